Context: an optimization exercise on an open-source flow, tuned for a short achievable clock period and few clock cycles. The choices shown serve that exercise and are no tape-out recipe.
In this exercise RTL edits were held to simulation tests only and were not proved equivalent to the original.
Runs are listed by start time; runs that overlapped did not see each other's results, and the first one shown may already differ from the original design.
Not every run is shown, and edits may drop behaviour that the tests do not exercise.
Power is estimated from default activity; no workload was simulated.

**run.sh**
```bash
#!/bin/bash
# synth_recipe.tcl (not shown) runs the flow's synth.tcl, then flattens the netlist and writes it again
# the make line also repeats each setting of config.mk as NAME=value (left out here)
make -C /OpenROAD-flow-scripts/flow DESIGN_CONFIG=/design/flow/config.mk WORK_HOME=/design/flow/orfs CLKGATE_MAP_FILE= SYNTH_SCRIPT=/design/flow/synth_recipe.tcl finish
```
**config.mk**
```make
export PLATFORM = sky130hd
export DESIGN_NAME = processor
export DESIGN_NICKNAME = processor
export VERILOG_FILES = /design/flow/design.v
export SDC_FILE = /design/flow/constraint.sdc
export NUM_CORES = 4
export LEC_CHECK = 0
export CAP_MARGIN = 20
export CORE_MARGIN = 2
export CORE_UTILIZATION = 40
export SETUP_SLACK_MARGIN = 0.3
export SLEW_MARGIN = 20
```
**constraint.sdc**
```tcl
create_clock -name core_clock -period 9.5 [get_ports {clock}]
set_input_delay 1.9000 -clock core_clock [delete_from_list [all_inputs] [get_ports {clock}]]
set_output_delay 1.9000 -clock core_clock [all_outputs]
set_load 0.01 [all_outputs]
```
**design.v**
```verilog
package proc_pkg;
    typedef logic [32-1:0] word_t;
    typedef logic [5-1:0] reg_idx_t;
    typedef logic [5-1:0] opcode_t;    
    typedef logic [5-1:0] alu_op_t;
    typedef logic [5-1:0] shamt_t;      
endpackage
module fetch_stage (
    input  logic            clock,
    input  logic            rst_n,
    input  logic            stall,           
    input  logic            redirect,        
    input  proc_pkg::word_t target,
    output proc_pkg::word_t address_imem,
    input  proc_pkg::word_t q_imem,
    output proc_pkg::word_t fd_ir,
    output proc_pkg::word_t fd_pc
);
    proc_pkg::word_t pc;           
    proc_pkg::word_t pc_plus_1;
    proc_pkg::word_t next_pc;
    logic  primed;       
    assign pc_plus_1 = pc + 32'd1;
    always_comb begin
        if (redirect) begin
            next_pc = target;
        end else if (stall || !primed) begin
            next_pc = pc;
        end else begin
            next_pc = pc_plus_1;
        end
    end
    assign address_imem = next_pc;       
    always_ff @(posedge clock) begin
        if (!rst_n) begin
            pc     <= '0;
            primed <= 1'b0;
            fd_ir  <= '0;
        end else begin
            pc     <= next_pc;
            primed <= 1'b1;
            if (redirect || !primed) begin
                fd_ir <= '0;             
            end else if (!stall) begin
                fd_ir <= q_imem;
            end                          
        end
    end
    always_ff @(posedge clock) begin
        if (!stall) begin
            fd_pc <= pc_plus_1;          
        end
    end
endmodule
module decode_stage (
    input  logic               clock,
    input  logic               rst_n,
    input  logic               redirect,
    input  proc_pkg::word_t    fd_ir,
    input  proc_pkg::word_t    fd_pc,
    output proc_pkg::reg_idx_t ctrl_read_reg_a,
    output proc_pkg::reg_idx_t ctrl_read_reg_b,
    input  proc_pkg::word_t    data_read_reg_a,
    input  proc_pkg::word_t    data_read_reg_b,
    output logic               stall,
    output proc_pkg::word_t    dx_ir,
    output proc_pkg::word_t    dx_pc,
    output proc_pkg::word_t    dx_a,
    output proc_pkg::word_t    dx_b
);
    proc_pkg::opcode_t  d_op;
    proc_pkg::reg_idx_t d_rd;
    proc_pkg::reg_idx_t d_rs;
    proc_pkg::reg_idx_t d_rt;
    proc_pkg::opcode_t  x_op;          
    proc_pkg::reg_idx_t x_rd;
    logic     b_from_rd;     
    logic     uses_rs;
    logic     uses_b;
    assign d_op = fd_ir[31:27];
    assign d_rd = fd_ir[26:22];
    assign d_rs = fd_ir[21:17];
    assign d_rt = fd_ir[16:12];
    assign x_op = dx_ir[31:27];
    assign x_rd = dx_ir[26:22];
    assign b_from_rd = (d_op == 5'd7) || (d_op == 5'd2) ||
                       (d_op == 5'd6) || (d_op == 5'd4);
    assign ctrl_read_reg_a = d_rs;
    assign ctrl_read_reg_b = b_from_rd ? d_rd : d_rt;
    assign uses_rs = !((d_op == 5'd1) || (d_op == 5'd3) || (d_op == 5'd4));
    assign uses_b  = b_from_rd || (d_op == 5'd0);
    assign stall = (x_op == 5'd8) && (x_rd != '0) &&
                   ((uses_rs && (d_rs == x_rd)) ||
                    (uses_b && (d_op != 5'd7) && (ctrl_read_reg_b == x_rd)));
    always_ff @(posedge clock) begin
        if (!rst_n) begin
            dx_ir <= '0;
        end else if (stall || redirect) begin
            dx_ir <= '0;             
        end else begin
            dx_ir <= fd_ir;
        end
    end
    always_ff @(posedge clock) begin
        dx_pc <= fd_pc;
        dx_a  <= data_read_reg_a;
        dx_b  <= data_read_reg_b;
    end
endmodule
module alu (
    input  proc_pkg::word_t   operand_a,
    input  proc_pkg::word_t   operand_b,
    input  proc_pkg::alu_op_t alu_op,
    input  proc_pkg::shamt_t  shamt,
    output proc_pkg::word_t   result,
    output logic              not_equal,
    output logic              less_than
);
    always_comb begin
        case (alu_op)
            5'd0: begin
                result = operand_a + operand_b;      
            end
            5'd1: begin
                result = operand_a - operand_b;
            end
            5'd2: begin
                result = operand_a & operand_b;
            end
            5'd3: begin
                result = operand_a | operand_b;
            end
            5'd4: begin
                result = operand_a << shamt;         
            end
            5'd5: begin
                result = $signed(operand_a) >>> shamt;   
            end
            default: begin
                result = '0;                         
            end
        endcase
    end
    assign not_equal = operand_a != operand_b;
    assign less_than = $signed(operand_a) < $signed(operand_b);
endmodule
module execute_stage (
    input  logic               clock,
    input  logic               rst_n,
    input  proc_pkg::word_t    dx_ir,
    input  proc_pkg::word_t    dx_pc,
    input  proc_pkg::word_t    dx_a,
    input  proc_pkg::word_t    dx_b,
    input  logic               wb_en,
    input  proc_pkg::reg_idx_t wb_rd,
    input  proc_pkg::word_t    wb_data,
    output logic               redirect,
    output proc_pkg::word_t    target,
    output proc_pkg::word_t    xm_ir,
    output proc_pkg::word_t    xm_o,
    output proc_pkg::word_t    xm_b
);
    proc_pkg::opcode_t  x_op;
    proc_pkg::reg_idx_t x_rd;
    proc_pkg::reg_idx_t x_rs;
    proc_pkg::reg_idx_t x_rt;
    proc_pkg::reg_idx_t src_b;         
    proc_pkg::word_t    x_imm;
    proc_pkg::word_t    x_jump_target;
    proc_pkg::opcode_t  m_op;
    proc_pkg::reg_idx_t m_rd;
    logic     m_writes;      
    logic     is_branch;
    logic     use_imm;
    logic     taken;
    proc_pkg::word_t    a_val;
    proc_pkg::word_t    b_val;
    proc_pkg::word_t    alu_a;
    proc_pkg::word_t    alu_b;
    proc_pkg::alu_op_t  alu_op;
    proc_pkg::word_t    alu_result;
    logic     not_equal;
    logic     less_than;
    proc_pkg::word_t    xm_ir_next;
    function automatic proc_pkg::word_t bypass(input proc_pkg::reg_idx_t idx, input proc_pkg::word_t latched);
        proc_pkg::word_t val;
        val = latched;
        if (idx != '0) begin
            if (m_writes && (m_rd == idx)) begin
                val = xm_o;
            end else if (wb_en && (wb_rd == idx)) begin
                val = wb_data;
            end
        end
        bypass = val;
    endfunction
    assign x_op          = dx_ir[31:27];
    assign x_rd          = dx_ir[26:22];
    assign x_rs          = dx_ir[21:17];
    assign x_rt          = dx_ir[16:12];
    assign x_imm         = {{(32 - 17){dx_ir[17-1]}}, dx_ir[16:0]};
    assign x_jump_target = {{(32 - 27){1'b0}}, dx_ir[26:0]};
    assign m_op          = xm_ir[31:27];
    assign m_rd          = xm_ir[26:22];
    assign m_writes = ((m_op == 5'd0) || (m_op == 5'd5) || (m_op == 5'd3)) &&
                      (m_rd != '0);
    assign is_branch = (x_op == 5'd2) || (x_op == 5'd6);
    assign use_imm   = (x_op == 5'd5) || (x_op == 5'd8) || (x_op == 5'd7);
    assign src_b     = (is_branch || (x_op == 5'd7) || (x_op == 5'd4)) ? x_rd : x_rt;
    always_comb begin
        a_val = bypass(x_rs, dx_a);
        b_val = bypass(src_b, dx_b);
    end
    assign alu_a  = is_branch ? b_val : a_val;
    assign alu_b  = use_imm ? x_imm : (is_branch ? a_val : b_val);
    assign alu_op = (x_op == 5'd0) ? dx_ir[6:2] : 5'd0;
    alu u_alu (
        .operand_a (alu_a),
        .operand_b (alu_b),
        .alu_op    (alu_op),
        .shamt     (dx_ir[11:7]),
        .result    (alu_result),
        .not_equal (not_equal),
        .less_than (less_than)
    );
    assign taken = ((x_op == 5'd2) && not_equal) || ((x_op == 5'd6) && less_than);
    always_comb begin
        redirect = 1'b0;
        target   = dx_pc + x_imm;        
        if (taken) begin
            redirect = 1'b1;
        end else if ((x_op == 5'd1) || (x_op == 5'd3)) begin
            redirect = 1'b1;
            target   = x_jump_target;
        end else if (x_op == 5'd4) begin
            redirect = 1'b1;
            target   = b_val;            
        end
    end
    always_comb begin
        xm_ir_next = dx_ir;
        if (x_op == 5'd3) begin
            xm_ir_next[26:22] = 5'd31;
        end
    end
    always_ff @(posedge clock) begin
        if (!rst_n) begin
            xm_ir <= '0;
        end else begin
            xm_ir <= xm_ir_next;
        end
    end
    always_ff @(posedge clock) begin
        xm_o <= (x_op == 5'd3) ? dx_pc : alu_result;    
        xm_b <= b_val;                                      
    end
endmodule
module memory_writeback_stage (
    input  logic               clock,
    input  logic               rst_n,
    input  proc_pkg::word_t    xm_ir,
    input  proc_pkg::word_t    xm_o,
    input  proc_pkg::word_t    xm_b,
    output proc_pkg::word_t    address_dmem,
    output proc_pkg::word_t    data,
    output logic               wren,
    input  proc_pkg::word_t    q_dmem,
    output logic               ctrl_write_enable,
    output proc_pkg::reg_idx_t ctrl_write_reg,
    output proc_pkg::word_t    data_write_reg,
    output logic               wb_en,
    output proc_pkg::reg_idx_t wb_rd,
    output proc_pkg::word_t    wb_data
);
    proc_pkg::opcode_t  m_op;
    proc_pkg::reg_idx_t m_rd;
    proc_pkg::word_t    mw_ir;         
    proc_pkg::word_t    mw_o;
    proc_pkg::opcode_t  w_op;
    proc_pkg::reg_idx_t w_rd;
    logic     w_writes;
    proc_pkg::word_t    w_data;
    assign m_op = xm_ir[31:27];
    assign m_rd = xm_ir[26:22];
    assign address_dmem = xm_o;
    assign wren         = (m_op == 5'd7);
    assign data         = (w_writes && (w_rd == m_rd)) ? w_data : xm_b;
    always_ff @(posedge clock) begin
        if (!rst_n) begin
            mw_ir <= '0;
        end else begin
            mw_ir <= xm_ir;
        end
    end
    always_ff @(posedge clock) begin
        mw_o <= xm_o;
    end
    assign w_op = mw_ir[31:27];
    assign w_rd = mw_ir[26:22];
    assign w_writes = ((w_op == 5'd0) || (w_op == 5'd5) ||
                       (w_op == 5'd8) || (w_op == 5'd3)) && (w_rd != '0);
    assign w_data   = (w_op == 5'd8) ? q_dmem : mw_o;
    assign ctrl_write_enable = w_writes;
    assign ctrl_write_reg    = w_rd;
    assign data_write_reg    = w_data;
    assign wb_en   = w_writes;
    assign wb_rd   = w_rd;
    assign wb_data = w_data;
endmodule
module processor (
    input  logic               clock,
    input  logic               rst_n,
    output proc_pkg::word_t    address_imem,
    input  proc_pkg::word_t    q_imem,
    output proc_pkg::word_t    address_dmem,
    output proc_pkg::word_t    data,
    output logic               wren,
    input  proc_pkg::word_t    q_dmem,
    output logic               ctrl_write_enable,
    output proc_pkg::reg_idx_t ctrl_write_reg,
    output proc_pkg::reg_idx_t ctrl_read_reg_a,
    output proc_pkg::reg_idx_t ctrl_read_reg_b,
    output proc_pkg::word_t    data_write_reg,
    input  proc_pkg::word_t    data_read_reg_a,
    input  proc_pkg::word_t    data_read_reg_b
);
    logic     stall;         
    logic     redirect;      
    proc_pkg::word_t    target;
    logic     wb_en;         
    proc_pkg::reg_idx_t wb_rd;
    proc_pkg::word_t    wb_data;
    proc_pkg::word_t    fd_ir;         
    proc_pkg::word_t    fd_pc;
    proc_pkg::word_t    dx_ir;         
    proc_pkg::word_t    dx_pc;
    proc_pkg::word_t    dx_a;
    proc_pkg::word_t    dx_b;
    proc_pkg::word_t    xm_ir;         
    proc_pkg::word_t    xm_o;
    proc_pkg::word_t    xm_b;
    fetch_stage u_fetch (
        .clock        (clock),
        .rst_n        (rst_n),
        .stall        (stall),
        .redirect     (redirect),
        .target       (target),
        .address_imem (address_imem),
        .q_imem       (q_imem),
        .fd_ir        (fd_ir),
        .fd_pc        (fd_pc)
    );
    decode_stage u_decode (
        .clock           (clock),
        .rst_n           (rst_n),
        .redirect        (redirect),
        .fd_ir           (fd_ir),
        .fd_pc           (fd_pc),
        .ctrl_read_reg_a (ctrl_read_reg_a),
        .ctrl_read_reg_b (ctrl_read_reg_b),
        .data_read_reg_a (data_read_reg_a),
        .data_read_reg_b (data_read_reg_b),
        .stall           (stall),
        .dx_ir           (dx_ir),
        .dx_pc           (dx_pc),
        .dx_a            (dx_a),
        .dx_b            (dx_b)
    );
    execute_stage u_execute (
        .clock    (clock),
        .rst_n    (rst_n),
        .dx_ir    (dx_ir),
        .dx_pc    (dx_pc),
        .dx_a     (dx_a),
        .dx_b     (dx_b),
        .wb_en    (wb_en),
        .wb_rd    (wb_rd),
        .wb_data  (wb_data),
        .redirect (redirect),
        .target   (target),
        .xm_ir    (xm_ir),
        .xm_o     (xm_o),
        .xm_b     (xm_b)
    );
    memory_writeback_stage u_memory_writeback (
        .clock             (clock),
        .rst_n             (rst_n),
        .xm_ir             (xm_ir),
        .xm_o              (xm_o),
        .xm_b              (xm_b),
        .address_dmem      (address_dmem),
        .data              (data),
        .wren              (wren),
        .q_dmem            (q_dmem),
        .ctrl_write_enable (ctrl_write_enable),
        .ctrl_write_reg    (ctrl_write_reg),
        .data_write_reg    (data_write_reg),
        .wb_en             (wb_en),
        .wb_rd             (wb_rd),
        .wb_data           (wb_data)
    );
endmodule
```
==> results of run 1 <==
[path summary, 6_finish.rpt]
| path | startpoint | endpoint | slack [ps] |
|---|---|---|---|
| max | u_decode.dx_ir[16] | address_imem[31] | 420 |
| min | u_fetch.fd_pc[23] | u_decode.dx_pc[23] | 320 |
| max reg2reg | u_memory_writeback.mw_ir[23] | u_execute.xm_o[31] | 1550 |
| min reg2reg | u_fetch.fd_pc[23] | u_decode.dx_pc[23] | 320 |
[final cells by class]
| class | instances | area (sq um) |
|---|---|---|
| sequential | 341 | 7160 |
| antenna | 9 | 22.5 |
| clock inverter | 16 | 160 |
| timing repair buffer | 527 | 4800 |
| multi-input combinational | 2483 | 17600 |
| clock buffer | 51 | 1140 |
| fill | 6175 | 31800 |
| tap | 855 | 1070 |
| inverter | 154 | 578 |
[timing repair]
item / 4_1_cts / 5_1_grt
gates resized for setup: 39 / 32
setup endpoints to repair: 32 / 32
setup buffers: 2 / 5
pin swaps: 3 / 7
[logic make-up after synthesis]
logic type,after synthesis
simple gates,1007
compound gates,973
buf+inv,394
flops,341
mux,221
fa+ha+maj,151
xor+xnor,131
[power groups by stage]
stage          registers [mW]  clock network [mW]  logic [mW]
6_report                 1.89                1.55        3.35
5_1_grt                  1.90                1.61        3.43
4_1_cts                  1.88                1.56        3.16
3_5_place_dp             1.91                   0        3.13
3_3_place_gp             1.89                   0        3.13
2_1_floorplan            1.83                   0        1.53
[stage by stage]
| step | setup slack (ps) | TNS, ps | util (%) | hold WS [ps] | power (mW) |
|---|---|---|---|---|---|
| after global routing | 196 | 0 | 50.5 | 331 | 6.95 |
| after floorplan | 1500 | 0 | - | 323 | 3.36 |
| final | 419 | 0 | 50.6 | 320 | 6.78 |
| after global placement | -117 | -117 | 48.0 | 325 | 5.03 |
| after detailed placement | -187 | -297 | 48.0 | 327 | 5.03 |
| after CTS | 294 | 0 | 50.2 | 307 | 6.60 |
[registers in the layout (all words and copies together), names as in the netlist]
register,flops
u_decode.dx_a,32
u_decode.dx_b,32
u_decode.dx_ir,32
u_decode.dx_pc,32
u_execute.xm_b,32
u_execute.xm_ir,10
u_execute.xm_o,32
u_fetch.fd_ir,32
u_fetch.fd_pc,32
u_fetch.pc,32
u_fetch.primed,1
u_memory_writeback.mw_ir,10
u_memory_writeback.mw_o,32
[routing by layer]
| layer | track usage, % | wire [microns] |
|---|---|---|
| met1 | 55.1 | 58300 |
| met2 | 64.9 | 63000 |
| met3 | 15.8 | 19900 |
| met4 | 22.7 | 9870 |
| met5 | 0 | 181 |
[placed cells by master (no fill, tap or decap), types with 32 or more instances in the layout]
cell / instances
xnor2_1: 67
mux2_2: 82
a211oi_1: 33
a21o_1: 39
dfxtp_1: 299
buf_4: 240
and2_1: 96
ha_1: 144
nor3_1: 65
o21ai_0: 167
nand3_1: 71
o22ai_1: 55
nand2_1: 250
clkbuf_16: 42
nand4_1: 35
xor2_1: 64
a21oi_1: 223
o211ai_1: 44
inv_1: 136
edfxtp_1: 32
mux2i_1: 113
clkdlybuf4s50_1: 271
nor2_1: 303
==> notes.md, run 1 <==
Flop pwr share -> 27.8%
Row cnt -> 93
Compound-Gate Fraction of Synth Area -> 25.6%
Area growth syn-to-layout -> 25.4%
Nets -> 3825
Root Buffer -> clkbuf_16
Overall global routing resource usage -> 43.6%
Crit path kind -> flip-flop to output port
Startpoint Class -> flip-flop
Avg Cell Area, Syn -> 8.05 sq um
Yosys reg bits -> 341
Core ar. -> 64200 sq um
Status -> no timing/DRC/antenna violations
Tcrit/Tclk final -> 95.6%
Setup crit end kind -> output port
Die Y -> 259 microns
CP Data Arrival Time -> 7180 ps
Peak VDD IR -> 0.172 mV
Vias in the first global route -> 28100
Max frequency -> 110 MHz
Clock power share -> 22.8%
Drt first pass iters -> 13
Final setup vio count -> 0
H-tree depth -> 2
XOR/XNOR Fraction of Synth Area -> 4.43%
Residual DRC -> 0
Initial DRC Count -> 4509
Sw frac -> 43.2%
Logic pwr share -> 49.4%
Mapped Cells -> 3218
Count of flip-flops with a built-in enable after synthesis -> 32
Crit path depth -> 24
FFs w/ async S/R, synth -> 0%
Clock skew -> 46.9 ps
Main combinational cell family by area after synthesis -> compound AO/OA/AOI/OAI gates
Share of layout cells above drive strength 1 -> 15.4%
Maximum clock insertion buffer count -> 3
CP most frequent cell -> o21ai_0
Sequential area share after synthesis -> 27.6%
Post-synth top area share -> 23.9%
CP delay by family, top -> compound AO/OA/AOI/OAI gates
Crit path buf inv count -> 5
Hold path cells -> 0
Mapped cell area -> 25900 sq um
Worst path required time -> 7600 ps
Pleak -> 13.5 nW
Routed len/inst -> 34.1 microns
Critical path's slowest cell -> dfxtp_1
Post-synthesis adder-cell area fraction -> 7.36%
Area after DPL -> 30800 sq um
Final hold violation count -> 0
Multiplexer share of the synthesized area -> 10.1%
Post-synthesis simple-gate area fraction -> 18.7%
Fin cells -> 4436
Antenna violations before repair -> 15
Port bufs -> 274
Most instantiated cells after synthesis -> dfxtp_1, nor2_1, nand2_1
Synth Warn # -> 5
Top post-synthesis cells by area -> dfxtp_1, ha_1, a21oi_1
Pint -> 3.86 mW
Total gr overflow -> 0
Cell area after layout -> 32500 sq um
Largest net degree at the start of global routing -> 56
Crit-path max FO -> 22
Antenna violation net count after detailed routing -> 0
Crit path time final -> 9080 ps
Die width -> 259 microns
Drt total wl -> 151000 microns
Sw power -> 2.93 mW
Die area -> 66800 sq um
Worst-Skew Late Latency -> 580 ps
RSZ-0062 raised after global routing -> true
Initial core utilization -> 40.3%
Dpl hpwl -> 119000 microns
Final Slew Violations -> 0
Vias -> 29600
Worst-case reg-to-reg path depth -> 28
CTS Sinks -> 341
Count of cell types in the netlist -> 98
I/O pins -> 275
Global-route wire length before repair -> 211000 microns
Worst-Margin Slew -> 1170 ps
Post-DR vias/cell -> 6.67
GP Congestion -> 1.13
Critical path's largest stage delay -> 630 ps
Synth Net Count -> 3497
Cell Chain, Critical Path -> xor2_1 > a221o_1 > o21ai_0 > and4_1 > and3_1 > buf_12 > buf_4 > o31a_2 > a21oi_1 > o21ai_0 > inv_1 > ha_1 > o21ai_0 > a21oi_1 > o21bai_1 > a21oi_1 > o21ai_2 > a31oi_1 > a211oi_4 > nand2b_4 > o21ai_0 > o32ai_1 > buf_4 > clkdlybuf4s50_1
Worst-path clk slew -> 60 ps
Area leader, netlist -> dfxtp_1
Top FF cell, synth -> dfxtp_1
CTS tree -> built
Post-CTS Hold Buffers -> 0
Num CTS Buffers -> 39
Power Density -> 209 nW/um^2
Max-cap viol count -> 0
Post-Place Cells -> 4353
HP Class -> flip-flop to flip-flop
Max-slew headroom -> 21.7%
Testbench counts, summed over its fixed seeds: cycles 41,476.
==> run 2, diff against run 1 <==
==> design.v (replaced) <==
package proc_pkg;
    typedef logic [32-1:0] word_t;
    typedef logic [5-1:0] reg_idx_t;
    typedef logic [5-1:0] opcode_t;    
    typedef logic [5-1:0] alu_op_t;
    typedef logic [5-1:0] shamt_t;      
endpackage
module alu (
    input  logic [31:0] a,
    input  logic [31:0] b,
    input  logic [4:0]  sh,
    input  logic [31:0] pc1,
    input  logic        s_add,
    input  logic        s_sub,
    input  logic        s_and,
    input  logic        s_or,
    input  logic        s_sll,
    input  logic        s_sra,
    input  logic        s_link,
    output logic [31:0] y
);
    logic [31:0] sum, diff, sl, sr;
    assign sum  = a + b;
    assign diff = a - b;
    assign sl   = a << sh;
    assign sr   = $signed(a) >>> sh;
    assign y = ({32{s_add}}  & sum)  |
               ({32{s_sub}}  & diff) |
               ({32{s_and}}  & (a & b)) |
               ({32{s_or}}   & (a | b)) |
               ({32{s_sll}}  & sl)   |
               ({32{s_sra}}  & sr)   |
               ({32{s_link}} & pc1);
endmodule
module processor (
    input  logic               clock,
    input  logic               rst_n,
    output proc_pkg::word_t    address_imem,
    input  proc_pkg::word_t    q_imem,
    output proc_pkg::word_t    address_dmem,
    output proc_pkg::word_t    data,
    output logic               wren,
    input  proc_pkg::word_t    q_dmem,
    output logic               ctrl_write_enable,
    output proc_pkg::reg_idx_t ctrl_write_reg,
    output proc_pkg::reg_idx_t ctrl_read_reg_a,
    output proc_pkg::reg_idx_t ctrl_read_reg_b,
    output proc_pkg::word_t    data_write_reg,
    input  proc_pkg::word_t    data_read_reg_a,
    input  proc_pkg::word_t    data_read_reg_b
);
    localparam int BTB_N = 32;           
    logic        x_redirect;             
    logic [31:0] x_actual;               
    logic        stall;                  
    logic [31:0] ras;                    
    logic [31:0] fpc;
    logic [31:0] fpc1;
    logic        inf;                    
    logic [31:0] f2_pc;
    logic [31:0] f2_pc1;
    logic        f2_bhit;
    logic [BTB_N-1:0]       btb_v;
    logic [BTB_N-1:0][3:0]  btb_tag;
    logic [BTB_N-1:0][31:0] btb_tgt;
    logic [BTB_N-1:0][1:0]  btb_ctr;
    logic [BTB_N-1:0]       btb_ret;
    logic [4:0]  fidx;
    logic        bhit;
    logic [31:0] bp_tgt;
    logic [31:0] pred_next;
    assign fpc1      = fpc + 32'd1;
    assign fidx      = fpc[4:0];
    assign bhit      = btb_v[fidx] && (btb_tag[fidx] == fpc[8:5]) && btb_ctr[fidx][1];
    assign bp_tgt    = btb_ret[fidx] ? ras : btb_tgt[fidx];
    assign pred_next = bhit ? bp_tgt : fpc1;
    assign address_imem = fpc;
    logic [4:0]  q_op;
    logic        f2_isj;
    logic        f2_isret;
    logic        f2_redirect;
    logic [31:0] f2_tgt;
    logic [2:0]  qv;                     
    logic        issue;
    assign q_op        = q_imem[31:27];
    assign f2_isj      = (q_op == 5'd1) || (q_op == 5'd3);
    assign f2_isret    = (q_op == 5'd4) && (q_imem[26:22] == 5'd31);
    assign f2_redirect = inf && !f2_bhit && (f2_isj || f2_isret);
    assign f2_tgt      = f2_isj ? {5'd0, q_imem[26:0]} : ras;
    assign issue = !(qv[2] || (qv[1] && inf));
    always_ff @(posedge clock) begin
        if (!rst_n) begin
            fpc <= '0;
            inf <= 1'b0;
        end else begin
            if (x_redirect) begin
                fpc <= x_actual;
            end else if (f2_redirect) begin
                fpc <= f2_tgt;
            end else if (issue) begin
                fpc <= pred_next;
            end
            inf <= issue && !x_redirect && !f2_redirect;
        end
    end
    always_ff @(posedge clock) begin
        if (issue) begin
            f2_pc   <= fpc;
            f2_pc1  <= fpc1;
            f2_bhit <= bhit;
        end
    end
    always_ff @(posedge clock) begin
        if (!rst_n) begin
            ras <= '0;
        end else if (inf && (q_op == 5'd3)) begin
            ras <= f2_pc1;
        end
    end
    logic [2:0][31:0] q_ir;
    logic [2:0][31:0] q_pc1;
    logic [2:0][31:0] q_pnpc;
    logic [2:0][8:0]  q_pclo;
    logic [2:0][4:0]  q_rb;
    logic [31:0] n_ir, n_pc1, n_pnpc;
    logic [8:0]  n_pclo;
    logic [4:0]  n_rb;
    logic        push, pop;
    logic        dpop;                   
    assign n_ir   = q_imem;
    assign n_pc1  = f2_pc1;
    assign n_pnpc = f2_redirect ? f2_tgt : fpc;
    assign n_pclo = f2_pc[8:0];
    assign n_rb   = (q_op == 5'd0) ? q_imem[16:12] : q_imem[26:22];
    assign push = inf && !x_redirect;
    assign pop  = qv[0] && !stall && !x_redirect;
    assign dpop = qv[0] && !stall;
    always_ff @(posedge clock) begin
        if (!rst_n || x_redirect) begin
            qv <= '0;
        end else begin
            case ({pop, push})
                2'b10: qv <= {1'b0, qv[2:1]};
                2'b01: qv <= {qv[1:0], 1'b1};
                default: qv <= qv;
            endcase
        end
    end
    always_ff @(posedge clock) begin
        for (int k = 0; k < 3; k++) begin
            logic take_new;
            logic shift;
            shift    = dpop && (k < 2);
            if (k == 0) begin
                take_new = dpop ? !qv[1] : !qv[0];
            end else if (k == 1) begin
                take_new = dpop ? (qv[1] && !qv[2]) : (qv[0] && !qv[1]);
            end else begin
                take_new = dpop ? 1'b0 : (qv[1] && !qv[2]);
            end
            if (take_new) begin
                q_ir[k]   <= n_ir;
                q_pc1[k]  <= n_pc1;
                q_pnpc[k] <= n_pnpc;
                q_pclo[k] <= n_pclo;
                q_rb[k]   <= n_rb;
            end else if (shift) begin
                q_ir[k]   <= q_ir[k+1];
                q_pc1[k]  <= q_pc1[k+1];
                q_pnpc[k] <= q_pnpc[k+1];
                q_pclo[k] <= q_pclo[k+1];
                q_rb[k]   <= q_rb[k+1];
            end
        end
    end
    logic [31:0] d_ir;
    logic [4:0]  d_op, d_rd, d_rs, d_rb, d_dest;
    logic        d_r, d_addi, d_lw, d_sw, d_bne, d_blt, d_j, d_jal, d_jr;
    logic        d_uses_a, d_uses_b, d_wr, d_useimm;
    logic [4:0]  d_fn;
    logic [31:0] d_imm;
    logic [31:0] d_tgt;
    logic        x_valid, x_wr, x_isld;
    logic [4:0]  x_dest;
    logic        m_wr, m_isld, m_isst;
    logic [4:0]  m_dest;
    logic [31:0] xm_res, xm_sd;
    logic        mw_wr, mw_isld;
    logic [4:0]  mw_dest;
    logic [31:0] mw_res;
    logic [31:0] mw_val;
    assign d_ir   = q_ir[0];
    assign d_op   = d_ir[31:27];
    assign d_rd   = d_ir[26:22];
    assign d_rs   = d_ir[21:17];
    assign d_rb   = q_rb[0];
    assign d_fn   = d_ir[6:2];
    assign d_imm  = {{(32 - 17){d_ir[17-1]}}, d_ir[16:0]};
    assign d_r    = (d_op == 5'd0);
    assign d_addi = (d_op == 5'd5);
    assign d_lw   = (d_op == 5'd8);
    assign d_sw   = (d_op == 5'd7);
    assign d_bne  = (d_op == 5'd2);
    assign d_blt  = (d_op == 5'd6);
    assign d_j    = (d_op == 5'd1);
    assign d_jal  = (d_op == 5'd3);
    assign d_jr   = (d_op == 5'd4);
    assign d_uses_a = d_r || d_addi || d_lw || d_sw || d_bne || d_blt;
    assign d_uses_b = d_r || d_sw || d_bne || d_blt || d_jr;
    assign d_dest   = d_jal ? 5'd31 : d_rd;
    assign d_wr     = (d_r || d_addi || d_lw || d_jal) && (d_dest != 5'd0);
    assign d_useimm = d_addi || d_lw || d_sw;
    assign d_tgt    = (d_j || d_jal) ? {5'd0, d_ir[26:0]} : (q_pc1[0] + d_imm);
    assign ctrl_read_reg_a = d_rs;
    assign ctrl_read_reg_b = d_rb;
    assign stall = qv[0] && (
        (x_valid && x_isld && x_wr &&
         ((d_uses_a && (d_rs == x_dest)) || (d_uses_b && (d_rb == x_dest)))) ||
        (m_isld && m_wr &&
         ((d_uses_a && (d_rs == m_dest)) || (d_uses_b && (d_rb == m_dest)))));
    assign mw_val = mw_isld ? q_dmem : mw_res;
    function automatic logic [31:0] dbyp(input logic [4:0] idx, input logic [31:0] rf);
        if (m_wr && !m_isld && (m_dest == idx)) begin
            dbyp = xm_res;
        end else if (mw_wr && (mw_dest == idx)) begin
            dbyp = mw_val;
        end else begin
            dbyp = rf;
        end
    endfunction
    logic [31:0] d_va, d_vb;
    logic        d_sela, d_selb;
    assign d_va   = dbyp(d_rs, data_read_reg_a);
    assign d_vb   = dbyp(d_rb, data_read_reg_b);
    assign d_sela = x_valid && x_wr && !x_isld && (x_dest == d_rs);
    assign d_selb = x_valid && x_wr && !x_isld && (x_dest == d_rb);
    logic [31:0] x_a, x_b, x_o2, x_pc1, x_pnpc, x_tgt;
    logic        x_sela, x_selb, x_selo2;
    logic [4:0]  x_sh;
    logic        x_add, x_sub, x_and, x_or, x_sll, x_sra, x_link;
    logic        x_isst, x_bne, x_blt, x_j, x_jr, x_ret;
    logic [8:0]  x_pclo;
    always_ff @(posedge clock) begin
        if (!rst_n) begin
            x_valid <= 1'b0;
        end else begin
            x_valid <= pop;
        end
    end
    always_ff @(posedge clock) begin
        x_a     <= d_va;
        x_b     <= d_vb;
        x_o2    <= d_useimm ? d_imm : d_vb;
        x_sela  <= d_sela;
        x_selb  <= d_selb;
        x_selo2 <= d_selb && !d_useimm;
        x_sh    <= d_ir[11:7];
        x_pc1   <= q_pc1[0];
        x_pnpc  <= q_pnpc[0];
        x_tgt   <= d_tgt;
        x_pclo  <= q_pclo[0];
        x_dest  <= d_dest;
        x_wr    <= d_wr;
        x_isld  <= d_lw;
        x_isst  <= d_sw;
        x_bne   <= d_bne;
        x_blt   <= d_blt;
        x_j     <= d_j || d_jal;
        x_jr    <= d_jr;
        x_ret   <= d_jr && (d_rd == 5'd31);
        x_add   <= d_addi || d_lw || d_sw || (d_r && (d_fn == 5'd0));
        x_sub   <= d_r && (d_fn == 5'd1);
        x_and   <= d_r && (d_fn == 5'd2);
        x_or    <= d_r && (d_fn == 5'd3);
        x_sll   <= d_r && (d_fn == 5'd4);
        x_sra   <= d_r && (d_fn == 5'd5);
        x_link  <= d_jal;
    end
    logic [31:0] a_val, b_val, o2_val, x_res;
    logic        x_ne, x_lt, x_taken, x_isct, x_mis, x_tk;
    logic        x_eq_tgt, x_eq_seq, x_tgt_seq;
    assign a_val  = x_sela  ? xm_res : x_a;
    assign b_val  = x_selb  ? xm_res : x_b;
    assign o2_val = x_selo2 ? xm_res : x_o2;
    alu u_alu (
        .a      (a_val),
        .b      (o2_val),
        .sh     (x_sh),
        .pc1    (x_pc1),
        .s_add  (x_add),
        .s_sub  (x_sub),
        .s_and  (x_and),
        .s_or   (x_or),
        .s_sll  (x_sll),
        .s_sra  (x_sra),
        .s_link (x_link),
        .y      (x_res)
    );
    logic ne_rr, ne_fr, ne_rf, lt_rr, lt_fr, lt_rf, jne_r, jne_f;
    assign ne_rr = (x_b != x_a);
    assign ne_fr = (xm_res != x_a);
    assign ne_rf = (x_b != xm_res);
    assign lt_rr = ($signed(x_b) < $signed(x_a));
    assign lt_fr = ($signed(xm_res) < $signed(x_a));
    assign lt_rf = ($signed(x_b) < $signed(xm_res));
    assign jne_r = (x_b != x_pnpc);
    assign jne_f = (xm_res != x_pnpc);
    always_comb begin
        case ({x_selb, x_sela})
            2'b00:   begin x_ne = ne_rr; x_lt = lt_rr; end
            2'b10:   begin x_ne = ne_fr; x_lt = lt_fr; end
            2'b01:   begin x_ne = ne_rf; x_lt = lt_rf; end
            default: begin x_ne = 1'b0;  x_lt = 1'b0;  end
        endcase
    end
    assign x_taken = (x_bne && x_ne) || (x_blt && x_lt);
    assign x_isct  = x_bne || x_blt || x_j || x_jr;
    assign x_eq_tgt  = (x_tgt == x_pnpc);
    assign x_eq_seq  = (x_pc1 == x_pnpc);
    assign x_tgt_seq = (x_tgt == x_pc1);
    always_comb begin
        if (x_jr) begin
            x_actual = b_val;
            x_mis    = x_selb ? jne_f : jne_r;
            x_tk     = (b_val != x_pc1);
        end else if (x_j || x_taken) begin
            x_actual = x_tgt;
            x_mis    = !x_eq_tgt;
            x_tk     = !x_tgt_seq;
        end else begin
            x_actual = x_pc1;
            x_mis    = !x_eq_seq;
            x_tk     = 1'b0;
        end
    end
    assign x_redirect = x_valid && x_mis;
    logic        m_upd, m_tk, m_isct, m_ret;
    logic [8:0]  m_pclo;
    logic [31:0] m_actual;
    always_ff @(posedge clock) begin
        if (!rst_n) begin
            m_wr   <= 1'b0;
            m_isld <= 1'b0;
            m_isst <= 1'b0;
            m_upd  <= 1'b0;
        end else begin
            m_wr   <= x_valid && x_wr;
            m_isld <= x_valid && x_isld;
            m_isst <= x_valid && x_isst;
            m_upd  <= x_valid && (x_isct || x_mis);
        end
    end
    always_ff @(posedge clock) begin
        m_dest   <= x_dest;
        xm_res   <= x_res;
        xm_sd    <= b_val;
        m_tk     <= x_tk;
        m_isct   <= x_isct;
        m_ret    <= x_ret;
        m_pclo   <= x_pclo;
        m_actual <= x_actual;
    end
    assign address_dmem = xm_res;
    assign data         = xm_sd;
    assign wren         = m_isst;
    logic [4:0] uidx;
    logic       umatch;
    assign uidx   = m_pclo[4:0];
    assign umatch = btb_v[uidx] && (btb_tag[uidx] == m_pclo[8:5]);
    always_ff @(posedge clock) begin
        if (!rst_n) begin
            btb_v <= '0;
        end else if (m_upd && m_tk) begin
            btb_v[uidx] <= 1'b1;
        end
    end
    always_ff @(posedge clock) begin
        if (m_upd) begin
            if (m_tk) begin
                btb_tag[uidx] <= m_pclo[8:5];
                btb_tgt[uidx] <= m_actual;
                btb_ret[uidx] <= m_ret;
                btb_ctr[uidx] <= umatch ? ((btb_ctr[uidx] == 2'd3) ? 2'd3 : btb_ctr[uidx] + 2'd1)
                                        : 2'd2;
            end else if (umatch) begin
                btb_ctr[uidx] <= (m_isct && (btb_ctr[uidx] != 2'd0)) ? btb_ctr[uidx] - 2'd1
                                                                     : 2'd0;
            end
        end
    end
    logic        w_wr;
    logic [4:0]  w_dest;
    logic [31:0] w_data;
    always_ff @(posedge clock) begin
        if (!rst_n) begin
            mw_wr <= 1'b0;
            w_wr  <= 1'b0;
        end else begin
            mw_wr <= m_wr;
            w_wr  <= mw_wr;
        end
    end
    always_ff @(posedge clock) begin
        mw_isld <= m_isld;
        mw_dest <= m_dest;
        mw_res  <= xm_res;
        w_dest  <= mw_dest;
        w_data  <= mw_val;
    end
    assign ctrl_write_enable = w_wr;
    assign ctrl_write_reg    = w_dest;
    assign data_write_reg    = w_data;
endmodule
--- a/config.mk
+++ b/config.mk
@@ -6,7 +6,8 @@
 export NUM_CORES = 4
 export LEC_CHECK = 0
+export ABC_CLOCK_PERIOD_IN_PS = 4000
 export CAP_MARGIN = 20
 export CORE_MARGIN = 2
 export CORE_UTILIZATION = 40
-export SETUP_SLACK_MARGIN = 0.3
+export SETUP_SLACK_MARGIN = 5
 export SLEW_MARGIN = 20
==> run 2 against run 1 <==
Compared with the run above: still clean; power rose to 4.5 times the previous value; core utilization is 4.7 points lower; combinational power rose to 2.6 times the previous value; synthesized cell count increased to 2.7 times the previous value; sequential share of layout area grew 25 points; sequential power rose to 6.5 times the previous value; register-to-register slack gained 3500 ps; clock-buffer cell count is 264 higher; clock power grew to 5.9 times the previous value; first-iteration DRC count is 94% higher; clock skew grew 33 ps; critical endpoint is now xm_res[22]; largest cell class is now sequential cells.
==> notes.md, run 2 <==
Crit-path max FO -> 26
Mapped cell area -> 112000 sq um
Worst path required time -> 10250 ps
Antenna violations before repair -> 24
Yosys reg bits -> 2144
Maximum clock insertion buffer count -> 4
Max-cap viol count -> 0
Reg-to-reg critical path startpoint -> x_sela
I/O pins -> 275
FFs w/ async S/R, synth -> 0%
Drt total wl -> 392000 microns
HP Class -> flip-flop to flip-flop
CTS tree -> built
Commonest non-fill, non-tap cell in the layout -> edfxtp_1
DP Worst Slack -> 3630 ps
Sequential area share after synthesis -> 53.0%
Core ar. -> 277000 sq um
Post-synth top area share -> 43.6%
Commonest non-fill, non-tap cells in the layout -> edfxtp_1, mux2_2, nand2_1
Nets -> 9204
RSZ-0062 raised after global routing -> true
Top post-synthesis cells by area -> edfxtp_1, mux2_2, dfxtp_1
Worst-path clk slew -> 60 ps
Worst reg2reg setup slack -> 5020 ps
Residual DRC -> 0
Crit path buf inv count -> 2
Most instantiated cells after synthesis -> edfxtp_1, mux2_2, nand2_1
Hold Crit Start -> x_pclo[4]
CP Data Arrival Time -> 5230 ps
Area growth syn-to-layout -> 13.8%
Crit path time final -> 4480 ps
Setup WS post-layout -> 5020 ps
Count of cell types in the netlist -> 92
Top FF cell, synth -> edfxtp_1
Share of layout cells above drive strength 1 -> 27.7%
Root Buffer -> clkbuf_16
Synth Net Count -> 9111
Total power -> 30.4 mW
Crit path kind -> flip-flop to flip-flop
Post-layout util -> 45.8%
Peak VDD IR -> 0.195 mV
Max-slew headroom -> 20.5%
Drt first pass iters -> 6
Vias in the first global route -> 75000
Max frequency -> 223 MHz
Synth Warn # -> 6
Avg Cell Area, Syn -> 12.8 sq um
Die Y -> 532 microns
Startpoint Class -> flip-flop
Max reg flops -> 1024
Largest net degree at the start of global routing -> 197
Die area -> 283000 sq um
Vias -> 76600
Regs by FF count -> btb_tgt: 1024 flops, btb_tag: 128 flops
Final Slew Violations -> 0
Die width -> 532 microns
Worst-case reg-to-reg path depth -> 14
Worst-Margin Slew -> 1190 ps
Initial core utilization -> 40.3%
Setup TNS -> 0 ps
Post-DR vias/cell -> 6.01
H-tree depth -> 4
Overall global routing resource usage -> 26.7%
Area leader, netlist -> edfxtp_1
Critical path's largest stage delay -> 480 ps
Count of flip-flops with a built-in enable after synthesis -> 1620
Routed len/inst -> 30.7 microns
Cell Chain, Critical Path -> buf_12 > mux2i_4 > inv_1 > ha_1 > fa_1 > a21oi_1 > o2111ai_2 > a221o_1 > a21oi_1 > o211ai_1 > a211oi_1 > nor3_1 > a221o_1 > a221o_1
Final setup vio count -> 0
Most numerous cell in the Yosys netlist -> edfxtp_1
Reg-to-Reg End -> xm_res[22]
Clock skew -> 79.9 ps
CP most frequent cell -> a221o_1
Critical path's slowest cell -> fa_1
GP Congestion -> 0.978
Num CTS Buffers -> 235
Worst-Skew Late Latency -> 900 ps
CTS Sinks -> 2144
Area after DPL -> 118000 sq um
Port bufs -> 274
Tcrit/Tclk final -> 47.1%
Row cnt -> 193
Final hold violation count -> 0
Global-route wire length before repair -> 555000 microns
Hold path cells -> 0
Most flop-heavy register -> btb_tgt
Power Density -> 239 nW/um^2
Status -> no timing/DRC/antenna violations
Cell area after layout -> 127000 sq um
Dpl hpwl -> 256000 microns
CP delay by family, top -> compound AO/OA/AOI/OAI gates
Mapped Cells -> 8749
Initial DRC Count -> 8767
Pleak -> 44.1 nW
Total gr overflow -> 0
Setup crit end kind -> flip-flop
Antenna violation net count after detailed routing -> 0
Hold Path End -> m_pclo[4]
[run 2: cell count changes after synthesis, moves of 196 or more]
| cell | change |
|---|---|
| clkbuf_1 | +217 |
| dfxtp_1 | +215 |
| edfxtp_1 | +1588 |
| mux2_2 | +1247 |
| mux2i_1 | +201 |
| mux4_2 | +382 |
| nand2_1 | +764 |
| o21ai_0 | +196 |
[run 2: what timing repair did]
action,CTS,global route
setup buffers,19,15
cloned,4,1
gates resized for setup,89,51
pin swaps,10,4
setup endpoints to repair,993,783
hold endpoints to repair,0,0
hold buffers,0,0
[run 2: through the flow]
stage | hold WS (ps) | instances
3_5_place_dp | 315 | 12300
4_1_cts | 328 | 12700
2_1_floorplan | 310 | 8749
5_1_grt | 340 | 12700
6_report | 327 | 12800
3_3_place_gp | 315 | 12300
[run 2: cell families (layout without fill, tap and decap cells)]
group	count (synthesis)	in the layout	share of synthesized area (%)
flip-flops	2144	2144	53.0
AO/OA/AOI/OAI	1274	1276	7.28
other	0	11	0
multiplexers	2051	2051	24.5
adder cells (fa/ha/maj)	232	232	2.62
buffers and inverters	987	1274	3.65
AND/OR/NAND/NOR	1796	1797	6.93
XOR/XNOR	265	265	2.08
[run 2: area by class of cell]
cell class	count	area (sq um)
timing repair buffer	525	5220
sequential	2144	59200
fill	24800	150000
clock buffer	315	6520
clock inverter	119	1090
tap	3705	4640
multi-input combinational	5621	49100
antenna	11	27.5
inverter	315	1200
[run 2: how the worst max path moves through the flow]
stage | startpoint | cells after the start | slack (ps) | end
floorplan | q_ir[28] | 7 | 4560 | q_ir[64]
global placement | q_imem[31] | 9 | 3620 | fpc[1]
detailed placement | q_imem[29] | 9 | 3630 | fpc[1]
CTS | x_selb | 16 | 5000 | qv[1]
global route | x_sela | 14 | 4910 | xm_res[22]
finish | x_sela | 14 | 5020 | xm_res[22]
[run 2: metal layers]
layer | vias to the layer above | GRT usage, % | share of wire [%]
met4 | 14 | 12.0 | 4.9
met2 | 3605 | 41.9 | 46
li1 | 33000 | - | -
met3 | 732 | 4.89 | 8.3
met1 | 39300 | 35.9 | 41
met5 | - | 0 | 0.023
[run 2: power by group]
| part | switching, mW | total (mW) | leakage (nW) | internal (mW) |
|---|---|---|---|---|
| registers | 1.48 | 12.3 | 19.4 | 10.9 |
| logic | 5.35 | 8.82 | 21.0 | 3.46 |
| clock network | 3.92 | 9.21 | 3.73 | 5.28 |
Testbench counts for the RTL of run 2, summed over its fixed seeds: cycles 32,839.
==> run 3, diff against run 2 <==
--- a/design.v
+++ b/design.v
@@ -7,6 +7,9 @@
 endpackage
 module alu (
-    input  logic [31:0] a,
-    input  logic [31:0] b,
+    input  logic [31:0] ra,
+    input  logic [31:0] rb,
+    input  logic [31:0] fwd,
+    input  logic        sel_a,
+    input  logic        sel_b,
     input  logic [4:0]  sh,
     input  logic [31:0] pc1,
@@ -20,9 +23,26 @@
     output logic [31:0] y
 );
-    logic [31:0] sum, diff, sl, sr;
-    assign sum  = a + b;
-    assign diff = a - b;
-    assign sl   = a << sh;
-    assign sr   = $signed(a) >>> sh;
+    logic [31:0] a, b, sum, diff, sl, sr;
+    logic [31:0] sum_rr, sum_fr, sum_rf, sum_ff;
+    logic [31:0] dif_rr, dif_fr, dif_rf;
+    assign a = sel_a ? fwd : ra;
+    assign b = sel_b ? fwd : rb;
+    assign sum_rr = ra + rb;
+    assign sum_fr = fwd + rb;
+    assign sum_rf = ra + fwd;
+    assign sum_ff = fwd + fwd;
+    assign dif_rr = ra - rb;
+    assign dif_fr = fwd - rb;
+    assign dif_rf = ra - fwd;
+    always_comb begin
+        case ({sel_a, sel_b})
+            2'b00:   begin sum = sum_rr; diff = dif_rr; end
+            2'b10:   begin sum = sum_fr; diff = dif_fr; end
+            2'b01:   begin sum = sum_rf; diff = dif_rf; end
+            default: begin sum = sum_ff; diff = '0;     end
+        endcase
+    end
+    assign sl = a << sh;
+    assign sr = $signed(a) >>> sh;
     assign y = ({32{s_add}}  & sum)  |
                ({32{s_sub}}  & diff) |
@@ -284,6 +304,9 @@
     assign o2_val = x_selo2 ? xm_res : x_o2;
     alu u_alu (
-        .a      (a_val),
-        .b      (o2_val),
+        .ra     (x_a),
+        .rb     (x_o2),
+        .fwd    (xm_res),
+        .sel_a  (x_sela),
+        .sel_b  (x_selo2),
         .sh     (x_sh),
         .pc1    (x_pc1),
==> flow/run.sh (new file) <==
#!/bin/bash
set -euo pipefail
bash standard.sh SETUP_SLACK_MARGIN=6 finish > make_finish.log 2>&1
==> standard.sh (new file) <==
#!/bin/bash
# synth_recipe.tcl (not shown) runs the flow's synth.tcl, then flattens the netlist and writes it again
# the make line also repeats each setting of config.mk as NAME=value (left out here)
make -C /OpenROAD-flow-scripts/flow DESIGN_CONFIG=/design/flow/config.mk WORK_HOME=/design/flow/orfs CLKGATE_MAP_FILE= SYNTH_SCRIPT=/design/flow/synth_recipe.tcl "${@:-finish}"
--- a/config.mk
+++ b/config.mk
@@ -6,8 +6,7 @@
 export NUM_CORES = 4
 export LEC_CHECK = 0
-export ABC_CLOCK_PERIOD_IN_PS = 4000
+export ABC_CLOCK_PERIOD_IN_PS = 3000
 export CAP_MARGIN = 20
 export CORE_MARGIN = 2
 export CORE_UTILIZATION = 40
-export SETUP_SLACK_MARGIN = 5
 export SLEW_MARGIN = 20
removed: run.sh
==> run 3 against run 2 <==
Compared with the run above: synthesized cell count grew 2.9%; routed wire length grew 14%; die area grew 3.6%; synthesized area grew 3.6%; final cell count grew 5.9%; global-route usage grew 2.3 points; clock-buffer cell count shrank 33; critical path depth grew 1; largest power group unchanged; highest routed layer unchanged.
==> notes.md, run 3 <==
Status -> no timing/DRC/antenna violations
Hold Crit Start -> x_pclo[3]
Share of layout cells above drive strength 1 -> 37.0%
Post-synth top area share -> 42.1%
Cell area after layout -> 140000 sq um
Drt total wl -> 447000 microns
Sequential area share after synthesis -> 51.2%
Drt first pass iters -> 8
Top FF cell, synth -> edfxtp_1
Hold Path End -> m_pclo[3]
Worst-Margin Slew -> 1300 ps
Area leader, netlist -> edfxtp_1
Pleak -> 49.5 nW
Worst-case reg-to-reg path depth -> 15
Initial DRC Count -> 11000
Dpl hpwl -> 281000 microns
Critical path's largest stage delay -> 600 ps
Max reg flops -> 1024
Antenna violation net count after detailed routing -> 0
Yosys reg bits -> 2144
Reg-to-Reg End -> fpc[31]
Final hold violation count -> 0
HP Class -> flip-flop to flip-flop
Main combinational cell family by area after synthesis -> multiplexers
Peak VDD IR -> 0.179 mV
Largest net degree at the start of global routing -> 197
Global-route wire length before repair -> 616000 microns
Die width -> 542 microns
Commonest non-fill, non-tap cell in the layout -> edfxtp_1
WL met3 -> 44300 microns
GP Congestion -> 0.990
Area after DPL -> 122000 sq um
Worst-path clk slew -> 60 ps
XOR/XNOR Fraction of Synth Area -> 2.64%
Mapped Cells -> 9007
Final setup vio count -> 0
Setup WS post-layout -> 5130 ps
Num CTS Buffers -> 232
Hold path cells -> 0
Core ar. -> 288000 sq um
Final Slew Violations -> 0
WL met2 -> 197000 microns
Overall global routing resource usage -> 29.0%
Maximum clock insertion buffer count -> 4
Cell Chain, Critical Path -> inv_1 > ha_1 > nand2_1 > or4_4 > or3_4 > o311a_1 > a211oi_2 > o41ai_2 > buf_4 > or4b_4 > a21oi_4 > buf_4 > buf_16 > a211oi_2 > a311oi_2
Routed len/inst -> 33.1 microns
Post-Place Cells -> 12600
DP Worst Slack -> 3740 ps
I/O pins -> 275
CTS Sinks -> 2144
Fillers -> 24700
Post-DR vias/cell -> 6.26
Crit path time final -> 4370 ps
RSZ-0062 raised after global routing -> true
Initial core utilization -> 40.2%
Tcrit/Tclk final -> 46.0%
Mapped cell area -> 116000 sq um
Synth Warn # -> 7
Most flop-heavy register -> btb_tgt
Residual DRC -> 0
Power Density -> 200 nW/um^2
Worst path required time -> 10290 ps
Port bufs -> 274
Setup crit end kind -> flip-flop
Crit path kind -> flip-flop to flip-flop
Root Buffer -> clkbuf_16
Multiplexer share of the synthesized area -> 25.5%
Post-synthesis adder-cell area fraction -> 2.92%
CP Data Arrival Time -> 5160 ps
Uppermost layer routed -> met5
Synth Net Count -> 9404
Register area -> 59400 sq um
Wl on met1 -> 184000 microns
Area growth syn-to-layout -> 21.3%
Most instantiated cells after synthesis -> edfxtp_1, mux2_2, nand2_1
Commonest non-fill, non-tap cells in the layout -> edfxtp_1, mux2_2, nand2_1
Post-synthesis simple-gate area fraction -> 5.93%
Antenna violations before repair -> 33
Max-slew headroom -> 11.1%
CTS tree -> built
Count of cell types in the netlist -> 88
Worst reg2reg setup slack -> 5130 ps
Max frequency -> 229 MHz
Vias -> 84600
Startpoint Class -> flip-flop
Compound-Gate Fraction of Synth Area -> 8.69%
Vias in the first global route -> 80400
Count of flip-flops with a built-in enable after synthesis -> 1620
Crit-path max FO -> 14
H-tree depth -> 4
Critical path's slowest cell -> or4_4
Multi-input gate area -> 56100 sq um
Worst-Skew Late Latency -> 960 ps
Most numerous cell in the Yosys netlist -> edfxtp_1
Avg Cell Area, Syn -> 12.8 sq um
WHS -> 327 ps
Die area -> 293000 sq um
Nets -> 9920
Setup TNS -> 0 ps
Row cnt -> 197
Total gr overflow -> 0
Regs by FF count -> btb_tgt: 1024 flops, btb_tag: 128 flops
Reg-to-reg critical path startpoint -> xm_res[22]
Clock skew -> 128 ps
FFs w/ async S/R, synth -> 0%
Fin cells -> 13500
Die Y -> 542 microns
Max-cap viol count -> 0
Top post-synthesis cells by area -> edfxtp_1, mux2_2, dfxtp_1
-- run 3: changes by cell type after synthesis, sizes merged, moves of 75 or more --
cell,before,now
inv,311,216
a22oi,21,96
a21oi,325,433
mux2i,315,418
mux2,1329,1531
nor2,324,422
nand2,1014,537
-- run 3: repair_timing --
item / CTS / global route
gates resized for setup: 1246 / 397
endpoints found under the setup margin: 2006 / 988
pin swaps: 145 / 108
setup buffers: 276 / 115
hold buffers: 0 / 0
gates cloned: 47 / 23
-- run 3: report_power, final --
group	switching, mW	total, mW	internal (mW)
Sequential	0.926	11.4	10.5
Combinational	4.14	7.17	3.04
Clock	4.09	9.43	5.34
-- run 3: through the flow --
stage	utilization, %	power (mW)
2_1_floorplan	-	14.9
3_3_place_gp	42.5	17.4
3_5_place_dp	42.6	17.4
4_1_cts	47.6	27.6
5_1_grt	48.7	28.7
6_report	48.7	28.1
-- run 3: cell type report --
type | count | share of cell area [%]
Sequential cell | 2144 | 42.4
Antenna cell | 13 | 0.0232
Inverter | 221 | 0.634
Clock buffer | 282 | 4.37
Clock inverter | 143 | 1.14
Multi-Input combinational cell | 5974 | 40.0
Tap cell | 3781 | 3.37
Timing Repair Buffer | 950 | 8.10
-- run 3: cell families (layout without fill, tap and decap cells) --
family | count (synthesis) | in the layout
AO/OA/AOI/OAI | 1549 | 1549
XOR/XNOR | 348 | 348
adder cells (fa/ha/maj) | 267 | 267
buffers and inverters | 891 | 1596
flip-flops | 2144 | 2144
multiplexers | 2307 | 2307
other | 0 | 13
AND/OR/NAND/NOR | 1501 | 1503
-- run 3: metal layers --
layer | up-vias | track usage [%]
li1 | 35600 | -
met1 | 43400 | 40.5
met2 | 4607 | 44.0
met3 | 897 | 5.61
met4 | 6 | 11.8
met5 | - | 0
-- run 3: worst max-delay path: cells and delay by family, from the launching register on --
kind                       cells  cell delay [ps]
DFF                            1              380
buffers and inverters          4              680
and+or+nand+nor                4             1690
adders and majority gates      1              280
AOI/OAI and AO/OA              6             1240
-- run 3: worst max path at each step --
stage / start / to / slack, ps / cells after the start
floorplan: x_sela / xm_res[28] / 4980 / 17
global route: x_a[31] / qv[1] / 5010 / 19
detailed placement: x_selo2 / xm_res[31] / 3740 / 15
finish: xm_res[22] / fpc[31] / 5130 / 15
CTS: xm_res[25] / fpc[4] / 5070 / 15
global placement: x_selo2 / xm_res[28] / 3540 / 14
Testbench counts for the RTL of run 3, summed over its fixed seeds: cycles 32,839.
==> run 4, diff against run 3 <==
--- a/design.v
+++ b/design.v
@@ -7,9 +7,6 @@
 endpackage
 module alu (
-    input  logic [31:0] ra,
-    input  logic [31:0] rb,
-    input  logic [31:0] fwd,
-    input  logic        sel_a,
-    input  logic        sel_b,
+    input  logic [31:0] a,
+    input  logic [31:0] b,
     input  logic [4:0]  sh,
     input  logic [31:0] pc1,
@@ -23,26 +20,9 @@
     output logic [31:0] y
 );
-    logic [31:0] a, b, sum, diff, sl, sr;
-    logic [31:0] sum_rr, sum_fr, sum_rf, sum_ff;
-    logic [31:0] dif_rr, dif_fr, dif_rf;
-    assign a = sel_a ? fwd : ra;
-    assign b = sel_b ? fwd : rb;
-    assign sum_rr = ra + rb;
-    assign sum_fr = fwd + rb;
-    assign sum_rf = ra + fwd;
-    assign sum_ff = fwd + fwd;
-    assign dif_rr = ra - rb;
-    assign dif_fr = fwd - rb;
-    assign dif_rf = ra - fwd;
-    always_comb begin
-        case ({sel_a, sel_b})
-            2'b00:   begin sum = sum_rr; diff = dif_rr; end
-            2'b10:   begin sum = sum_fr; diff = dif_fr; end
-            2'b01:   begin sum = sum_rf; diff = dif_rf; end
-            default: begin sum = sum_ff; diff = '0;     end
-        endcase
-    end
-    assign sl = a << sh;
-    assign sr = $signed(a) >>> sh;
+    logic [31:0] sum, diff, sl, sr;
+    assign sum  = a + b;
+    assign diff = a - b;
+    assign sl   = a << sh;
+    assign sr   = $signed(a) >>> sh;
     assign y = ({32{s_add}}  & sum)  |
                ({32{s_sub}}  & diff) |
@@ -203,11 +183,8 @@
     logic        x_valid, x_wr, x_isld;
     logic [4:0]  x_dest;
-    logic        m_wr, m_isld, m_isst;
+    logic        m_wr, m_isld;
     logic [4:0]  m_dest;
-    logic [31:0] xm_res, xm_sd;
-    logic        mw_wr, mw_isld;
-    logic [4:0]  mw_dest;
-    logic [31:0] mw_res;
-    logic [31:0] mw_val;
+    logic [31:0] xm_res;
+    logic [31:0] m_val;
     assign d_ir   = q_ir[0];
     assign d_op   = d_ir[31:27];
@@ -234,15 +211,16 @@
     assign ctrl_read_reg_a = d_rs;
     assign ctrl_read_reg_b = d_rb;
+    logic d_agu, x_hit_a, x_hit_b;
+    assign d_agu   = d_lw || d_sw;
+    assign x_hit_a = x_valid && x_wr && (x_dest == d_rs);
+    assign x_hit_b = x_valid && x_wr && (x_dest == d_rb);
     assign stall = qv[0] && (
-        (x_valid && x_isld && x_wr &&
-         ((d_uses_a && (d_rs == x_dest)) || (d_uses_b && (d_rb == x_dest)))) ||
-        (m_isld && m_wr &&
-         ((d_uses_a && (d_rs == m_dest)) || (d_uses_b && (d_rb == m_dest)))));
-    assign mw_val = mw_isld ? q_dmem : mw_res;
+        (x_isld && ((d_uses_a && x_hit_a) || (d_uses_b && x_hit_b))) ||
+        (d_agu && x_hit_a) ||
+        (d_sw && x_hit_b));
+    assign m_val = m_isld ? q_dmem : xm_res;
     function automatic logic [31:0] dbyp(input logic [4:0] idx, input logic [31:0] rf);
-        if (m_wr && !m_isld && (m_dest == idx)) begin
-            dbyp = xm_res;
-        end else if (mw_wr && (mw_dest == idx)) begin
-            dbyp = mw_val;
+        if (m_wr && (m_dest == idx)) begin
+            dbyp = m_val;
         end else begin
             dbyp = rf;
@@ -259,14 +237,25 @@
     logic [4:0]  x_sh;
     logic        x_add, x_sub, x_and, x_or, x_sll, x_sra, x_link;
-    logic        x_isst, x_bne, x_blt, x_j, x_jr, x_ret;
+    logic        x_bne, x_blt, x_j, x_jr, x_ret;
     logic [8:0]  x_pclo;
+    logic [31:0] x_addr, x_sd;
+    logic        x_wren;
     always_ff @(posedge clock) begin
         if (!rst_n) begin
             x_valid <= 1'b0;
+            x_wren  <= 1'b0;
         end else begin
             x_valid <= pop;
+            x_wren  <= pop && d_sw;
         end
     end
     always_ff @(posedge clock) begin
+        x_addr <= d_va + d_imm;
+        x_sd   <= d_vb;
+    end
+    assign address_dmem = x_addr;
+    assign data         = x_sd;
+    assign wren         = x_wren;
+    always_ff @(posedge clock) begin
         x_a     <= d_va;
         x_b     <= d_vb;
@@ -283,5 +272,4 @@
         x_wr    <= d_wr;
         x_isld  <= d_lw;
-        x_isst  <= d_sw;
         x_bne   <= d_bne;
         x_blt   <= d_blt;
@@ -289,5 +277,5 @@
         x_jr    <= d_jr;
         x_ret   <= d_jr && (d_rd == 5'd31);
-        x_add   <= d_addi || d_lw || d_sw || (d_r && (d_fn == 5'd0));
+        x_add   <= d_addi || (d_r && (d_fn == 5'd0));
         x_sub   <= d_r && (d_fn == 5'd1);
         x_and   <= d_r && (d_fn == 5'd2);
@@ -304,9 +292,6 @@
     assign o2_val = x_selo2 ? xm_res : x_o2;
     alu u_alu (
-        .ra     (x_a),
-        .rb     (x_o2),
-        .fwd    (xm_res),
-        .sel_a  (x_sela),
-        .sel_b  (x_selo2),
+        .a      (a_val),
+        .b      (o2_val),
         .sh     (x_sh),
         .pc1    (x_pc1),
@@ -365,10 +350,8 @@
             m_wr   <= 1'b0;
             m_isld <= 1'b0;
-            m_isst <= 1'b0;
             m_upd  <= 1'b0;
         end else begin
             m_wr   <= x_valid && x_wr;
             m_isld <= x_valid && x_isld;
-            m_isst <= x_valid && x_isst;
             m_upd  <= x_valid && (x_isct || x_mis);
         end
@@ -377,5 +360,4 @@
         m_dest   <= x_dest;
         xm_res   <= x_res;
-        xm_sd    <= b_val;
         m_tk     <= x_tk;
         m_isct   <= x_isct;
@@ -384,7 +366,4 @@
         m_actual <= x_actual;
     end
-    assign address_dmem = xm_res;
-    assign data         = xm_sd;
-    assign wren         = m_isst;
     logic [4:0] uidx;
     logic       umatch;
@@ -417,17 +396,12 @@
     always_ff @(posedge clock) begin
         if (!rst_n) begin
-            mw_wr <= 1'b0;
-            w_wr  <= 1'b0;
+            w_wr <= 1'b0;
         end else begin
-            mw_wr <= m_wr;
-            w_wr  <= mw_wr;
+            w_wr <= m_wr;
         end
     end
     always_ff @(posedge clock) begin
-        mw_isld <= m_isld;
-        mw_dest <= m_dest;
-        mw_res  <= xm_res;
-        w_dest  <= mw_dest;
-        w_data  <= mw_val;
+        w_dest <= m_dest;
+        w_data <= m_val;
     end
     assign ctrl_write_enable = w_wr;
==> run.sh (new file) <==
#!/bin/bash
# synth_recipe.tcl (not shown) runs the flow's synth.tcl, then flattens the netlist and writes it again
# the make line also repeats each setting of config.mk as NAME=value (left out here)
make -C /OpenROAD-flow-scripts/flow DESIGN_CONFIG=/design/flow/config.mk WORK_HOME=/design/flow/orfs CLKGATE_MAP_FILE= SYNTH_SCRIPT=/design/flow/synth_recipe.tcl finish
--- a/config.mk
+++ b/config.mk
@@ -6,7 +6,8 @@
 export NUM_CORES = 4
 export LEC_CHECK = 0
-export ABC_CLOCK_PERIOD_IN_PS = 3000
+export ABC_CLOCK_PERIOD_IN_PS = 4000
 export CAP_MARGIN = 20
 export CORE_MARGIN = 2
 export CORE_UTILIZATION = 40
+export SETUP_SLACK_MARGIN = 5
 export SLEW_MARGIN = 20
removed: flow/run.sh
removed: standard.sh
==> run 4 against run 3 <==
Compared with the run above: via count fell by 3.5%; non-clock buffer count fell by 394; worst setup slack got worse by 180 ps; first-iteration DRC count fell by 2.5%; worst hold slack got worse by 6.9 ps; sequential share of layout area rose by 4.4 points; synthesized area fell by 5.2%; flip-flop and latch count fell by 40; routed wire length fell by 2.7%; cell area fell by 11%; register-to-register slack got worse by 180 ps; combinational power rose by 15%; critical path type unchanged; highest routed layer unchanged.
==> notes.md, run 4 <==
Status -> no timing/DRC/antenna violations
Area growth syn-to-layout -> 14.0%
Multiplexer share of the synthesized area -> 16.1%
Post-synthesis simple-gate area fraction -> 6.81%
Post-synth top area share -> 44.4%
Total gr overflow -> 0
Max frequency -> 220 MHz
Drt total wl -> 435000 microns
Crit path time final -> 4550 ps
Hold Crit Start -> x_pclo[2]
Core ar. -> 273000 sq um
Synth Warn # -> 6
CP Data Arrival Time -> 5240 ps
CTS Sinks -> 2104
Max-cap viol count -> 0
Setup crit end kind -> flip-flop
Worst-Skew Late Latency -> 930 ps
Area leader, netlist -> edfxtp_1
Reg-to-reg critical path startpoint -> x_selo2
Dpl hpwl -> 278000 microns
Worst reg2reg setup slack -> 4950 ps
Vias in the first global route -> 78800
Peak VDD IR -> 0.255 mV
Row cnt -> 192
Num CTS Buffers -> 234
Startpoint Class -> flip-flop
Final hold violation count -> 0
Initial core utilization -> 40.1%
Final Slew Violations -> 0
Port bufs -> 274
Antenna violation net count after detailed routing -> 0
RSZ-0062 raised after global routing -> true
Vias -> 81600
Fillers -> 24500
Nets -> 9173
Drt first pass iters -> 6
Crit path kind -> flip-flop to flip-flop
Crit path from -> x_selo2
I/O pins -> 275
Post-synthesis adder-cell area fraction -> 3.08%
Compound-Gate Fraction of Synth Area -> 14.6%
Residual DRC -> 0
Post-CTS Hold Buffers -> 0
Routed len/inst -> 34.6 microns
Setup TNS -> 0 ps
Top post-synthesis cells by area -> edfxtp_1, dfxtp_1, mux4_2
Most flop-heavy register -> btb_tgt
Yosys reg bits -> 2104
Clock skew -> 93.3 ps
XOR/XNOR Fraction of Synth Area -> 2.18%
Post-Place Cells -> 12100
Synth Net Count -> 9135
Count of cell types in the netlist -> 94
Maximum clock insertion buffer count -> 4
Root Buffer -> clkbuf_16
Commonest non-fill, non-tap cell in the layout -> edfxtp_1
Commonest non-fill, non-tap cells in the layout -> edfxtp_1, a22o_1, nand2_1
Power Density -> 228 nW/um^2
Fin cells -> 12600
Die Y -> 527 microns
Max-slew headroom -> 16.0%
Overall global routing resource usage -> 30.2%
CTS tree -> built
H-tree depth -> 4
FFs w/ async S/R, synth -> 0%
Die area -> 278000 sq um
Post-DR vias/cell -> 6.49
Share of layout cells above drive strength 1 -> 20.1%
Pleak -> 45.8 nW
Global-route wire length before repair -> 608000 microns
Die width -> 527 microns
Count of flip-flops with a built-in enable after synthesis -> 1620
Tcrit/Tclk final -> 47.9%
Avg Cell Area, Syn -> 12.5 sq um
Max reg flops -> 1024
GP Congestion -> 0.988
Crit-path max FO -> 32
Mapped Cells -> 8738
Top FF cell, synth -> edfxtp_1
Main combinational cell family by area after synthesis -> multiplexers
Final setup vio count -> 0
Mapped cell area -> 110000 sq um
Sequential area share after synthesis -> 53.2%
Largest net degree at the start of global routing -> 216
Antenna violations before repair -> 28
Worst-path clk slew -> 60 ps
Most numerous cell in the Yosys netlist -> edfxtp_1
Worst path required time -> 10190 ps
HP Class -> flip-flop to flip-flop
Most instantiated cells after synthesis -> edfxtp_1, nand2_1, a22o_1
Regs by FF count -> btb_tgt: 1024 flops, btb_tag: 128 flops
Initial DRC Count -> 10700
Worst-Margin Slew -> 1260 ps
## run 4: cell types whose count changed after synthesis, sizes merged, moves of 82 or more
cell and delta:
xnor2 -82, clkbuf +126, inv +92, mux2 -1047
o211ai -98, a22o +792, nand2 +285, a21oi -157
a32o +109, mux2i -144
## run 4: where the power goes
group | leakage (nW) | internal [mW] | switching, mW | total, mW
Combinational | 23.1 | 2.96 | 5.30 | 8.26
Sequential | 19.0 | 10.5 | 0.805 | 11.3
Clock | 3.61 | 5.04 | 3.92 | 8.96
Total | 45.8 | 18.5 | 10.0 | 28.5
## run 4: critical path, cell delays in order, from the launching register on
cell	delay, ps
dfxtp_2	340
buf_12	250
mux2i_1	840
ha_1	490
nor3_1	400
nand2_1	130
nor2_1	240
o2111ai_2	210
nand4_1	180
a31oi_1	150
o21ai_0	280
mux2_2	380
a221oi_1	230
o21ai_1	200
## run 4: worst paths after layout
| check | end | cells after the start |
|---|---|---|
| max | xm_res[24] | 13 |
| min | m_pclo[2] | 0 |
| max reg2reg | xm_res[24] | 13 |
| min reg2reg | m_pclo[2] | 0 |
## run 4: what timing repair did
action | CTS | global route
pin swaps | 16 | 24
setup buffers | 25 | 32
gates cloned | 6 | 1
endpoints found under the setup margin | 1146 | 439
gates resized for setup | 143 | 88
## run 4: area by class of cell
cell class	count	area [sq um]	share of cell area [%]
clock inverters	122	998	0.799
inverters	311	1180	0.943
well taps	3589	4490	3.59
repair buffers	556	5520	4.42
flip-flops and latches	2104	58400	46.7
clock buffers	307	6350	5.08
multi-input cells	5569	48000	38.4
diodes	12	30.0	0.0240
## run 4: kinds of logic after synthesis
logic type	count (synthesis)
buf+inv	1067
compound gates	2152
simple gates	1697
mux	1180
xor+xnor	271
fa+ha+maj	267
flops	2104
## run 4: routing by layer
layer | part of all wire [%] | GRT usage, % | wire length [microns] | up-vias
met5 | 0.039 | 0 | 169 | -
met4 | 7.3 | 18.4 | 31600 | 24
met3 | 9.7 | 6.39 | 42200 | 1077
met2 | 45 | 47.6 | 198000 | 4926
met1 | 38 | 38.1 | 163000 | 41700
li1 | - | - | - | 33800
## run 4: metrics by stage
step                      utilization [%]  setup WS [ps]  hold slack (ps)  area, sq um  total power [mW]
after floorplan                         -          -9200              310       110000              15.7
after global placement               42.4           3480              314       116000              19.1
after detailed placement             42.4           3440              312       116000              19.1
after CTS                            45.5           4970              320       124000              28.2
after global routing                 45.8           4870              336       125000              29.1
final                                45.8           4950              320       125000              28.5
Testbench counts for the RTL of run 4, summed over its fixed seeds: cycles 32,107.
==> run 5, diff against run 4 <==
--- a/design.v
+++ b/design.v
@@ -50,5 +50,5 @@
     input  proc_pkg::word_t    data_read_reg_b
 );
-    localparam int BTB_N = 32;           
+    localparam int BTB_N = 64;           
     logic        x_redirect;             
     logic [31:0] x_actual;               
@@ -61,17 +61,20 @@
     logic [31:0] f2_pc1;
     logic        f2_bhit;
+    logic        f2_bmatch;
     logic [BTB_N-1:0]       btb_v;
     logic [BTB_N-1:0][3:0]  btb_tag;
-    logic [BTB_N-1:0][31:0] btb_tgt;
+    logic [BTB_N-1:0][9:0]  btb_tgt;     
     logic [BTB_N-1:0][1:0]  btb_ctr;
     logic [BTB_N-1:0]       btb_ret;
-    logic [4:0]  fidx;
+    logic [5:0]  fidx;
     logic        bhit;
+    logic        bmatch;                 
     logic [31:0] bp_tgt;
     logic [31:0] pred_next;
     assign fpc1      = fpc + 32'd1;
-    assign fidx      = fpc[4:0];
-    assign bhit      = btb_v[fidx] && (btb_tag[fidx] == fpc[8:5]) && btb_ctr[fidx][1];
-    assign bp_tgt    = btb_ret[fidx] ? ras : btb_tgt[fidx];
+    assign fidx      = fpc[5:0];
+    assign bmatch    = btb_v[fidx] && (btb_tag[fidx] == fpc[9:6]);
+    assign bhit      = bmatch && btb_ctr[fidx][1];
+    assign bp_tgt    = btb_ret[fidx] ? ras : {fpc[31:10], btb_tgt[fidx]};
     assign pred_next = bhit ? bp_tgt : fpc1;
     assign address_imem = fpc;
@@ -79,4 +82,6 @@
     logic        f2_isj;
     logic        f2_isret;
+    logic        f2_isback;              
+    logic [10:0] f2_blo;                 
     logic        f2_redirect;
     logic [31:0] f2_tgt;
@@ -86,7 +91,13 @@
     assign f2_isj      = (q_op == 5'd1) || (q_op == 5'd3);
     assign f2_isret    = (q_op == 5'd4) && (q_imem[26:22] == 5'd31);
-    assign f2_redirect = inf && !f2_bhit && (f2_isj || f2_isret);
-    assign f2_tgt      = f2_isj ? {5'd0, q_imem[26:0]} : ras;
+    assign f2_blo      = {1'b0, f2_pc1[9:0]} + {1'b0, q_imem[9:0]};
+    assign f2_isback   = ((q_op == 5'd2) || (q_op == 5'd6)) &&
+                         (q_imem[16:10] == 7'h7f) && f2_blo[10] && !f2_bmatch;
+    assign f2_redirect = inf && ((!f2_bhit && (f2_isj || f2_isret)) || f2_isback);
+    assign f2_tgt      = f2_isj ? {5'd0, q_imem[26:0]} :
+                         f2_isback ? {f2_pc1[31:10], f2_blo[9:0]} : ras;
     assign issue = !(qv[2] || (qv[1] && inf));
+    logic [31:0] fpc_other;
+    assign fpc_other = f2_redirect ? f2_tgt : (issue ? pred_next : fpc);
     always_ff @(posedge clock) begin
         if (!rst_n) begin
@@ -94,11 +105,5 @@
             inf <= 1'b0;
         end else begin
-            if (x_redirect) begin
-                fpc <= x_actual;
-            end else if (f2_redirect) begin
-                fpc <= f2_tgt;
-            end else if (issue) begin
-                fpc <= pred_next;
-            end
+            fpc <= x_taken ? (red_t ? act_t : fpc_other) : (red_n ? act_n : fpc_other);
             inf <= issue && !x_redirect && !f2_redirect;
         end
@@ -108,5 +113,6 @@
             f2_pc   <= fpc;
             f2_pc1  <= fpc1;
-            f2_bhit <= bhit;
+            f2_bhit   <= bhit;
+            f2_bmatch <= bmatch;
         end
     end
@@ -121,8 +127,8 @@
     logic [2:0][31:0] q_pc1;
     logic [2:0][31:0] q_pnpc;
-    logic [2:0][8:0]  q_pclo;
+    logic [2:0][9:0]  q_pclo;
     logic [2:0][4:0]  q_rb;
     logic [31:0] n_ir, n_pc1, n_pnpc;
-    logic [8:0]  n_pclo;
+    logic [9:0]  n_pclo;
     logic [4:0]  n_rb;
     logic        push, pop;
@@ -131,5 +137,5 @@
     assign n_pc1  = f2_pc1;
     assign n_pnpc = f2_redirect ? f2_tgt : fpc;
-    assign n_pclo = f2_pc[8:0];
+    assign n_pclo = f2_pc[9:0];
     assign n_rb   = (q_op == 5'd0) ? q_imem[16:12] : q_imem[26:22];
     assign push = inf && !x_redirect;
@@ -230,4 +236,6 @@
     logic        d_sela, d_selb;
     assign d_va   = dbyp(d_rs, data_read_reg_a);
+    logic d_ahit;
+    assign d_ahit = m_wr && (m_dest == d_rs);
     assign d_vb   = dbyp(d_rb, data_read_reg_b);
     assign d_sela = x_valid && x_wr && !x_isld && (x_dest == d_rs);
@@ -238,5 +246,5 @@
     logic        x_add, x_sub, x_and, x_or, x_sll, x_sra, x_link;
     logic        x_bne, x_blt, x_j, x_jr, x_ret;
-    logic [8:0]  x_pclo;
+    logic [9:0]  x_pclo;
     logic [31:0] x_addr, x_sd;
     logic        x_wren;
@@ -251,5 +259,5 @@
     end
     always_ff @(posedge clock) begin
-        x_addr <= d_va + d_imm;
+        x_addr <= d_ahit ? (m_val + d_imm) : (data_read_reg_a + d_imm);
         x_sd   <= d_vb;
     end
@@ -327,22 +335,39 @@
     assign x_eq_seq  = (x_pc1 == x_pnpc);
     assign x_tgt_seq = (x_tgt == x_pc1);
+    logic [31:0] act_t, act_n;
+    logic        mis_t, mis_n, tk_t, tk_n;
     always_comb begin
         if (x_jr) begin
-            x_actual = b_val;
-            x_mis    = x_selb ? jne_f : jne_r;
-            x_tk     = (b_val != x_pc1);
-        end else if (x_j || x_taken) begin
-            x_actual = x_tgt;
-            x_mis    = !x_eq_tgt;
-            x_tk     = !x_tgt_seq;
+            act_n = b_val;
+            mis_n = x_selb ? jne_f : jne_r;
+            tk_n  = (b_val != x_pc1);
+        end else if (x_j) begin
+            act_n = x_tgt;
+            mis_n = !x_eq_tgt;
+            tk_n  = !x_tgt_seq;
+        end else begin
+            act_n = x_pc1;
+            mis_n = !x_eq_seq;
+            tk_n  = 1'b0;
+        end
+        if (x_bne || x_blt) begin
+            act_t = x_tgt;
+            mis_t = !x_eq_tgt;
+            tk_t  = !x_tgt_seq;
         end else begin
-            x_actual = x_pc1;
-            x_mis    = !x_eq_seq;
-            x_tk     = 1'b0;
+            act_t = act_n;
+            mis_t = mis_n;
+            tk_t  = tk_n;
         end
     end
-    assign x_redirect = x_valid && x_mis;
+    logic red_t, red_n;
+    assign red_t      = x_valid && mis_t;
+    assign red_n      = x_valid && mis_n;
+    assign x_redirect = x_taken ? red_t : red_n;
+    assign x_actual   = x_taken ? act_t : act_n;
+    assign x_mis      = x_taken ? mis_t : mis_n;
+    assign x_tk       = x_taken ? tk_t  : tk_n;
     logic        m_upd, m_tk, m_isct, m_ret;
-    logic [8:0]  m_pclo;
+    logic [9:0]  m_pclo;
     logic [31:0] m_actual;
     always_ff @(posedge clock) begin
@@ -366,26 +391,29 @@
         m_actual <= x_actual;
     end
-    logic [4:0] uidx;
-    logic       umatch;
-    assign uidx   = m_pclo[4:0];
-    assign umatch = btb_v[uidx] && (btb_tag[uidx] == m_pclo[8:5]);
-    always_ff @(posedge clock) begin
-        if (!rst_n) begin
-            btb_v <= '0;
-        end else if (m_upd && m_tk) begin
-            btb_v[uidx] <= 1'b1;
+    logic [BTB_N-1:0] umatch;
+    logic [BTB_N-1:0] usel;
+    always_comb begin
+        for (int i = 0; i < BTB_N; i++) begin
+            umatch[i] = btb_v[i] && (btb_tag[i] == m_pclo[9:6]);
+            usel[i]   = m_upd && ({26'd0, m_pclo[5:0]} == i);
         end
     end
     always_ff @(posedge clock) begin
-        if (m_upd) begin
-            if (m_tk) begin
-                btb_tag[uidx] <= m_pclo[8:5];
-                btb_tgt[uidx] <= m_actual;
-                btb_ret[uidx] <= m_ret;
-                btb_ctr[uidx] <= umatch ? ((btb_ctr[uidx] == 2'd3) ? 2'd3 : btb_ctr[uidx] + 2'd1)
-                                        : 2'd2;
-            end else if (umatch) begin
-                btb_ctr[uidx] <= (m_isct && (btb_ctr[uidx] != 2'd0)) ? btb_ctr[uidx] - 2'd1
-                                                                     : 2'd0;
+        for (int i = 0; i < BTB_N; i++) begin
+            if (!rst_n) begin
+                btb_v[i] <= 1'b0;
+            end else if (usel[i] && m_tk) begin
+                btb_v[i] <= 1'b1;
+            end
+            if (usel[i]) begin
+                if (m_tk) begin
+                    btb_tag[i] <= m_pclo[9:6];
+                    btb_tgt[i] <= m_actual[9:0];
+                    btb_ret[i] <= m_ret;
+                    btb_ctr[i] <= umatch[i] ? ((btb_ctr[i] == 2'd3) ? 2'd3 : btb_ctr[i] + 2'd1)
+                                            : 2'd2;
+                end else if (umatch[i]) begin
+                    btb_ctr[i] <= (m_isct && (btb_ctr[i] != 2'd0)) ? btb_ctr[i] - 2'd1 : 2'd0;
+                end
             end
         end
==> flow/run.sh (new file) <==
#!/bin/bash
set -euo pipefail
bash standard.sh SETUP_SLACK_MARGIN=6 finish > make_finish.log 2>&1
==> standard.sh (new file) <==
#!/bin/bash
# synth_recipe.tcl (not shown) runs the flow's synth.tcl, then flattens the netlist and writes it again
# the make line also repeats each setting of config.mk as NAME=value (left out here)
make -C /OpenROAD-flow-scripts/flow DESIGN_CONFIG=/design/flow/config.mk WORK_HOME=/design/flow/orfs CLKGATE_MAP_FILE= SYNTH_SCRIPT=/design/flow/synth_recipe.tcl "${@:-finish}"
--- a/config.mk
+++ b/config.mk
@@ -6,8 +6,7 @@
 export NUM_CORES = 4
 export LEC_CHECK = 0
-export ABC_CLOCK_PERIOD_IN_PS = 4000
+export ABC_CLOCK_PERIOD_IN_PS = 3000
 export CAP_MARGIN = 20
 export CORE_MARGIN = 2
 export CORE_UTILIZATION = 40
-export SETUP_SLACK_MARGIN = 5
 export SLEW_MARGIN = 20
removed: run.sh
==> run 5 against run 4 <==
Compared with the run above: first-iteration DRC count is 19% lower; critical path depth grew 4; final cell count is 1.2% higher; worst setup slack better by 13 ps; global-route usage is 1.4 points lower; power shrank 14%; largest power group unchanged.
==> notes.md, run 5 <==
Synth Net Count -> 9095
Commonest non-fill, non-tap cell in the layout -> edfxtp_1
Sequential area share after synthesis -> 54.1%
Top post-synthesis cells by area -> edfxtp_1, dfxtp_1, mux4_2
Mapped Cells -> 8503
Crit path buf inv count -> 6
Clock skew -> 90.5 ps
I/O pins -> 275
Setup crit end kind -> flip-flop
Worst-Skew Late Latency -> 910 ps
Drt first pass iters -> 9
HP Class -> flip-flop to flip-flop
Register area -> 54300 sq um
Vias in the first global route -> 72800
Max-slew headroom -> 20.0%
Post-layout util -> 50.1%
CP delay by family, top -> compound AO/OA/AOI/OAI gates
Tcrit/Tclk final -> 47.8%
Critical path's largest stage delay -> 550 ps
Final hold violation count -> 0
CTS tree -> built
Root Buffer -> clkbuf_16
Total power -> 24.4 mW
Global-route wire length before repair -> 529000 microns
Area leader, netlist -> edfxtp_1
Cell area after layout -> 124000 sq um
CP Data Arrival Time -> 5310 ps
Total gr overflow -> 0
Top FF cell, synth -> edfxtp_1
Count of cell types in the netlist -> 90
Die Y -> 503 microns
CP most frequent cell -> buf_12
Initial DRC Count -> 8701
Yosys reg bits -> 1961
Avg Cell Area, Syn -> 11.7 sq um
Worst-path clk slew -> 70 ps
Die area -> 253000 sq um
Port bufs -> 274
Setup TNS -> 0 ps
Crit path kind -> flip-flop to flip-flop
Max reg flops -> 640
Area growth syn-to-layout -> 24.7%
Final setup vio count -> 0
Most numerous cell in the Yosys netlist -> edfxtp_1
Dpl hpwl -> 245000 microns
Final Slew Violations -> 0
Max-cap viol count -> 0
Largest net degree at the start of global routing -> 142
Worst path required time -> 10270 ps
Count of flip-flops with a built-in enable after synthesis -> 1465
WHS -> 274 ps
Antenna violation net count after detailed routing -> 0
Max frequency -> 220 MHz
Crit path time final -> 4540 ps
Vias -> 75100
Initial core utilization -> 40.2%
Antenna violations before repair -> 26
Maximum clock insertion buffer count -> 3
Critical path's slowest cell -> mux4_2
RSZ-0062 raised after global routing -> true
Fillers -> 21300
Row cnt -> 183
Post-DR vias/cell -> 5.90
Nets -> 9786
Startpoint Class -> flip-flop
Area after DPL -> 107000 sq um
Synth Warn # -> 6
Share of layout cells above drive strength 1 -> 25.1%
Crit-path max FO -> 8
Power Density -> 196 nW/um^2
CTS Sinks -> 1961
FFs w/ async S/R, synth -> 0%
Multi-input gate area -> 46800 sq um
Core ar. -> 248000 sq um
Overall global routing resource usage -> 28.9%
Post-synth top area share -> 44.1%
Residual DRC -> 0
Regs by FF count -> btb_tgt: 640 flops, btb_tag: 256 flops, btb_ctr: 128 flops
Pleak -> 46.4 nW
Worst-Margin Slew -> 1200 ps
Commonest non-fill, non-tap cells in the layout -> edfxtp_1, nor2_1, nand2_1
Most instantiated cells after synthesis -> edfxtp_1, nor2_1, nand2_1
H-tree depth -> 4
Most flop-heavy register -> btb_tgt
Cell Chain, Critical Path -> buf_12 > buf_12 > mux4_2 > mux4_2 > a22o_1 > or4_4 > a22oi_2 > a211oi_2 > nor3_4 > buf_12 > buf_6 > a21oi_4 > clkbuf_16 > buf_12 > o221ai_4 > a22oi_1 > o2bb2ai_1
GP Congestion -> 0.986
Num CTS Buffers -> 210
Drt total wl -> 380000 microns
Die width -> 503 microns
Routed len/inst -> 29.8 microns
Status -> no timing/DRC/antenna violations
Peak VDD IR -> 0.212 mV
Mapped cell area -> 99700 sq um
## run 5: cells by family (layout without fill, tap and decap cells)
family                   count (synthesis)  count (layout)  share of synthesized area [%]
XOR/XNOR                               528             528                           4.65
multiplexers                           788             788                           11.4
other                                    0              15                              0
AO/OA/AOI/OAI                         1549            1554                           9.93
adder cells (fa/ha/maj)                462             462                           5.84
flip-flops                            1961            1961                           54.1
AND/OR/NAND/NOR                       2282            2286                           10.3
buffers and inverters                  933            1800                           3.82
## run 5: worst paths after layout
kind	from	to	slack (ps)	cells after the start
min reg2reg	x_pclo[9]	m_pclo[9]	270	0
min	x_pclo[9]	m_pclo[9]	270	0
max reg2reg	fpc[0]	fpc[26]	4960	17
max	fpc[0]	fpc[26]	4960	17
## run 5: layer usage
layer / track usage, % / part of all wire [%]
met1: 37.7 / 40
met2: 44.8 / 45
met3: 5.36 / 8.2
met4: 17.0 / 6.8
met5: 0 / 0.043
## run 5: what timing repair did
action	4_1_cts	5_1_grt
setup buffers	304	114
endpoints found under the setup margin	661	545
hold buffers	0	0
cloned	44	7
gates resized for setup	1471	401
pin swaps	281	237
## run 5: final cells by class
class / count / area share [%]
diodes: 15 / 0.0302
clock buffers: 280 / 4.66
clock inverters: 117 / 1.09
inverters: 454 / 1.39
multi-input cells: 5618 / 37.6
flip-flops and latches: 1961 / 43.7
well taps: 3330 / 3.35
repair buffers: 948 / 8.18
repair inverters: 1 / 0.00402
## run 5: power breakdown
part	internal (mW)	leakage [nW]	switching (mW)
logic	2.20	24.9	3.12
registers	9.83	18.1	0.772
clock network	4.84	3.45	3.63
## run 5: metrics by stage
step | instances | setup WS (ps)
after global routing | 12700 | 4990
final | 12700 | 4960
after CTS | 12600 | 5190
after floorplan | 8503 | 4880
after detailed placement | 11800 | 2610
after global placement | 11800 | 2620
Testbench counts for the RTL of run 5, summed over its fixed seeds: cycles 31,551.
==> run 6, diff against run 5 <==
--- a/design.v
+++ b/design.v
@@ -20,7 +20,30 @@
     output logic [31:0] y
 );
+    function automatic logic [31:0] ks_add(input logic [31:0] x, input logic [31:0] z,
+                                           input logic cin);
+        logic [31:0] p, g, gp, pp, ng, np;
+        p = x ^ z;
+        g = x & z;
+        gp = g;
+        pp = p;
+        gp[0] = g[0] | (p[0] & cin);
+        for (int d = 1; d < 32; d = d * 2) begin
+            for (int i = 0; i < 32; i++) begin
+                if (i >= d) begin
+                    ng[i] = gp[i] | (pp[i] & gp[i-d]);
+                    np[i] = pp[i] & pp[i-d];
+                end else begin
+                    ng[i] = gp[i];
+                    np[i] = pp[i];
+                end
+            end
+            gp = ng;
+            pp = np;
+        end
+        ks_add = p ^ {gp[30:0], cin};
+    endfunction
     logic [31:0] sum, diff, sl, sr;
-    assign sum  = a + b;
-    assign diff = a - b;
+    assign sum  = ks_add(a, b, 1'b0);
+    assign diff = ks_add(a, ~b, 1'b1);
     assign sl   = a << sh;
     assign sr   = $signed(a) >>> sh;
@@ -50,5 +73,5 @@
     input  proc_pkg::word_t    data_read_reg_b
 );
-    localparam int BTB_N = 64;           
+    localparam int BTB_N = 32;           
     logic        x_redirect;             
     logic [31:0] x_actual;               
@@ -67,5 +90,5 @@
     logic [BTB_N-1:0][1:0]  btb_ctr;
     logic [BTB_N-1:0]       btb_ret;
-    logic [5:0]  fidx;
+    logic [4:0]  fidx;
     logic        bhit;
     logic        bmatch;                 
@@ -73,6 +96,6 @@
     logic [31:0] pred_next;
     assign fpc1      = fpc + 32'd1;
-    assign fidx      = fpc[5:0];
-    assign bmatch    = btb_v[fidx] && (btb_tag[fidx] == fpc[9:6]);
+    assign fidx      = fpc[4:0];
+    assign bmatch    = btb_v[fidx] && (btb_tag[fidx] == fpc[8:5]);
     assign bhit      = bmatch && btb_ctr[fidx][1];
     assign bp_tgt    = btb_ret[fidx] ? ras : {fpc[31:10], btb_tgt[fidx]};
@@ -313,11 +336,27 @@
         .y      (x_res)
     );
+    function automatic logic slt(input logic [31:0] u, input logic [31:0] v);
+        logic [31:0] x, y, g, p;
+        x = {~u[31], u[30:0]};
+        y = ~{~v[31], v[30:0]};
+        g = x & y;
+        p = x | y;
+        for (int d = 1; d < 32; d = d * 2) begin
+            for (int i = 31; i >= 0; i--) begin
+                if ((i % (2 * d)) == (2 * d - 1)) begin
+                    g[i] = g[i] | (p[i] & g[i-d]);
+                    p[i] = p[i] & p[i-d];
+                end
+            end
+        end
+        slt = !(g[31] | p[31]);
+    endfunction
     logic ne_rr, ne_fr, ne_rf, lt_rr, lt_fr, lt_rf, jne_r, jne_f;
     assign ne_rr = (x_b != x_a);
     assign ne_fr = (xm_res != x_a);
     assign ne_rf = (x_b != xm_res);
-    assign lt_rr = ($signed(x_b) < $signed(x_a));
-    assign lt_fr = ($signed(xm_res) < $signed(x_a));
-    assign lt_rf = ($signed(x_b) < $signed(xm_res));
+    assign lt_rr = slt(x_b, x_a);
+    assign lt_fr = slt(xm_res, x_a);
+    assign lt_rf = slt(x_b, xm_res);
     assign jne_r = (x_b != x_pnpc);
     assign jne_f = (xm_res != x_pnpc);
@@ -395,6 +434,6 @@
     always_comb begin
         for (int i = 0; i < BTB_N; i++) begin
-            umatch[i] = btb_v[i] && (btb_tag[i] == m_pclo[9:6]);
-            usel[i]   = m_upd && ({26'd0, m_pclo[5:0]} == i);
+            umatch[i] = btb_v[i] && (btb_tag[i] == m_pclo[8:5]);
+            usel[i]   = m_upd && ({27'd0, m_pclo[4:0]} == i);
         end
     end
@@ -408,5 +447,5 @@
             if (usel[i]) begin
                 if (m_tk) begin
-                    btb_tag[i] <= m_pclo[9:6];
+                    btb_tag[i] <= m_pclo[8:5];
                     btb_tgt[i] <= m_actual[9:0];
                     btb_ret[i] <= m_ret;
==> run 6 against run 5 <==
Compared with the run above: largest power group unchanged; clock skew decreased by 22 ps; critical endpoint is now qv[0]; non-clock buffer count down 148; first-iteration DRC count down 25%; final cell count shrank 22%; critical path type unchanged; highest routed layer unchanged; die area shrank 25%.
==> notes.md, run 6 <==
Flop pwr share -> 42.0%
Critical path's slowest cell -> a221oi_2
GP Congestion -> 1.02
Crit path buf inv count -> 5
Worst-Skew Late Latency -> 830 ps
I/O pins -> 275
Setup crit end kind -> flip-flop
Worst reg2reg setup slack -> 5420 ps
Post-Place Cells -> 9248
Share of layout cells above drive strength 1 -> 25.4%
Yosys reg bits -> 1379
Global-route wire length before repair -> 425000 microns
Commonest non-fill, non-tap cell in the layout -> edfxtp_1
Met1 track demand over resource -> 37.7%
Post-synthesis simple-gate area fraction -> 11.5%
Most used routing layer -> met2
Power Density -> 209 nW/um^2
Max frequency -> 245 MHz
Synth Net Count -> 7204
Sw frac -> 33.7%
Count of flip-flops with a built-in enable after synthesis -> 917
Drt total wl -> 305000 microns
Commonest non-fill, non-tap cells in the layout -> edfxtp_1, nor2_1, nand2_1
Sequential area share after synthesis -> 49.4%
Sw power -> 6.58 mW
Worst-Margin Slew -> 1130 ps
Worst-case reg-to-reg path depth -> 16
Final setup vio count -> 0
Num CTS Buffers -> 152
CTS Sinks -> 1379
Mapped cell area -> 74500 sq um
Critical Path End -> qv[0]
Most numerous cell in the Yosys netlist -> edfxtp_1
Pint -> 13.0 mW
RSZ-0062 raised after global routing -> true
Post-CTS Hold Buffers -> 0
Initial core utilization -> 40.2%
Mapped Cells -> 6740
Clock skew -> 68.2 ps
Nets -> 7784
Critical path's largest stage delay -> 440 ps
XOR/XNOR Fraction of Synth Area -> 5.01%
Multiplexer share of the synthesized area -> 12.5%
Antenna violation net count after detailed routing -> 0
Reg-to-Reg End -> qv[0]
Main combinational cell family by area after synthesis -> multiplexers
Max-slew headroom -> 24.4%
Core ar. -> 185000 sq um
Vias in the first global route -> 57200
Cell Chain, Critical Path -> buf_12 > buf_12 > mux2i_4 > buf_4 > a221oi_2 > nand4_1 > nor4_1 > a31oi_1 > a41oi_4 > buf_12 > nand3_2 > buf_6 > nor2b_4 > and2_1 > ha_1 > o311a_1
Reg-to-reg critical path startpoint -> x_sela
Setup WS post-layout -> 5420 ps
Post-synthesis adder-cell area fraction -> 5.86%
Crit-path max FO -> 12
Crit path depth -> 16
Startpoint Class -> flip-flop
Compound-Gate Fraction of Synth Area -> 11.4%
Die area -> 190000 sq um
Register area -> 37100 sq um
Count of cell types in the netlist -> 102
Pleak -> 35.3 nW
Synth Warn # -> 7
Fin cells -> 9936
Most flop-heavy register -> btb_tgt
Total power -> 19.5 mW
Most instantiated cells after synthesis -> edfxtp_1, nor2_1, nand2_1
Vias -> 59300
Peak VDD IR -> 0.202 mV
Tcrit/Tclk final -> 42.9%
Setup TNS -> 0 ps
Multi-input gate area -> 38400 sq um
Area growth syn-to-layout -> 25.5%
Crit path time final -> 4080 ps
Post-DR vias/cell -> 5.96
Die width -> 435 microns
Routed len/inst -> 30.7 microns
Area leader, netlist -> edfxtp_1
CP Data Arrival Time -> 4780 ps
CP most frequent cell -> buf_12
Root Buffer -> clkbuf_16
Max reg flops -> 320
CTS tree -> built
Clock power share -> 30.8%
H-tree depth -> 4
Total gr overflow -> 0
Maximum clock insertion buffer count -> 3
Crit path from -> x_sela
Port bufs -> 274
HP Class -> flip-flop to flip-flop
Drt first pass iters -> 6
FFs w/ async S/R, synth -> 0%
Largest net degree at the start of global routing -> 130
Fillers -> 16300
Top post-synthesis cells by area -> edfxtp_1, dfxtp_1, ha_1
Row cnt -> 158
DP Worst Slack -> 2960 ps
Dpl hpwl -> 207000 microns
Met3 usage in global routing -> 5.51%
Logic pwr share -> 27.2%
CP delay by family, top -> compound AO/OA/AOI/OAI gates
GRT met2 Usage -> 49.5%
Residual DRC -> 0
Regs by FF count -> btb_tgt: 320 flops, btb_tag: 128 flops
Final Slew Violations -> 0
Worst-path clk slew -> 70 ps
Worst path required time -> 10200 ps
Die Y -> 435 microns
Overall global routing resource usage -> 30.9%
Post-synth top area share -> 37.0%
Antenna violations before repair -> 14
Crit path kind -> flip-flop to flip-flop
Max-cap viol count -> 0
Status -> no timing/DRC/antenna violations
Avg Cell Area, Syn -> 11.0 sq um
Top FF cell, synth -> edfxtp_1
Initial DRC Count -> 6569
Final hold violation count -> 0
==> run 6: cell types whose count changed after synthesis, moves of 79 or more <==
cell      change
edfxtp_1    -548
nand2_1     -255
inv_1        -79
mux4_2      -137
clkbuf_1     -91
xor2_1      -142
ha_1        -128
nor2_1      -190
==> run 6: final cells by class <==
type | instances | area share (%)
Inverter | 378 | 1.54
Timing Repair Buffer | 800 | 8.99
Sequential cell | 1379 | 39.7
Multi-Input combinational cell | 4609 | 41.1
Clock buffer | 206 | 4.55
Clock inverter | 74 | 0.822
Antenna cell | 10 | 0.0268
Tap cell | 2480 | 3.32
==> run 6: worst min-delay path by stage <==
| stage | from | end | slack, ps | depth (start not counted) |
|---|---|---|---|---|
| after CTS | q_pnpc[19] | x_pnpc[19] | 320 | 0 |
| after global placement | x_pclo[4] | m_pclo[4] | 320 | 0 |
| after floorplan | x_pclo[0] | m_pclo[0] | 310 | 0 |
| final | q_pnpc[13] | x_pnpc[13] | 310 | 0 |
| after detailed placement | x_pclo[2] | m_pclo[2] | 320 | 0 |
| after global routing | q_pnpc[13] | x_pnpc[13] | 320 | 0 |
==> run 6: kinds of logic after synthesis <==
logic type | after synthesis
xor+xnor | 424
simple gates | 1821
mux | 696
fa+ha+maj | 349
buf+inv | 758
compound gates | 1313
flops | 1379
==> run 6: what timing repair did <==
action	4_1_cts	5_1_grt
gates resized for setup	1205	331
setup buffers	265	96
endpoints found under the hold margin	0	0
gates cloned	31	6
pin swaps	211	187
endpoints found under the setup margin	492	381
==> run 6: stage by stage <==
step	hold slack, ps	utilization [%]	area, sq um
2_1_floorplan	310	-	74700
3_3_place_gp	315	43.1	79700
3_5_place_dp	317	43.1	79700
4_1_cts	322	49.2	91200
5_1_grt	317	50.5	93500
6_report	314	50.5	93500
==> run 6: power groups by stage <==
stage                     Clock, mW  Combinational [mW]  Sequential [mW]
after CTS                      6.07                5.02             8.15
after floorplan                   0                2.90             7.80
final                          6.03                5.32             8.20
after global routing           6.30                5.59             8.23
after global placement            0                4.24             8.31
after detailed placement          0                4.26             8.32
==> run 6: layer usage <==
layer / vias to the layer above / part of all wire, % / routed length [microns]
met2: 2979 / 46 / 140000
met5: - / 0.017 / 53
li1: 25800 / - / -
met1: 29600 / 38 / 116000
met4: 8 / 8.4 / 25700
met3: 825 / 7.3 / 22300
Testbench counts for the RTL of run 6, summed over its fixed seeds: cycles 31,711.
==> run 7, diff against run 6 <==
--- a/design.v
+++ b/design.v
@@ -259,6 +259,16 @@
     logic        d_sela, d_selb;
     assign d_va   = dbyp(d_rs, data_read_reg_a);
-    logic d_ahit;
-    assign d_ahit = m_wr && (m_dest == d_rs);
+    logic       d_ahit;
+    logic [4:0] rs_next;
+    always_comb begin
+        if (dpop) begin
+            rs_next = qv[1] ? q_ir[1][21:17] : q_imem[21:17];
+        end else begin
+            rs_next = qv[0] ? q_ir[0][21:17] : q_imem[21:17];
+        end
+    end
+    always_ff @(posedge clock) begin
+        d_ahit <= rst_n && x_valid && x_wr && (x_dest == rs_next);
+    end
     assign d_vb   = dbyp(d_rb, data_read_reg_b);
     assign d_sela = x_valid && x_wr && !x_isld && (x_dest == d_rs);
@@ -282,5 +292,6 @@
     end
     always_ff @(posedge clock) begin
-        x_addr <= d_ahit ? (m_val + d_imm) : (data_read_reg_a + d_imm);
+        x_addr <= !d_ahit ? (data_read_reg_a + d_imm) :
+                  m_isld  ? (q_dmem + d_imm) : (xm_res + d_imm);
         x_sd   <= d_vb;
     end
==> run 7 against run 6 <==
Compared with the run above: worst hold slack better by 10 ps; die area decreased by 1.2%; still clean; via count up 0.25%; cell area up 0.61%; largest power group unchanged; clock-buffer cell count shrank 13; clock skew increased by 15 ps; critical path depth rose by 1; highest routed layer unchanged; power decreased by 12%; worst setup slack lost 86 ps; sequential power down 9.1%; synthesized area decreased by 1.2%; non-clock buffer count up 71.
==> notes.md, run 7 <==
Sequential area share after synthesis -> 50.0%
Status -> no timing/DRC/antenna violations
Antenna violation net count after detailed routing -> 0
Core ar. -> 183000 sq um
Area leader, netlist -> edfxtp_1
CP Data Arrival Time -> 4880 ps
Commonest non-fill, non-tap cells in the layout -> edfxtp_1, nor2_1, nand2_1
Cell area after layout -> 94100 sq um
Crit path kind -> flip-flop to flip-flop
CP most frequent cell -> a21oi_2
Total gr overflow -> 0
Routed len/inst -> 31.3 microns
Commonest non-fill, non-tap cell in the layout -> edfxtp_1
Post-synthesis simple-gate area fraction -> 10.6%
Share of layout cells above drive strength 1 -> 28.0%
Antenna violations before repair -> 22
Row cnt -> 157
WL met3 -> 24900 microns
Setup crit end kind -> flip-flop
Count of flip-flops with a built-in enable after synthesis -> 917
Max-cap viol count -> 0
Residual DRC -> 0
Root Buffer -> clkbuf_16
Crit-path max FO -> 3
Critical path's slowest cell -> or4_4
Num CTS Buffers -> 149
Regs by FF count -> btb_tgt: 320 flops, btb_tag: 128 flops
Nets -> 7770
Most flop-heavy register -> btb_tgt
WL met2 -> 141000 microns
Largest net degree at the start of global routing -> 146
Yosys reg bits -> 1380
Crit path time final -> 4170 ps
Fillers -> 15900
Global-route wire length before repair -> 427000 microns
Worst path required time -> 10220 ps
Post-synthesis adder-cell area fraction -> 6.02%
Die Y -> 433 microns
H-tree depth -> 4
Final hold violation count -> 0
GP Congestion -> 1.05
Synth Warn # -> 7
Multiplexer share of the synthesized area -> 12.4%
Most instantiated cells after synthesis -> edfxtp_1, nor2_1, dfxtp_1
Uppermost layer routed -> met5
Count of cell types in the netlist -> 93
Pleak -> 35.4 nW
Tcrit/Tclk final -> 43.8%
Critical path's largest stage delay -> 520 ps
Max frequency -> 240 MHz
Cell Chain, Critical Path -> buf_12 > mux2i_4 > inv_2 > ha_4 > fa_2 > a21oi_2 > o21bai_4 > a2111oi_4 > o21ai_2 > a41oi_2 > buf_6 > o31ai_4 > a221o_1 > nand2_1 > a21oi_2 > or4_4 > a22oi_2
Peak VDD IR -> 0.170 mV
Overall global routing resource usage -> 32.0%
Vias -> 59400
CTS Sinks -> 1380
Die width -> 433 microns
Clock skew -> 82.8 ps
Post-DR vias/cell -> 6.00
Area growth syn-to-layout -> 27.8%
I/O pins -> 275
Startpoint Class -> flip-flop
Drt total wl -> 310000 microns
Dpl hpwl -> 210000 microns
Worst-path clk slew -> 60 ps
Post-CTS Hold Buffers -> 0
HP Class -> flip-flop to flip-flop
Avg Cell Area, Syn -> 11.1 sq um
Power Density -> 182 nW/um^2
Top post-synthesis cells by area -> edfxtp_1, dfxtp_1, ha_1
Vias in the first global route -> 56800
Max reg flops -> 320
Worst-Margin Slew -> 1210 ps
Die area -> 187000 sq um
Main combinational cell family by area after synthesis -> multiplexers
Port bufs -> 274
Setup TNS -> 0 ps
Wl on met1 -> 113000 microns
Post-synth top area share -> 37.4%
Post-layout util -> 51.4%
Mapped Cells -> 6647
XOR/XNOR Fraction of Synth Area -> 5.02%
Final setup vio count -> 0
Worst-Skew Late Latency -> 840 ps
Maximum clock insertion buffer count -> 3
Most numerous cell in the Yosys netlist -> edfxtp_1
Synth Net Count -> 7111
Compound-Gate Fraction of Synth Area -> 11.8%
Drt first pass iters -> 8
Area after DPL -> 79800 sq um
Mapped cell area -> 73600 sq um
Top FF cell, synth -> edfxtp_1
Initial DRC Count -> 6764
CTS tree -> built
Initial core utilization -> 40.2%
Final Slew Violations -> 0
FFs w/ async S/R, synth -> 0%
RSZ-0062 raised after global routing -> true
Max-slew headroom -> 18.5%
run 7: area by class of cell:
class / count / area (sq um) / area share [%]
timing repair buffer: 871 / 8850 / 9.41
antenna: 11 / 27.5 / 0.0293
tap: 2464 / 3080 / 3.28
timing repair inverter: 1 / 11.3 / 0.0120
clock buffer: 193 / 4000 / 4.25
inverter: 374 / 1460 / 1.55
clock inverter: 84 / 1090 / 1.16
sequential: 1380 / 37100 / 39.4
multi-input combinational: 4529 / 38400 / 40.9
run 7: cells by family (layout without fill, tap and decap cells):
group	count (synthesis)	in the layout
xor gates and xnor gates	422	422
DFF	1380	1380
other	0	11
AOI/OAI and AO/OA	1391	1392
and+or+nand+nor	1676	1684
buffers and inverters	747	1523
adders and majority gates	355	355
muxes	676	676
run 7: worst paths after layout:
check                to      start  depth (start not counted)  slack (ps)
max          xm_res[30]    x_selo2                         17        5330
min           m_pclo[3]  x_pclo[3]                          0         320
max reg2reg  xm_res[30]    x_selo2                         17        5330
min reg2reg   m_pclo[3]  x_pclo[3]                          0         320
run 7: layer usage:
| metal | up-vias | GRT usage [%] |
|---|---|---|
| met4 | 20 | 25.9 |
| met3 | 1050 | 6.71 |
| met5 | - | 0 |
| li1 | 25700 | - |
| met1 | 29300 | 37.3 |
| met2 | 3280 | 50.9 |
run 7: power breakdown:
part           internal (mW)  leakage (nW)  switching (mW)
logic                   1.55          20.3            2.12
registers               6.86          12.6           0.589
clock network           3.36          2.44            2.66
run 7: worst max-delay path: cells and delay by family (launching register included):
kind            cells  cell delay (ps)
compound gates      9             1680
simple gates        2              610
fa+ha+maj           2              570
mux                 1              410
flops               1              400
buf+inv             3              390
run 7: what timing repair did:
item | in CTS | in global routing
pin swaps | 200 | 227
cloned | 33 | 11
resized for setup | 1100 | 410
setup buffers | 290 | 126
setup endpoints to repair | 575 | 317
run 7: per-stage QoR:
| step | instances | total power [mW] | setup WS [ps] | hold WS [ps] |
|---|---|---|---|---|
| detailed placement | 9159 | 10.4 | 3220 | 312 |
| global placement | 9159 | 10.4 | 3370 | 315 |
| CTS | 9759 | 16.9 | 5330 | 327 |
| global route | 9898 | 17.6 | 5280 | 336 |
| finish | 9907 | 17.1 | 5330 | 324 |
| floorplan | 6647 | 9.08 | 5040 | 310 |
Testbench counts for the RTL of run 7, summed over its fixed seeds: cycles 31,711.
==> run 8, diff against run 7 <==
--- a/design.v
+++ b/design.v
@@ -18,5 +18,6 @@
     input  logic        s_sra,
     input  logic        s_link,
-    output logic [31:0] y
+    output logic [31:0] y_as,
+    output logic [31:0] y_ot
 );
     function automatic logic [31:0] ks_add(input logic [31:0] x, input logic [31:0] z,
@@ -48,11 +49,10 @@
     assign sl   = a << sh;
     assign sr   = $signed(a) >>> sh;
-    assign y = ({32{s_add}}  & sum)  |
-               ({32{s_sub}}  & diff) |
-               ({32{s_and}}  & (a & b)) |
-               ({32{s_or}}   & (a | b)) |
-               ({32{s_sll}}  & sl)   |
-               ({32{s_sra}}  & sr)   |
-               ({32{s_link}} & pc1);
+    assign y_as = s_sub ? diff : sum;
+    assign y_ot = ({32{s_and}}  & (a & b)) |
+                  ({32{s_or}}   & (a | b)) |
+                  ({32{s_sll}}  & sl)   |
+                  ({32{s_sra}}  & sr)   |
+                  ({32{s_link}} & pc1);
 endmodule
 module processor (
@@ -214,5 +214,6 @@
     logic        m_wr, m_isld;
     logic [4:0]  m_dest;
-    logic [31:0] xm_res;
+    logic [31:0] xm_res;                 
+    logic [31:0] xm_as, xm_ot;           
     logic [31:0] m_val;
     assign d_ir   = q_ir[0];
@@ -276,6 +277,10 @@
     logic [31:0] x_a, x_b, x_o2, x_pc1, x_pnpc, x_tgt;
     logic        x_sela, x_selb, x_selo2;
+    logic        x_sela_as, x_selb_as, x_selo2_as;    
+    logic        x_sela_ot, x_selb_ot, x_selo2_ot;    
     logic [4:0]  x_sh;
     logic        x_add, x_sub, x_and, x_or, x_sll, x_sra, x_link;
+    logic        x_asop;                 
+    assign x_asop = x_add || x_sub;
     logic        x_bne, x_blt, x_j, x_jr, x_ret;
     logic [9:0]  x_pclo;
@@ -306,4 +311,10 @@
         x_selb  <= d_selb;
         x_selo2 <= d_selb && !d_useimm;
+        x_sela_as  <= d_sela && x_asop;
+        x_selb_as  <= d_selb && x_asop;
+        x_selo2_as <= d_selb && !d_useimm && x_asop;
+        x_sela_ot  <= d_sela && !x_asop;
+        x_selb_ot  <= d_selb && !x_asop;
+        x_selo2_ot <= d_selb && !d_useimm && !x_asop;
         x_sh    <= d_ir[11:7];
         x_pc1   <= q_pc1[0];
@@ -327,10 +338,11 @@
         x_link  <= d_jal;
     end
-    logic [31:0] a_val, b_val, o2_val, x_res;
+    logic [31:0] a_val, b_val, o2_val, x_as, x_ot;
     logic        x_ne, x_lt, x_taken, x_isct, x_mis, x_tk;
     logic        x_eq_tgt, x_eq_seq, x_tgt_seq;
-    assign a_val  = x_sela  ? xm_res : x_a;
-    assign b_val  = x_selb  ? xm_res : x_b;
-    assign o2_val = x_selo2 ? xm_res : x_o2;
+    assign a_val  = ({32{x_sela_as}} & xm_as) | ({32{x_sela_ot}} & xm_ot) | ({32{!x_sela}} & x_a);
+    assign b_val  = ({32{x_selb_as}} & xm_as) | ({32{x_selb_ot}} & xm_ot) | ({32{!x_selb}} & x_b);
+    assign o2_val = ({32{x_selo2_as}} & xm_as) | ({32{x_selo2_ot}} & xm_ot) |
+                    ({32{!x_selo2}} & x_o2);
     alu u_alu (
         .a      (a_val),
@@ -345,5 +357,6 @@
         .s_sra  (x_sra),
         .s_link (x_link),
-        .y      (x_res)
+        .y_as   (x_as),
+        .y_ot   (x_ot)
     );
     function automatic logic slt(input logic [31:0] u, input logic [31:0] v);
@@ -434,5 +447,7 @@
     always_ff @(posedge clock) begin
         m_dest   <= x_dest;
-        xm_res   <= x_res;
+        xm_as    <= x_as;
+        xm_ot    <= x_ot;
+        xm_res   <= x_asop ? x_as : x_ot;
         m_tk     <= x_tk;
         m_isct   <= x_isct;
==> run 8 against run 7 <==
Compared with the run above: cell area is 4.1% higher; non-clock buffer count up 57; largest cell class unchanged; global-route usage rose by 2.3 points; final cell count grew 4.8%.
==> notes.md, run 8 <==
Status -> no timing/DRC/antenna violations
Dpl hpwl -> 233000 microns
GP Congestion -> 1.03
Area growth syn-to-layout -> 28.6%
Maximum clock insertion buffer count -> 3
Setup WS post-layout -> 5430 ps
Power Density -> 214 nW/um^2
Die area -> 194000 sq um
RSZ-0062 raised after global routing -> true
Routed len/inst -> 33.3 microns
HP Class -> flip-flop to flip-flop
Largest net degree at the start of global routing -> 111
Port bufs -> 274
Post-synthesis simple-gate area fraction -> 11.9%
Max reg flops -> 320
Synth Warn # -> 7
Fillers -> 16400
Worst path required time -> 10160 ps
Avg Cell Area, Syn -> 10.8 sq um
Cell Chain, Critical Path -> buf_12 > buf_16 > mux4_2 > mux2i_2 > nor2_1 > or4_4 > xor2_2 > or4_4 > buf_12 > clkinv_16 > a21oi_4 > or2_4 > o221ai_4 > o32ai_2
Mapped cell area -> 76100 sq um
Num CTS Buffers -> 162
Final hold violation count -> 0
I/O pins -> 275
Clock skew -> 82.5 ps
Area leader, netlist -> edfxtp_1
Compound-Gate Fraction of Synth Area -> 12.1%
Crit path time final -> 4070 ps
Critical path's slowest cell -> or4_4
Pleak -> 37.6 nW
Count of flip-flops with a built-in enable after synthesis -> 917
XOR/XNOR Fraction of Synth Area -> 5.00%
Vias in the first global route -> 60400
Vias -> 63400
Post-synthesis adder-cell area fraction -> 5.80%
Max frequency -> 246 MHz
Row cnt -> 160
Count of cell types in the netlist -> 86
Die width -> 440 microns
Commonest non-fill, non-tap cell in the layout -> edfxtp_1
Worst-Skew Late Latency -> 860 ps
Root Buffer -> clkbuf_16
Worst-Margin Slew -> 1290 ps
Setup crit end kind -> flip-flop
Die Y -> 440 microns
DP Worst Slack -> 2460 ps
Overall global routing resource usage -> 34.2%
Residual DRC -> 0
Post-synth top area share -> 36.2%
Top post-synthesis cells by area -> edfxtp_1, dfxtp_1, ha_1
Drt first pass iters -> 9
Most flop-heavy register -> btb_tgt
CTS Sinks -> 1450
H-tree depth -> 4
CTS tree -> built
Startpoint Class -> flip-flop
Crit path kind -> flip-flop to flip-flop
Total power -> 20.9 mW
FFs w/ async S/R, synth -> 0%
Commonest non-fill, non-tap cells in the layout -> edfxtp_1, nand2_1, nor2_1
Synth Net Count -> 7499
Post-DR vias/cell -> 6.10
CP Data Arrival Time -> 4730 ps
Initial core utilization -> 40.2%
Main combinational cell family by area after synthesis -> compound AO/OA/AOI/OAI gates
Critical path's largest stage delay -> 550 ps
Global-route wire length before repair -> 469000 microns
Final setup vio count -> 0
Sequential area share after synthesis -> 50.2%
Worst-path clk slew -> 60 ps
Antenna violations before repair -> 31
Setup TNS -> 0 ps
Most numerous cell in the Yosys netlist -> edfxtp_1
Mapped Cells -> 7035
Multiplexer share of the synthesized area -> 11.0%
Top FF cell, synth -> edfxtp_1
Yosys reg bits -> 1450
Crit-path max FO -> 8
Max-slew headroom -> 13.2%
Share of layout cells above drive strength 1 -> 26.8%
Tcrit/Tclk final -> 42.8%
Peak VDD IR -> 0.195 mV
Post-layout util -> 51.6%
Initial DRC Count -> 7516
Regs by FF count -> btb_tgt: 320 flops, btb_tag: 128 flops
Max-cap viol count -> 0
Core ar. -> 190000 sq um
Total gr overflow -> 0
Final Slew Violations -> 0
Most instantiated cells after synthesis -> edfxtp_1, nand2_1, nor2_1
Antenna violation net count after detailed routing -> 0
Drt total wl -> 345000 microns
Nets -> 8191
run 8: cell count changes after synthesis, moves of 22 or more:
cell	change
a22oi_1	+37
nand2_1	+219
or3_1	+22
mux2_2	-39
nand3_1	+50
a21oi_1	-31
o22ai_1	-36
a211oi_1	-41
dfxtp_1	+70
buf_1	+24
o31ai_1	+22
clkbuf_1	+39
nor2_1	-37
run 8: power breakdown:
part / switching, mW / internal, mW
sequential: 0.955 / 7.57
combinational: 3.42 / 2.41
clock: 2.82 / 3.74
run 8: cell type report:
cell class,count,area [sq um],area share [%]
sequential,1450,38600,39.4
antenna,13,32.5,0.0332
clock inverter,79,1080,1.11
timing repair inverter,6,104,0.106
tap,2511,3140,3.21
timing repair buffer,928,9630,9.83
multi-input combinational,4799,39400,40.3
inverter,380,1480,1.52
clock buffer,219,4450,4.54
run 8: final timing paths:
path	from	endpoint	slack, ps	depth (start not counted)
setup reg to reg	fpc[0]	fpc[26]	5430	14
hold reg to reg	q_pclo[1]	x_pclo[1]	320	0
setup / recovery	fpc[0]	fpc[26]	5430	14
hold / removal	q_pclo[1]	x_pclo[1]	320	0
run 8: metrics by stage:
| stage | instances | hold slack, ps | cell area (sq um) |
|---|---|---|---|
| floorplan | 7035 | 310 | 76800 |
| global placement | 9583 | 315 | 82300 |
| detailed placement | 9585 | 313 | 82300 |
| CTS | 10300 | 318 | 95400 |
| global route | 10400 | 325 | 97900 |
| finish | 10400 | 321 | 97900 |
run 8: layer usage:
metal | vias to the layer above | GRT usage, % | wire length (microns)
li1 | 27100 | - | -
met1 | 31300 | 40.0 | 123000
met2 | 3761 | 54.4 | 156000
met3 | 1150 | 6.48 | 28900
met4 | 16 | 29.0 | 37200
met5 | - | 0 | 115
run 8: cells by family (layout without fill, tap and decap cells):
logic type / Yosys count / count (layout)
and+or+nand+nor: 1955 / 1958
DFF: 1450 / 1450
AOI/OAI and AO/OA: 1433 / 1434
buffers and inverters: 790 / 1612
muxes: 618 / 618
xor gates and xnor gates: 435 / 435
adders and majority gates: 354 / 354
other: 0 / 13
run 8: repair_timing:
action | in CTS | in global routing
setup buffers | 338 | 100
gates cloned | 43 | 8
setup endpoints to repair | 701 | 326
pin swaps | 225 | 192
gates resized for setup | 1255 | 355
hold buffers | 0 | 0
run 8: worst max-delay path: cells and delay by family, from the launching register on:
family	cells	cell delay [ps]
compound gates	3	350
xor+xnor	1	160
buf+inv	4	520
flops	1	490
mux	2	750
simple gates	4	1530
Testbench counts for the RTL of run 8, summed over its fixed seeds: cycles 31,711.
==> run 9, diff against run 8 <==
--- a/design.v
+++ b/design.v
@@ -94,5 +94,4 @@
     logic        bmatch;                 
     logic [31:0] bp_tgt;
-    logic [31:0] pred_next;
     assign fpc1      = fpc + 32'd1;
     assign fidx      = fpc[4:0];
@@ -100,5 +99,4 @@
     assign bhit      = bmatch && btb_ctr[fidx][1];
     assign bp_tgt    = btb_ret[fidx] ? ras : {fpc[31:10], btb_tgt[fidx]};
-    assign pred_next = bhit ? bp_tgt : fpc1;
     assign address_imem = fpc;
     logic [4:0]  q_op;
@@ -121,6 +119,9 @@
                          f2_isback ? {f2_pc1[31:10], f2_blo[9:0]} : ras;
     assign issue = !(qv[2] || (qv[1] && inf));
-    logic [31:0] fpc_other;
-    assign fpc_other = f2_redirect ? f2_tgt : (issue ? pred_next : fpc);
+    logic [31:0] fpc_other_h, fpc_other_m, fpc_h, fpc_m;
+    assign fpc_other_h = f2_redirect ? f2_tgt : (issue ? bp_tgt : fpc);
+    assign fpc_other_m = f2_redirect ? f2_tgt : (issue ? fpc1 : fpc);
+    assign fpc_h = x_taken ? (red_t ? act_t : fpc_other_h) : (red_n ? act_n : fpc_other_h);
+    assign fpc_m = x_taken ? (red_t ? act_t : fpc_other_m) : (red_n ? act_n : fpc_other_m);
     always_ff @(posedge clock) begin
         if (!rst_n) begin
@@ -128,5 +129,5 @@
             inf <= 1'b0;
         end else begin
-            fpc <= x_taken ? (red_t ? act_t : fpc_other) : (red_n ? act_n : fpc_other);
+            fpc <= bhit ? fpc_h : fpc_m;
             inf <= issue && !x_redirect && !f2_redirect;
         end
==> run 9 against run 8 <==
Compared with the run above: clock-buffer cell count is 3 higher; sequential share of layout area is 0.36 points higher; clock power hardly changed; power is 14% lower; global-route usage is 2.2 points lower.
==> notes.md, run 9 <==
Max frequency -> 225 MHz
Post-DR vias/cell -> 6.05
Max-cap viol count -> 0
Met1 track demand over resource -> 38.9%
Routed len/inst -> 31.7 microns
Synth Net Count -> 7512
Commonest non-fill, non-tap cell in the layout -> edfxtp_1
Nets -> 8067
CP Data Arrival Time -> 5140 ps
Antenna violations before repair -> 20
Reg-to-reg critical path startpoint -> x_sela
Post-layout util -> 50.9%
CTS Sinks -> 1450
CTS tree -> built
Post-CTS Hold Buffers -> 0
Most instantiated cells after synthesis -> edfxtp_1, nor2_1, nand2_1
Worst-Skew Late Latency -> 890 ps
Power Density -> 185 nW/um^2
Fillers -> 16700
Status -> no timing/DRC/antenna violations
Most used routing layer -> met2
Cell area after layout -> 96800 sq um
Drt total wl -> 325000 microns
HP Class -> flip-flop to flip-flop
Worst reg2reg setup slack -> 5060 ps
Reg-to-Reg End -> xm_res[28]
Crit path from -> x_sela
DP Worst Slack -> 3160 ps
Synth Warn # -> 7
Total gr overflow -> 0
Mapped Cells -> 7048
Port bufs -> 274
Crit-path max FO -> 3
Count of cell types in the netlist -> 94
Vias -> 62100
Mapped cell area -> 76700 sq um
Peak VDD IR -> 0.173 mV
Top FF cell, synth -> edfxtp_1
Setup crit end kind -> flip-flop
Area growth syn-to-layout -> 26.3%
Fin cells -> 10300
Crit path kind -> flip-flop to flip-flop
Die Y -> 442 microns
Count of flip-flops with a built-in enable after synthesis -> 917
Crit path time final -> 4440 ps
Most numerous cell in the Yosys netlist -> edfxtp_1
Worst-path clk slew -> 60 ps
Global-route wire length before repair -> 451000 microns
Final Slew Violations -> 0
Area leader, netlist -> edfxtp_1
Post-Place Cells -> 9557
Yosys reg bits -> 1450
Startpoint Class -> flip-flop
Share of layout cells above drive strength 1 -> 25.8%
RSZ-0062 raised after global routing -> true
Regs by FF count -> btb_tgt: 320 flops, btb_tag: 128 flops
FFs w/ async S/R, synth -> 0%
Worst path required time -> 10210 ps
GP Congestion -> 1.01
Initial DRC Count -> 6880
Hold path cells -> 0
WHS -> 301 ps
Tcrit/Tclk final -> 46.7%
Post-synth top area share -> 35.9%
Overall global routing resource usage -> 32.0%
Pleak -> 37.0 nW
Avg Cell Area, Syn -> 10.9 sq um
Die width -> 442 microns
Most flop-heavy register -> btb_tgt
Root Buffer -> clkbuf_16
Vias in the first global route -> 60400
Die area -> 195000 sq um
Row cnt -> 160
Commonest non-fill, non-tap cells in the layout -> edfxtp_1, nor2_1, nand2_1
Num CTS Buffers -> 163
Top post-synthesis cells by area -> edfxtp_1, dfxtp_1, ha_1
Maximum clock insertion buffer count -> 3
Worst-case reg-to-reg path depth -> 15
Hold Path End -> x_pnpc[22]
GRT met2 Usage -> 52.0%
Met3 usage in global routing -> 5.46%
I/O pins -> 275
Final setup vio count -> 0
H-tree depth -> 4
Drt first pass iters -> 8
Dpl hpwl -> 223000 microns
Setup TNS -> 0 ps
Final hold violation count -> 0
Area after DPL -> 82800 sq um
Clock skew -> 79.9 ps
Largest net degree at the start of global routing -> 138
Sequential area share after synthesis -> 49.8%
Max-slew headroom -> 12.0%
Max reg flops -> 320
Worst-Margin Slew -> 1310 ps
Antenna violation net count after detailed routing -> 0
Core ar. -> 190000 sq um
Setup WS post-layout -> 5060 ps
Initial core utilization -> 40.3%
Total power -> 17.9 mW
Residual DRC -> 0
Hold Crit Start -> q_pnpc[22]
-- run 9: cell count changes in the layout (fill, tap and decap cells not counted), sizes merged, moves of 21 or more --
cell / delta
a22oi: +21
nand2: -112
xnor2: -48
o21ai: -49
buf: -116
mux2: +24
nor2: +50
dlygate4sd2: -21
xor2: +54
-- run 9: layout make-up --
class | count | area (sq um) | share of cell area, %
inverters | 397 | 1510 | 1.56
flip-flops and latches | 1450 | 38500 | 39.7
well taps | 2511 | 3140 | 3.24
diodes | 14 | 35.0 | 0.0362
repair buffers | 805 | 8310 | 8.59
clock buffers | 222 | 4510 | 4.66
multi-input cells | 4786 | 39700 | 41.0
clock inverters | 81 | 1080 | 1.12
-- run 9: cell families after synthesis --
group,after synthesis,share of synthesized area (%)
buffers and inverters,819,4.20
XOR/XNOR,441,5.04
AO/OA/AOI/OAI,1421,12.0
multiplexers,648,11.6
AND/OR/NAND/NOR,1919,11.7
adder cells (fa/ha/maj),350,5.71
flip-flops,1450,49.8
-- run 9: what timing repair did --
item	4_1_cts	5_1_grt
cloned	32	7
endpoints found under the setup margin	681	522
pin swaps	175	170
setup buffers	261	91
gates resized for setup	1215	294
-- run 9: power by group --
part	internal [mW]	switching, mW
registers	7.15	0.524
clock network	3.69	2.86
logic	1.52	2.13
-- run 9: metal layers --
metal,vias to the layer above,part of all wire [%]
li1,26900,-
met1,31000,38
met2,3317,46
met3,897,7.6
met4,6,8.2
met5,-,0.014
-- run 9: worst max-delay path by stage --
stage	slack (ps)	to
finish	5060	xm_res[28]
global route	5040	xm_res[24]
CTS	5090	xm_res[24]
detailed placement	3160	fpc[3]
global placement	3270	q_pnpc[3]
floorplan	4960	x_addr[31]
-- run 9: worst max-delay path, cell delays in order (launching register included) --
cell,delay (ps)
dfxtp_4,390
buf_12,170
buf_8,120
o21ai_4,200
inv_2,80
fa_2,410
o21ba_4,230
or4_4,460
a311o_2,410
a311o_2,380
a211o_1,340
a31o_1,300
a31o_1,270
o311ai_2,90
xnor2_1,130
mux2_4,270
Testbench counts for the RTL of run 9, summed over its fixed seeds: cycles 31,711.

## port drivers added, routing unchanged
In the flow no input, the clock included, has a driving cell. The finished layouts below were timed again as built, in two steps. Step 1 (the two cells are an assumption about what drives the block):
set clk [get_ports {clock}]
set_driving_cell -lib_cell sky130_fd_sc_hd__clkbuf_16 $clk
set_driving_cell -lib_cell sky130_fd_sc_hd__buf_2 [delete_from_list [all_inputs] $clk]
Step 2 adds t to the input delays and takes it off the output delays; t is the mean of the earliest and latest rising clock arrival at the registers after step 1. Input paths then give back, and output paths get back, about the clock's delay inside the block. Three values: no drivers, after step 1, after step 2; two values: the first two.
run | shift t [ns] | setup WS [ns] | slew at the worst register clock pin (ns) | worst slew at a driven data input, ns
run 1 | 0.621 | 0.419 / 0.360 / 0.398 | 0.07 / 0.07 | 0.08
run 2 | 0.956 | 5.022 / 4.977 / 4.265 | 0.07 / 0.07 | 0.15
run 3 | 0.998 | 5.133 / 5.133 / 4.881 | 0.07 / 0.07 | 0.07
run 4 | 0.980 | 4.949 / 4.904 / 4.067 | 0.08 / 0.08 | 0.16
run 5 | 0.962 | 4.963 / 4.963 / 4.179 | 0.07 / 0.07 | 0.19
run 6 | 0.876 | 5.420 / 5.373 / 4.497 | 0.07 / 0.07 | 0.17
run 7 | 0.885 | 5.334 / 5.334 / 4.495 | 0.07 / 0.07 | 0.12
run 8 | 0.907 | 5.432 / 5.432 / 4.668 | 0.07 / 0.07 | 0.11
run 9 | 0.935 | 5.064 / 5.064 / 4.314 | 0.08 / 0.08 | 0.31
After both steps setup and hold are still met in every run listed. For run 6, which loses most, drivers alone change the setup slack by -0.047 ns; drivers and shift together by -0.923 ns.
